Context: an optimization exercise on an open-source flow, tuned for small area. The choices shown serve that exercise and are no tape-out recipe.
At most, simulation tests tie the RTL to the original design; equivalence was not proved.
The runs stand in the order in which they began. Some may have run side by side, so a run need not build on the results above it, and the first need not be the original design.
Not every run is shown, and edits may drop behaviour that the tests do not exercise.
Function not checked in run 2: the RTL went through the layout flow alone.
Power is estimated from default activity; no workload was simulated.

## flow/design.v

```verilog
package tetrisPkg;
    localparam int BoardRows = 20;
    localparam int BoardCols = 10;
    localparam int BoardCells = BoardRows * BoardCols;
    localparam int SpawnCol = 5;
    localparam int SpawnRow = 1;
    localparam int PieceCount = 5;
    localparam logic [1:0] KeyIdle = 2'd0;
    localparam logic [1:0] KeyLeft = 2'd1;
    localparam logic [1:0] KeyRight = 2'd2;
    localparam logic [1:0] KeyRotate = 2'd3;
    localparam logic [1:0] MoveLeft = 2'd0;
    localparam logic [1:0] MoveRight = 2'd1;
    localparam logic [1:0] MoveRotate = 2'd2;
    localparam logic [1:0] MoveDrop = 2'd3;
    function automatic logic [5:0] extraRow(input logic [2:0] i);
        case (i)
            3'd0: extraRow = 6'h3f;
            3'd1: extraRow = 6'h00;
            3'd2: extraRow = 6'h01;
            3'd3: extraRow = 6'h00;
            3'd4: extraRow = 6'h3f;
            3'd5: extraRow = 6'h01;
            3'd6: extraRow = 6'h01;
            default: extraRow = 6'h3f;
        endcase
    endfunction
    function automatic logic [4:0] extraCol(input logic [2:0] i);
        case (i)
            3'd0: extraCol = 5'h00;
            3'd1: extraCol = 5'h01;
            3'd2: extraCol = 5'h00;
            3'd3: extraCol = 5'h1f;
            3'd4: extraCol = 5'h01;
            3'd5: extraCol = 5'h01;
            3'd6: extraCol = 5'h1f;
            default: extraCol = 5'h1f;
        endcase
    endfunction
    function automatic logic [43:0] pieceCells(input logic [15:0] p);
        logic [2:0] shape;
        logic [1:0] rot;
        logic [23:0] dr;
        logic [19:0] dc;
        shape = p[15:13];
        rot = p[12:11];
        case (shape)
            3'd0: begin
                if (rot[0]) begin
                    dr = {6'h01, 6'h00, 6'h3f, 6'h3e};
                    dc = {5'h00, 5'h00, 5'h00, 5'h00};
                end else begin
                    dr = {6'h00, 6'h00, 6'h00, 6'h00};
                    dc = {5'h01, 5'h00, 5'h1f, 5'h1e};
                end
            end
            3'd1: begin
                dr = {6'h00, 6'h00, 6'h3f, 6'h3f};
                dc = {5'h01, 5'h00, 5'h01, 5'h00};
            end
            3'd2, 3'd3: begin
                if (rot[0]) begin
                    dr = {extraRow({shape[0], rot}), 6'h01, 6'h00, 6'h3f};
                    dc = {extraCol({shape[0], rot}), 5'h00, 5'h00, 5'h00};
                end else begin
                    dr = {extraRow({shape[0], rot}), 6'h00, 6'h00, 6'h00};
                    dc = {extraCol({shape[0], rot}), 5'h01, 5'h00, 5'h1f};
                end
            end
            default: begin
                if (rot[0]) begin
                    dr = {6'h01, 6'h3f, 6'h00, 6'h00};
                    dc = {5'h00, 5'h1f, 5'h00, 5'h1f};
                end else begin
                    dr = {6'h3f, 6'h3f, 6'h00, 6'h00};
                    dc = {5'h01, 5'h00, 5'h00, 5'h1f};
                end
            end
        endcase
        pieceCells = {p[10:5] + dr[23:18], p[4:0] + dc[19:15],
                      p[10:5] + dr[17:12], p[4:0] + dc[14:10],
                      p[10:5] + dr[11:6],  p[4:0] + dc[9:5],
                      p[10:5] + dr[5:0],   p[4:0] + dc[4:0]};
    endfunction
endpackage
`timescale 1ns/10ps
module moveRequest #(
    parameter int TickCycles = 16
) (
    input  logic        clk,
    input  logic        rstReg,
    input  logic [1:0]  keyboardSignal,
    input  logic [15:0] activePiece,
    output logic [18:0] action
);
    localparam int CountWidth = (TickCycles > 1) ? $clog2(TickCycles) : 1;
    localparam int Gap = 3;
    logic [1:0] prevKey;
    logic [CountWidth-1:0] tickCount;
    logic [1:0] busyCount;
    logic keyPending;
    logic dropPending;
    logic [1:0] pendKind;
    logic [1:0] keyKind;
    logic keyEvent;
    logic tick;
    function automatic logic [15:0] stepPiece(input logic [15:0] p, input logic [1:0] k);
        logic [15:0] n;
        n = p;
        case (k)
            tetrisPkg::MoveLeft: n[4:0] = p[4:0] - 5'd1;
            tetrisPkg::MoveRight: n[4:0] = p[4:0] + 5'd1;
            tetrisPkg::MoveRotate: n[12:11] = p[12:11] + 2'd1;
            default: n[10:5] = p[10:5] + 6'd1;
        endcase
        stepPiece = n;
    endfunction
    assign keyEvent = (keyboardSignal != tetrisPkg::KeyIdle) && (keyboardSignal != prevKey);
    assign tick = (tickCount == CountWidth'(TickCycles - 1));
    always_comb begin
        case (keyboardSignal)
            tetrisPkg::KeyLeft: keyKind = tetrisPkg::MoveLeft;
            tetrisPkg::KeyRight: keyKind = tetrisPkg::MoveRight;
            default: keyKind = tetrisPkg::MoveRotate;
        endcase
    end
    always_ff @(posedge clk) begin
        if (rstReg) begin
            prevKey <= tetrisPkg::KeyIdle;
            tickCount <= '0;
            busyCount <= '0;
            keyPending <= 1'b0;
            dropPending <= 1'b0;
            pendKind <= tetrisPkg::MoveLeft;
            action <= '0;
        end else begin
            prevKey <= keyboardSignal;
            tickCount <= tick ? '0 : tickCount + 1'b1;
            action[18] <= 1'b0;
            if (busyCount != 0) begin
                busyCount <= busyCount - 1'b1;
            end else if (keyPending) begin
                action <= {1'b1, pendKind, stepPiece(activePiece, pendKind)};
                keyPending <= 1'b0;
                busyCount <= 2'(Gap);
            end else if (dropPending) begin
                action <= {1'b1, tetrisPkg::MoveDrop, stepPiece(activePiece, tetrisPkg::MoveDrop)};
                dropPending <= 1'b0;
                busyCount <= 2'(Gap);
            end
            if (keyEvent) begin
                keyPending <= 1'b1;
                pendKind <= keyKind;
            end
            if (tick) begin
                dropPending <= 1'b1;
            end
        end
    end
endmodule
`timescale 1ns/10ps
module collisionCheck (
    input  logic         clk,
    input  logic         rstReg,
    input  logic [18:0]  action,
    input  logic [199:0] settled,
    output logic [62:0]  verdict
);
    logic [62:0] shaped;
    logic blocked;
    function automatic logic cellBlocked(input logic [10:0] c, input logic [199:0] b);
        logic [5:0] row;
        logic [4:0] col;
        row = c[10:5];
        col = c[4:0];
        if (row[5] || row >= 6'd20) begin
            cellBlocked = 1'b1;
        end else if (col[4] || col >= 5'd10) begin
            cellBlocked = 1'b1;
        end else begin
            cellBlocked = b[row * 8'd10 + col];
        end
    endfunction
    always_ff @(posedge clk) begin
        if (rstReg) begin
            shaped <= '0;
        end else begin
            shaped[62:44] <= action;
            shaped[43:0] <= tetrisPkg::pieceCells(action[15:0]);
        end
    end
    always_comb begin
        blocked = 1'b0;
        for (int i = 0; i < 4; i++) begin
            blocked = blocked | cellBlocked(shaped[11*i +: 11], settled);
        end
    end
    always_ff @(posedge clk) begin
        if (rstReg) begin
            verdict <= '0;
        end else begin
            verdict[62] <= shaped[62];
            verdict[61] <= shaped[62] && !blocked;
            verdict[60] <= shaped[62] && blocked && (shaped[61:60] == tetrisPkg::MoveDrop);
            verdict[59:44] <= shaped[59:44];
            verdict[43:0] <= shaped[43:0];
        end
    end
endmodule
`timescale 1ns/10ps
module boardStore (
    input  logic         clk,
    input  logic         rstReg,
    input  logic [62:0]  verdict,
    output logic [15:0]  activePiece,
    output logic [199:0] settled,
    output logic [6:0]   score,
    output logic [2:0]   nextBlock,
    output logic [199:0] objects
);
    logic [199:0] settledReg;
    logic [199:0] activeMask;
    logic [15:0] activeReg;
    logic [2:0] nextReg;
    logic [6:0] scoreReg;
    logic [199:0] merged;
    logic [199:0] compacted;
    logic [4:0] clearedRows;
    logic [6:0] scoreGain;
    logic [15:0] spawnNext;
    logic [15:0] spawnFirst;
    function automatic logic [199:0] cellMask(input logic [43:0] cells);
        logic [199:0] mask;
        logic signed [11:0] idx;
        mask = '0;
        for (int i = 0; i < 4; i++) begin
            idx = $signed(cells[11*i+5 +: 6]) * 12'sd10 + $signed(cells[11*i +: 5]);
            for (int j = 0; j < 200; j++) begin
                if (idx == j) begin
                    mask[j] = 1'b1;
                end
            end
        end
        cellMask = mask;
    endfunction
    function automatic logic [15:0] spawnPiece(input logic [2:0] shape);
        spawnPiece = {shape, 2'd0, 6'(tetrisPkg::SpawnRow), 5'(tetrisPkg::SpawnCol)};
    endfunction
    assign merged = settledReg | activeMask;
    always_comb begin
        int dst;
        compacted = '0;
        clearedRows = '0;
        dst = tetrisPkg::BoardRows - 1;
        for (int r = tetrisPkg::BoardRows - 1; r >= 0; r--) begin
            if (&merged[r*10 +: 10]) begin
                clearedRows = clearedRows + 1'b1;
            end else begin
                compacted[dst*10 +: 10] = merged[r*10 +: 10];
                dst = dst - 1;
            end
        end
    end
    assign scoreGain = 7'(1 + 10 * clearedRows);
    assign spawnNext = spawnPiece(nextReg);
    assign spawnFirst = spawnPiece(3'd0);
    always_ff @(posedge clk) begin
        if (rstReg) begin
            settledReg <= '0;
            activeReg <= spawnFirst;
            activeMask <= cellMask(tetrisPkg::pieceCells(spawnFirst));
            scoreReg <= '0;
            nextReg <= 3'd1;
        end else if (verdict[62] && verdict[60]) begin
            settledReg <= compacted;
            scoreReg <= scoreReg + scoreGain;
            activeReg <= spawnNext;
            activeMask <= cellMask(tetrisPkg::pieceCells(spawnNext));
            nextReg <= (nextReg == 3'(tetrisPkg::PieceCount - 1)) ? 3'd0 : nextReg + 1'b1;
        end else if (verdict[62] && verdict[61]) begin
            activeReg <= verdict[59:44];
            activeMask <= cellMask(verdict[43:0]);
        end
    end
    assign activePiece = activeReg;
    assign settled = settledReg;
    assign score = scoreReg;
    assign nextBlock = nextReg;
    assign objects = settledReg | activeMask;
endmodule
`timescale 1ns/10ps
module gameControl #(
    parameter int TickCycles = 16
) (
    input  logic         clk,
    input  logic         rstReg,
    input  logic [1:0]   keyboardSignal,
    output logic [6:0]   score,
    output logic [2:0]   nextBlock,
    output logic [199:0] objects
);
    logic [15:0] activePiece;
    logic [18:0] action;
    logic [62:0] verdict;
    logic [199:0] settled;
    moveRequest #(
        .TickCycles(TickCycles)
    ) requestStage (
        .clk           (clk),
        .rstReg        (rstReg),
        .keyboardSignal(keyboardSignal),
        .activePiece   (activePiece),
        .action        (action)
    );
    collisionCheck checkStage (
        .clk    (clk),
        .rstReg (rstReg),
        .action (action),
        .settled(settled),
        .verdict(verdict)
    );
    boardStore storeStage (
        .clk        (clk),
        .rstReg     (rstReg),
        .verdict    (verdict),
        .activePiece(activePiece),
        .settled    (settled),
        .score      (score),
        .nextBlock  (nextBlock),
        .objects    (objects)
    );
endmodule
```

## flow/run.sh

```bash
#!/bin/bash
# synth_recipe.tcl (not shown) runs the flow's synth.tcl, then flattens the netlist and writes it again
# the make line also repeats each setting of config.mk as NAME=value (left out here)
make -C /OpenROAD-flow-scripts/flow DESIGN_CONFIG=/design/flow/config.mk WORK_HOME=/design/flow/orfs CLKGATE_MAP_FILE= SYNTH_SCRIPT=/design/flow/synth_recipe.tcl finish
```

## flow/config.mk

```make
export PLATFORM = sky130hd
export DESIGN_NAME = gameControl
export DESIGN_NICKNAME = gameControl
export VERILOG_FILES = /design/flow/design.v
export SDC_FILE = /design/flow/constraint.sdc
export NUM_CORES = 8
export LEC_CHECK = 0
export CAP_MARGIN = 20
export CORE_MARGIN = 2
export CORE_UTILIZATION = 25
export SLEW_MARGIN = 20
```

## flow/constraint.sdc

```tcl
create_clock -name core_clock -period 22.0 [get_ports {clk}]
set_input_delay 4.4000 -clock core_clock [delete_from_list [all_inputs] [get_ports {clk}]]
set_output_delay 4.4000 -clock core_clock [all_outputs]
set_load 0.01 [all_outputs]
```

==> results_dict.tcl, run 1 <==
set metrics [dict create \
    synth-edff-count 200 \
    vias 227000 \
    dp.cells 33100 \
    ys_top_cells_by_area "ha_1 (9.0%), nor2_1 (7.7%), nand2_1 (7.6%), a21oi_1 (6.0%), o21ai_0 (5.1%)" \
    period_share_pct 97.5 \
    layout.nets 26500 \
    seqPwrFrac_pct 20.1 \
    r2r_cells 72 \
    antenna_found_initial 187 \
    start_util_pct 25.1 \
    grt_busiest_layer "met2" \
    synth_comb_area_leader "compound AO/OA/AOI/OAI gates" \
    yosysSeqAreaShare_pct 9.16 \
    power_mw 6.74 \
    async_reset_ff_share_pct 0 \
    multiInputGateArea_sq_mm 0.131 \
    maxCapViolCount 0 \
    port_buffers 213 \
    cts_tree "done" \
    slowest_delay_ps 1060 \
    p_int_mw 3.14 \
    dieArea_sq_mm 0.603 \
    r2r-start "storeStage.activeMask[178]" \
    drv_slew 0 \
    die_w_microns 777 \
    p_sw_share_pct 53.3 \
    area_growth_pct 28.2 \
    place_area_sq_mm 0.188 \
    slew_headroom_pct 7.48 \
    track_usage_pct 49.8 \
    clock_latency_ps 780 \
    seq_area_sq_mm 0.0137 \
    cts_hold_buf 0 \
    post_drt_wl_per_cell_microns 47.5 \
    synthMuxAreaShare_pct 4.90 \
    powerDensity_mw_per_mm2 35.2 \
    synth_xor_area_share_pct 5.82 \
    worstPathRequired_ps 22600 \
    fin_cells 33400 \
    grt_util_met3_pct 15.4 \
    hold_path_class "reg -> reg" \
    critPathArrivalTime_ps 22050 \
    cp_max_fo 36 \
    clock-sinks 583 \
    reg2reg_slack_ps 540 \
    pwr-share-comb_pct 59.0 \
    p_leak_nw 79.3 \
    row_count 283 \
    die_y_microns 777 \
    cts_root_buf "clkbuf_16" \
    pin_count 214 \
    via_per_inst 6.79 \
    gp_congestion 1.15 \
    place_ws_ps -2320 \
    synthAdderAreaFrac_pct 9.59 \
    peakVddDrop_v 0.000108 \
    grt-ovfl-total 0 \
    met2_usage_pct 72.8 \
    layout-drive-gt1-share_pct 19.3 \
    yosysWarnings 3 \
    worstHoldPathCells 2 \
    ys_ff_latch 583 \
    ys.flop_type "dfxtp_1" \
    synth_top_area_share_pct 8.97 \
    hpwlAfterDp_microns 1340000 \
    synth_cell_types 138 \
    fillCellCount 65200 \
    finalWorstSetupSlack_ps 542 \
    drc 0 \
    synth_top_area_cell "ha_1" \
    grt_pass1_wl_microns 2040000 \
    hp-start "checkStage.shaped[61]" \
    grt_util_met1_pct 57.0 \
    cts_buffers 77 \
    synth_area_per_cell_sq_um 6.60 \
    synth_compound_area_share_pct 36.8 \
    syn_area_sq_mm 0.149 \
    synth_cells 22600 \
    endpoint "storeStage.settledReg[134]" \
    fin_crit_ps 21460 \
    ctsHtreeMaxLevel 3 \
    finalSetupViolCount 0 \
    cpMaxStageDelayCell "xnor2_2" \
    pwr-share-clk_pct 20.8 \
    coreArea_sq_mm 0.595 \
    antenna_left 0 \
    drt_iter0_drc 37400 \
    critPathLaunchType "register" \
    max_freq_ghz 0.0466 \
    status "timing/DRC/antenna clean" \
    wirelength_microns 1590000 \
    grt_pass1_vias 208000 \
    grt_max_degree 85 \
    clkTransAtPathRegs_ps 70 \
    crit_path_frequent_cell "ha_1" \
    synthSimpleGateAreaFrac_pct 29.0 \
    design_area_sq_mm 0.191 \
    end_kind "register" \
    finalHoldViolCount 0 \
    worstSetupPathType "reg -> reg" \
    switchingPower_mw 3.59 \
    dr.pass1.iters 21 \
    final.setup.tns_ps 0 \
    crit_start "storeStage.activeMask[178]" \
    skew_ps 79.0 \
    worst_pin_slew_ps 1380 \
    ctsLongestPathBuffers 3 \
    timing.rr.end "storeStage.settledReg[134]" \
]
## power groups by stage
stage	Combinational, mW	Clock (mW)	Sequential (mW)
floorplan	1.67	0	1.26
global placement	3.66	0	1.37
detailed placement	3.67	0	1.37
CTS	3.68	1.40	1.35
global route	3.92	1.43	1.36
finish	3.98	1.40	1.36
## Yosys cell counts (230+ instances only)
| cell | instances |
|---|---|
| a211oi_1 | 275 |
| a21o_1 | 286 |
| a21oi_1 | 1801 |
| a22oi_1 | 406 |
| a31oi_1 | 303 |
| clkbuf_1 | 1052 |
| dfxtp_1 | 383 |
| ha_1 | 1071 |
| inv_1 | 602 |
| mux4_2 | 256 |
| nand2_1 | 3005 |
| nand2b_1 | 262 |
| nand3_1 | 607 |
| nor2_1 | 3061 |
| nor3_1 | 757 |
| nor4_1 | 230 |
| o21ai_0 | 1536 |
| o22ai_1 | 981 |
| or2_2 | 234 |
| or3_1 | 232 |
| xnor2_1 | 550 |
| xor2_1 | 356 |
## worst min-delay path by stage
stage | endpoint | slack (ps)
finish | checkStage.verdict[60] | 430
global route | checkStage.verdict[49] | 460
CTS | checkStage.verdict[60] | 430
detailed placement | checkStage.verdict[60] | 420
global placement | checkStage.verdict[51] | 420
floorplan | checkStage.verdict[60] | 410
## flip-flops by register name (all words and copies together), names as in the netlist
signal,count
checkStage.shaped,63
checkStage.verdict,63
requestStage.action,19
requestStage.busyCount,2
requestStage.dropPending,1
requestStage.keyPending,1
requestStage.pendKind,2
requestStage.prevKey,2
requestStage.tickCount,4
storeStage.activeMask,200
storeStage.activeReg,16
storeStage.nextReg,3
storeStage.scoreReg,7
storeStage.settledReg,200
## cell usage in the layout, fill, tap and decap left out, types with 200 or more instances in the layout
cell,netlist,routed
a211oi_1,275,262
a21o_1,286,286
a21oi_1,1801,1786
a222oi_1,204,204
a22oi_1,406,404
a31oi_1,303,293
buf_4,4,3483
clkdlybuf4s50_1,0,212
dfxtp_1,383,375
edfxtp_1,200,200
ha_1,1071,1066
inv_1,602,601
mux4_2,256,256
nand2_1,3005,3000
nand2b_1,262,259
nand3_1,607,605
nor2_1,3061,2969
nor2b_1,223,219
nor3_1,757,716
o211ai_1,208,208
o21a_1,208,208
o21ai_0,1536,1473
o22ai_1,981,977
or2_2,234,234
or3_1,232,232
xnor2_1,550,516
xor2_1,356,342
## kinds of logic (layout without fill, tap and decap cells)
family | count (synthesis) | after routing
AOI/OAI and AO/OA | 8243 | 8243
DFF | 583 | 583
buffers and inverters | 1839 | 4663
and+or+nand+nor | 9502 | 9502
xor gates and xnor gates | 942 | 942
other | 2 | 119
muxes | 403 | 403
adders and majority gates | 1118 | 1118
## layout make-up
class	count	share of cell area, %
flip-flops and latches	583	7.15
repair buffers	3884	16.6
inverters	638	1.26
clock inverters	33	0.250
multi-input cells	20200	68.3
diodes	113	0.148
clock buffers	108	1.13
well taps	7837	5.12
## critical path, delay by kind of cell (launching register included)
kind / cells / cell delay, ps
compound gates: 25 / 5730
fa+ha+maj: 8 / 3030
xor+xnor: 4 / 2060
flops: 1 / 370
buf+inv: 16 / 3260
simple gates: 19 / 6690
## metrics by stage
| stage | utilization, % | hold WS, ps |
|---|---|---|
| detailed placement | 31.6 | 424 |
| floorplan | - | 408 |
| global route | 32.2 | 455 |
| finish | 32.2 | 427 |
| global placement | 31.5 | 420 |
| CTS | 32.0 | 428 |
## routing by layer
| metal | up-vias | wire length, microns |
|---|---|---|
| li1 | 92000 | - |
| met1 | 112000 | 575000 |
| met2 | 17600 | 645000 |
| met3 | 4902 | 172000 |
| met4 | 114 | 192000 |
| met5 | - | 1430 |
## what timing repair did
action,4_1_cts,5_1_grt
resized for setup,32,73
setup buffers,1,10
pin swaps,4,16
endpoints found under the setup margin,200,200
hold endpoints to repair,0,0
==> inputs of run 2 (changes only) <==
==> flow/design.v (replaced) <==
package tetrisPkg;
    localparam int BoardRows = 20;
    localparam int BoardCols = 10;
    localparam int BoardCells = BoardRows * BoardCols;
    localparam int SpawnCol = 5;
    localparam int SpawnRow = 1;
    localparam int PieceCount = 5;
    localparam logic [1:0] KeyIdle = 2'd0;
    localparam logic [1:0] KeyLeft = 2'd1;
    localparam logic [1:0] KeyRight = 2'd2;
    localparam logic [1:0] KeyRotate = 2'd3;
    localparam logic [1:0] MoveLeft = 2'd0;
    localparam logic [1:0] MoveRight = 2'd1;
    localparam logic [1:0] MoveRotate = 2'd2;
    localparam logic [1:0] MoveDrop = 2'd3;
    function automatic logic [15:0] pieceGrid(input logic [2:0] next, input logic [1:0] rot);
        case ({next, rot})
            5'd0: pieceGrid = 16'h06c0;
            5'd1: pieceGrid = 16'h4620;
            5'd2: pieceGrid = 16'h06c0;
            5'd3: pieceGrid = 16'h4620;
            5'd4: pieceGrid = 16'h0f00;
            5'd5: pieceGrid = 16'h4444;
            5'd6: pieceGrid = 16'h0f00;
            5'd7: pieceGrid = 16'h4444;
            5'd8: pieceGrid = 16'h0cc0;
            5'd9: pieceGrid = 16'h0cc0;
            5'd10: pieceGrid = 16'h0cc0;
            5'd11: pieceGrid = 16'h0cc0;
            5'd12: pieceGrid = 16'h0e40;
            5'd13: pieceGrid = 16'h4c40;
            5'd14: pieceGrid = 16'h4e00;
            5'd15: pieceGrid = 16'h4640;
            5'd16: pieceGrid = 16'h0e80;
            5'd17: pieceGrid = 16'hc440;
            5'd18: pieceGrid = 16'h2e00;
            5'd19: pieceGrid = 16'h4460;
            default: pieceGrid = 16'h0000;
        endcase
    endfunction
    function automatic logic [5:0] pieceCell(input logic [2:0] next, input logic [1:0] rot, input logic [1:0] i);
        case ({next, rot, i})
            7'd0: pieceCell = 6'o70;
            7'd1: pieceCell = 6'o71;
            7'd2: pieceCell = 6'o07;
            7'd3: pieceCell = 6'o00;
            7'd4: pieceCell = 6'o77;
            7'd5: pieceCell = 6'o07;
            7'd6: pieceCell = 6'o00;
            7'd7: pieceCell = 6'o10;
            7'd8: pieceCell = 6'o70;
            7'd9: pieceCell = 6'o71;
            7'd10: pieceCell = 6'o07;
            7'd11: pieceCell = 6'o00;
            7'd12: pieceCell = 6'o77;
            7'd13: pieceCell = 6'o07;
            7'd14: pieceCell = 6'o00;
            7'd15: pieceCell = 6'o10;
            7'd16: pieceCell = 6'o06;
            7'd17: pieceCell = 6'o07;
            7'd18: pieceCell = 6'o00;
            7'd19: pieceCell = 6'o01;
            7'd20: pieceCell = 6'o60;
            7'd21: pieceCell = 6'o70;
            7'd22: pieceCell = 6'o00;
            7'd23: pieceCell = 6'o10;
            7'd24: pieceCell = 6'o06;
            7'd25: pieceCell = 6'o07;
            7'd26: pieceCell = 6'o00;
            7'd27: pieceCell = 6'o01;
            7'd28: pieceCell = 6'o60;
            7'd29: pieceCell = 6'o70;
            7'd30: pieceCell = 6'o00;
            7'd31: pieceCell = 6'o10;
            7'd32: pieceCell = 6'o70;
            7'd33: pieceCell = 6'o71;
            7'd34: pieceCell = 6'o00;
            7'd35: pieceCell = 6'o01;
            7'd36: pieceCell = 6'o70;
            7'd37: pieceCell = 6'o71;
            7'd38: pieceCell = 6'o00;
            7'd39: pieceCell = 6'o01;
            7'd40: pieceCell = 6'o70;
            7'd41: pieceCell = 6'o71;
            7'd42: pieceCell = 6'o00;
            7'd43: pieceCell = 6'o01;
            7'd44: pieceCell = 6'o70;
            7'd45: pieceCell = 6'o71;
            7'd46: pieceCell = 6'o00;
            7'd47: pieceCell = 6'o01;
            7'd48: pieceCell = 6'o70;
            7'd49: pieceCell = 6'o07;
            7'd50: pieceCell = 6'o00;
            7'd51: pieceCell = 6'o01;
            7'd52: pieceCell = 6'o70;
            7'd53: pieceCell = 6'o00;
            7'd54: pieceCell = 6'o01;
            7'd55: pieceCell = 6'o10;
            7'd56: pieceCell = 6'o07;
            7'd57: pieceCell = 6'o00;
            7'd58: pieceCell = 6'o01;
            7'd59: pieceCell = 6'o10;
            7'd60: pieceCell = 6'o70;
            7'd61: pieceCell = 6'o07;
            7'd62: pieceCell = 6'o00;
            7'd63: pieceCell = 6'o10;
            7'd64: pieceCell = 6'o71;
            7'd65: pieceCell = 6'o07;
            7'd66: pieceCell = 6'o00;
            7'd67: pieceCell = 6'o01;
            7'd68: pieceCell = 6'o70;
            7'd69: pieceCell = 6'o00;
            7'd70: pieceCell = 6'o10;
            7'd71: pieceCell = 6'o11;
            7'd72: pieceCell = 6'o07;
            7'd73: pieceCell = 6'o00;
            7'd74: pieceCell = 6'o01;
            7'd75: pieceCell = 6'o17;
            7'd76: pieceCell = 6'o77;
            7'd77: pieceCell = 6'o70;
            7'd78: pieceCell = 6'o00;
            7'd79: pieceCell = 6'o10;
            default: pieceCell = 6'o00;
        endcase
    endfunction
endpackage
`timescale 1ns/10ps
module moveRequest #(
    parameter int TickCycles = 16
) (
    input  logic        clk,
    input  logic        rstReg,
    input  logic [1:0]  keyboardSignal,
    output logic [1:0]  kind,
    output logic [1:0]  busy
);
    localparam int CountWidth = (TickCycles > 1) ? $clog2(TickCycles) : 1;
    localparam int Gap = 3;
    logic [1:0] prevKey;
    logic [CountWidth-1:0] tickCount;
    logic [1:0] busyCount;
    logic keyPending;
    logic dropPending;
    logic [1:0] pendKind;
    logic [1:0] kindReg;
    logic [1:0] keyKind;
    logic keyEvent;
    logic tick;
    assign keyEvent = (keyboardSignal != tetrisPkg::KeyIdle) && (keyboardSignal != prevKey);
    assign tick = (tickCount == CountWidth'(TickCycles - 1));
    always_comb begin
        case (keyboardSignal)
            tetrisPkg::KeyLeft: keyKind = tetrisPkg::MoveLeft;
            tetrisPkg::KeyRight: keyKind = tetrisPkg::MoveRight;
            default: keyKind = tetrisPkg::MoveRotate;
        endcase
    end
    assign kind = (busyCount != 0) ? kindReg : (keyPending ? pendKind : tetrisPkg::MoveDrop);
    assign busy = busyCount;
    always_ff @(posedge clk) begin
        if (busyCount == 0) begin
            kindReg <= kind;
        end
    end
    always_ff @(posedge clk) begin
        if (rstReg) begin
            prevKey <= tetrisPkg::KeyIdle;
            tickCount <= '0;
            busyCount <= '0;
            keyPending <= 1'b0;
            dropPending <= 1'b0;
            pendKind <= tetrisPkg::MoveLeft;
        end else begin
            prevKey <= keyboardSignal;
            tickCount <= tick ? '0 : tickCount + 1'b1;
            if (busyCount != 0) begin
                busyCount <= busyCount - 1'b1;
            end else if (keyPending) begin
                keyPending <= 1'b0;
                busyCount <= 2'(Gap);
            end else if (dropPending) begin
                dropPending <= 1'b0;
                busyCount <= 2'(Gap);
            end
            if (keyEvent) begin
                keyPending <= 1'b1;
                pendKind <= keyKind;
            end
            if (tick) begin
                dropPending <= 1'b1;
            end
        end
    end
endmodule
`timescale 1ns/10ps
module collisionCheck (
    input  logic         clk,
    input  logic [1:0]   kind,
    input  logic [1:0]   busy,
    input  logic [2:0]   next,
    input  logic [1:0]   rot,
    input  logic [4:0]   row,
    input  logic [3:0]   col,
    input  logic [199:0] settled,
    output logic         blocked
);
    logic [5:0] off;
    logic [2:0] dRow;
    logic [2:0] dCol;
    logic [5:0] cellRow;
    logic [4:0] cellCol;
    logic [19:0] rowHot;
    logic [9:0] colHot;
    logic [9:0] rowBits;
    logic cellBlocked;
    logic acc;
    assign off = tetrisPkg::pieceCell(next, rot + {1'b0, kind == tetrisPkg::MoveRotate}, busy);
    always_comb begin
        case ({off[5:3], kind == tetrisPkg::MoveDrop})
            4'b110_0: dRow = 3'b110;
            4'b110_1: dRow = 3'b111;
            4'b111_0: dRow = 3'b111;
            4'b111_1: dRow = 3'b000;
            4'b000_0: dRow = 3'b000;
            4'b000_1: dRow = 3'b001;
            4'b001_0: dRow = 3'b001;
            default:  dRow = 3'b010;
        endcase
        case ({off[2:0], kind})
            5'b110_00: dCol = 3'b101;
            5'b110_01: dCol = 3'b111;
            5'b111_00: dCol = 3'b110;
            5'b111_01: dCol = 3'b000;
            5'b000_00: dCol = 3'b111;
            5'b000_01: dCol = 3'b001;
            5'b001_00: dCol = 3'b000;
            5'b001_01: dCol = 3'b010;
            default:   dCol = off[2:0];
        endcase
        cellRow = {1'b0, row} + {{3{dRow[2]}}, dRow};
        cellCol = {1'b0, col} + {{2{dCol[2]}}, dCol};
        for (int r = 0; r < 20; r++) rowHot[r] = (cellRow == 6'(r));
        for (int c = 0; c < 10; c++) colHot[c] = (cellCol == 5'(c));
        for (int c = 0; c < 10; c++) begin
            rowBits[c] = 1'b0;
            for (int r = 0; r < 20; r++) rowBits[c] = rowBits[c] | (rowHot[r] & settled[10*r + c]);
        end
        cellBlocked = ~(|rowHot) | ~(|colHot) | (|(colHot & rowBits));
    end
    always_ff @(posedge clk) begin
        acc <= (busy == 2'd0) ? cellBlocked : (acc | cellBlocked);
    end
    assign blocked = acc | cellBlocked;
endmodule
`timescale 1ns/10ps
module pieceMask (
    input  logic [2:0]  next,
    input  logic [1:0]  rot,
    input  logic [4:0]  row,
    input  logic [3:0]  col,
    output logic [19:0] inRange,
    output logic [39:0] rowMask
);
    logic [15:0] grid;
    logic [15:0] gridRows;
    logic [9:0] colEq;
    assign grid = tetrisPkg::pieceGrid(next, rot);
    always_comb begin
        for (int k = 0; k < 4; k++) begin
            case (row[1:0])
                2'd0: gridRows[4*k +: 4] = grid[4*((k + 2) % 4) +: 4];
                2'd1: gridRows[4*k +: 4] = grid[4*((k + 1) % 4) +: 4];
                2'd2: gridRows[4*k +: 4] = grid[4*((k + 0) % 4) +: 4];
                default: gridRows[4*k +: 4] = grid[4*((k + 3) % 4) +: 4];
            endcase
        end
        for (int c = 0; c < 10; c++) begin
            colEq[c] = (col == 4'(c));
        end
        for (int k = 0; k < 4; k++) begin
            for (int c = 0; c < 10; c++) begin
                rowMask[10*k + c] = 1'b0;
                for (int j = 0; j < 4; j++) begin
                    if (c + 2 - j >= 0 && c + 2 - j < 10) begin
                        rowMask[10*k + c] = rowMask[10*k + c] | (gridRows[4*k + j] & colEq[c + 2 - j]);
                    end
                end
            end
        end
        inRange = '0;
        for (int v = 1; v < 20; v++) begin
            if (row == 5'(v)) begin
                for (int r = 0; r < 20; r++) begin
                    if (r >= v - 2 && r <= v + 1) inRange[r] = 1'b1;
                end
            end
        end
    end
endmodule
module rowClear (
    input  logic         rstReg,
    input  logic         lock,
    input  logic [199:0] merged,
    output logic [99:0]  take,
    output logic         keep,
    output logic [2:0]   clearedRows
);
    logic [19:0] full;
    logic [20:0] atLeast [5];
    always_comb begin
        for (int r = 0; r < 20; r++) begin
            full[r] = &merged[10*r +: 10];
        end
        for (int j = 0; j < 5; j++) begin
            atLeast[j][20] = 1'b0;
        end
        for (int q = 19; q >= 0; q--) begin
            atLeast[0][q] = atLeast[0][q+1] | full[q];
            for (int j = 1; j < 5; j++) begin
                atLeast[j][q] = atLeast[j][q+1] | (full[q] & atLeast[j-1][q+1]);
            end
        end
        for (int k = 0; k < 5; k++) begin
            for (int r = 0; r < 20; r++) begin
                if (r - k >= 0) begin
                    take[20*k + r] = !rstReg && lock && !full[r-k]
                                   && (k == 0 || atLeast[k-1][r-k+1]) && !atLeast[k][r-k+1];
                end else begin
                    take[20*k + r] = 1'b0;
                end
            end
        end
        keep = !rstReg && !lock;
        clearedRows = atLeast[3][0] ? 3'd4 : atLeast[2][0] ? 3'd3 : atLeast[1][0] ? 3'd2
                    : atLeast[0][0] ? 3'd1 : 3'd0;
    end
endmodule
module settledStore (
    input  logic         clk,
    input  logic [99:0]  take,
    input  logic         keep,
    input  logic [199:0] merged,
    output logic [199:0] settled
);
    logic [199:0] settledNext;
    always_comb begin
        for (int r = 0; r < 20; r++) begin
            for (int c = 0; c < 10; c++) begin
                settledNext[10*r + c] = keep & settled[10*r + c];
                for (int k = 0; k < 5; k++) begin
                    if (r - k >= 0) begin
                        settledNext[10*r + c] = settledNext[10*r + c] | (take[20*k + r] & merged[10*(r-k) + c]);
                    end
                end
            end
        end
    end
    always_ff @(posedge clk) begin
        settled <= settledNext;
    end
endmodule
module boardStore (
    input  logic         clk,
    input  logic         rstReg,
    input  logic         commit,
    input  logic [1:0]   kind,
    input  logic         blocked,
    output logic [2:0]   next,
    output logic [1:0]   rot,
    output logic [4:0]   row,
    output logic [3:0]   col,
    output logic [199:0] settled,
    output logic [6:0]   score,
    output logic [2:0]   nextBlock,
    output logic [199:0] objects
);
    logic [4:0] rowReg;
    logic [3:0] colReg;
    logic [1:0] rotReg;
    logic [2:0] nextReg;
    logic [6:0] scoreReg;
    logic lock;
    logic accept;
    logic [19:0] inRange;
    logic [39:0] rowMask;
    logic [99:0] take;
    logic keep;
    logic [2:0] clearedRows;
    logic [6:0] scoreGain;
    assign next = nextReg;
    assign rot = rotReg;
    assign row = rowReg;
    assign col = colReg;
    assign lock = commit && blocked && (kind == tetrisPkg::MoveDrop);
    assign accept = commit && !blocked;
    pieceMask maskUnit (
        .next   (nextReg),
        .rot    (rotReg),
        .row    (rowReg),
        .col    (colReg),
        .inRange(inRange),
        .rowMask(rowMask)
    );
    always_comb begin
        for (int r = 0; r < 20; r++) begin
            for (int c = 0; c < 10; c++) begin
                objects[10*r + c] = settled[10*r + c] | (inRange[r] & rowMask[10*(r % 4) + c]);
            end
        end
    end
    rowClear clearUnit (
        .rstReg     (rstReg),
        .lock       (lock),
        .merged     (objects),
        .take       (take),
        .keep       (keep),
        .clearedRows(clearedRows)
    );
    settledStore cells (
        .clk    (clk),
        .take   (take),
        .keep   (keep),
        .merged (objects),
        .settled(settled)
    );
    assign scoreGain = 7'd1 + 7'd10 * 7'(clearedRows);
    always_ff @(posedge clk) begin
        if (rstReg) begin
            rowReg <= 5'(tetrisPkg::SpawnRow);
            colReg <= 4'(tetrisPkg::SpawnCol);
            rotReg <= 2'd0;
            scoreReg <= '0;
            nextReg <= 3'd1;
        end else if (lock) begin
            scoreReg <= scoreReg + scoreGain;
            rowReg <= 5'(tetrisPkg::SpawnRow);
            colReg <= 4'(tetrisPkg::SpawnCol);
            rotReg <= 2'd0;
            nextReg <= (nextReg == 3'(tetrisPkg::PieceCount - 1)) ? 3'd0 : nextReg + 1'b1;
        end else if (accept) begin
            case (kind)
                tetrisPkg::MoveLeft: colReg <= colReg - 1'b1;
                tetrisPkg::MoveRight: colReg <= colReg + 1'b1;
                tetrisPkg::MoveRotate: rotReg <= rotReg + 1'b1;
                default: rowReg <= rowReg + 1'b1;
            endcase
        end
    end
    assign score = scoreReg;
    assign nextBlock = nextReg;
endmodule
`timescale 1ns/10ps
module gameControl #(
    parameter int TickCycles = 16
) (
    input  logic         clk,
    input  logic         rstReg,
    input  logic [1:0]   keyboardSignal,
    output logic [6:0]   score,
    output logic [2:0]   nextBlock,
    output logic [199:0] objects
);
    logic [1:0] kind;
    logic [1:0] busy;
    logic blocked;
    logic [2:0] next;
    logic [1:0] rot;
    logic [4:0] row;
    logic [3:0] col;
    logic [199:0] settled;
    moveRequest #(
        .TickCycles(TickCycles)
    ) requestStage (
        .clk           (clk),
        .rstReg        (rstReg),
        .keyboardSignal(keyboardSignal),
        .kind          (kind),
        .busy          (busy)
    );
    collisionCheck checkStage (
        .clk    (clk),
        .kind   (kind),
        .busy   (busy),
        .next   (next),
        .rot    (rot),
        .row    (row),
        .col    (col),
        .settled(settled),
        .blocked(blocked)
    );
    boardStore storeStage (
        .clk      (clk),
        .rstReg   (rstReg),
        .commit   (busy == 2'd1),
        .kind     (kind),
        .blocked  (blocked),
        .next     (next),
        .rot      (rot),
        .row      (row),
        .col      (col),
        .settled  (settled),
        .score    (score),
        .nextBlock(nextBlock),
        .objects  (objects)
    );
endmodule
==> flow/flow/run.sh (new file) <==
#!/bin/bash
set -euo pipefail
here=$(pwd)
rm -rf scripts
mkdir scripts
for f in "$FLOW_HOME"/scripts/*; do
    ln -s "$f" scripts/
done
rm scripts/abc_area.script
cp flow/abc_area.script scripts/abc_area.script
export SCRIPTS_DIR="$here/scripts"
export BUFFER_PORTS_ARGS="-buffer_cell sky130_fd_sc_hd__buf_1"
bash standard.sh > standard.log 2>&1
==> flow/flow/abc_area.script (new file) <==
strash
&get -n
&st
&dch -f
&nf -R 1000
&put
==> flow/standard.sh (new file) <==
#!/bin/bash
# synth_recipe.tcl (not shown) runs the flow's synth.tcl, then flattens the netlist and writes it again
# the make line also repeats each setting of config.mk as NAME=value (left out here)
make -C /OpenROAD-flow-scripts/flow DESIGN_CONFIG=/design/flow/config.mk WORK_HOME=/design/flow/orfs CLKGATE_MAP_FILE= SYNTH_SCRIPT=/design/flow/synth_recipe.tcl "${@:-finish}"
--- a/flow/config.mk
+++ b/flow/config.mk
@@ -7,5 +7,7 @@
 export LEC_CHECK = 0
+export ABC_AREA = 1
 export CAP_MARGIN = 20
 export CORE_MARGIN = 2
-export CORE_UTILIZATION = 25
+export CORE_UTILIZATION = 40
+export CTS_BUF_LIST = sky130_fd_sc_hd__clkbuf_4
 export SLEW_MARGIN = 20
removed: flow/run.sh
==> results_dict.tcl, run 2 <==
set metrics [dict create \
    design_area_sq_mm 0.0221 \
    via_per_inst 7.47 \
    slew_headroom_pct 18.4 \
    post_drt_wl_per_cell_microns 33.2 \
    worstPathRequired_ps 22780 \
    port_buffers 213 \
    grt_pass1_vias 24700 \
    whs_endpoint "requestStage.tickCount[0]" \
    worstSetupPathType "reg -> reg" \
    critPathArrivalTime_ps 12720 \
    cts_hold_buf 0 \
    wirelength_microns 120000 \
    ctsHtreeMaxLevel 3 \
    cp_max_fo 96 \
    ctsLongestPathBuffers 3 \
    final_common_cell "a21oi_1" \
    maxCapViolCount 0 \
    p_leak_nw 7.51 \
    synth_cells 2542 \
    end_kind "register" \
    ys_top_cells_by_area "dfxtp_1 (25%), a21oi_1 (10%), o221ai_1 (7.9%), o21ai_0 (6.2%), nand2_1 (5.5%)" \
    drv_slew 0 \
    start_util_pct 40.7 \
    antenna_found_initial 3 \
    drc 0 \
    area_growth_pct 19.5 \
    synth_top_area_share_pct 25.3 \
    clock_latency_ps 900 \
    period_share_pct 54.2 \
    dr.pass1.iters 13 \
    row_count 78 \
    worst_pin_slew_ps 1210 \
    grt_util_met1_pct 61.5 \
    ys.flop_type "dfxtp_1" \
    antenna_left 0 \
    vias 27100 \
    dieArea_sq_mm 0.0481 \
    r2r_cells 42 \
    die_y_microns 219 \
    largest_reg_flops 200 \
    ys_ff_latch 236 \
    grt_busiest_layer "met2" \
    critPathLaunchType "register" \
    cts_root_buf "clkbuf_4" \
    met2_usage_pct 69.1 \
    drt_iter0_drc 5036 \
    hold_path_class "reg -> reg" \
    worstHoldPathCells 1 \
    post-route-util_pct 48.6 \
    synth_area_per_cell_sq_um 7.29 \
    yosys-top-cells-count "a21oi_1 (381), nand2_1 (270), dfxtp_1 (234)" \
    timing.rr.end "storeStage.cells.settled[67]" \
    synth_top_area_cell "dfxtp_1" \
    r2r-start "requestStage.busyCount[1]" \
    synth_cell_types 58 \
    mostFrequentLayoutCells "a21oi_1 (381), nand2_1 (270), clkinv_1 (234), dfxtp_1 (234), o21ai_0 (219)" \
    yosysSeqAreaShare_pct 25.6 \
    grt_max_degree 97 \
    rsz0062_at_grt "false" \
    async_reset_ff_share_pct 0 \
    fin_crit_ps 11930 \
    power_mw 1.88 \
    place_area_sq_mm 0.0211 \
    syn_area_sq_mm 0.0185 \
    slowest_delay_ps 960 \
    yosysWarnings 7 \
    layout.nets 3021 \
    hpwlAfterDp_microns 89300 \
    holdWs_ps 449 \
    grt_util_met3_pct 16.7 \
    layout-drive-gt1-share_pct 8.69 \
    powerDensity_mw_per_mm2 84.9 \
    grt_pass1_wl_microns 170000 \
    clkTransAtPathRegs_ps 60 \
    largestRegisters "storeStage.cells.settled: 200 flops, storeStage.scoreReg: 7 flops, storeStage.rowReg: 5 flops" \
    grt-ovfl-total 0 \
    cpMaxStageDelayCell "buf_4" \
    cts_tree "done" \
    coreArea_sq_mm 0.0456 \
    cts_resized 0 \
    synth-edff-count 2 \
    synth.most_common_cell "a21oi_1" \
    pin_count 214 \
    cts_setup_buffers 0 \
    final.setup.tns_ps 0 \
    finalHoldViolCount 0 \
    finalSetupViolCount 0 \
    hp-start "requestStage.tickCount[0]" \
    skew_ps 113 \
    status "timing/DRC/antenna clean" \
    track_usage_pct 48.2 \
    die_w_microns 219 \
    reg2reg_slack_ps 10070 \
    top_register "storeStage.cells.settled" \
    gp_congestion 1.07 \
    cts_buffers 75 \
    max_freq_ghz 0.0838 \
    clock-sinks 236 \
    peakVddDrop_v 0.0000840 \
]
[run 2: changes by cell type after synthesis, moves of 1027 or more]
cell | before | now
a21oi_1 | 1801 | 381
nor2_1 | 3061 | 174
ha_1 | 1071 | 44
o21ai_0 | 1536 | 230
clkbuf_1 | 1052 | 0
nand2_1 | 3005 | 270
[run 2: area by class of cell]
cell class,instances,area (sq um)
flip-flops and latches,236,4740
clock inverters,18,166
clock buffers,104,781
diodes,5,12.5
multi-input cells,2082,13000
fillers,4779,23400
repair buffers,351,1830
inverters,224,841
well taps,600,751
[run 2: report_power, final]
part           total (mW)  switching [mW]  internal (mW)
logic               0.932           0.698          0.234
clock network       0.480           0.229          0.251
registers           0.468          0.0250          0.442
[run 2: through the flow]
step           worst slack (ps)  cells
6_report                  10070   3620
5_1_grt                    9550   3619
4_1_cts                   10630   3614
3_5_place_dp              10750   3492
3_3_place_gp              11120   3491
2_1_floorplan              6890   2542
[run 2: worst max path at each step]
stage / from / endpoint / slack (ps) / cells after the start
after floorplan: requestStage.busyCount[0] / storeStage.cells.settled[50] / 6890 / 40
after global placement: storeStage.nextReg[0] / storeStage.scoreReg[6] / 11120 / 35
after detailed placement: requestStage.busyCount[1] / storeStage.cells.settled[67] / 10750 / 42
after CTS: requestStage.busyCount[1] / storeStage.cells.settled[67] / 10630 / 42
after global routing: requestStage.busyCount[0] / storeStage.cells.settled[60] / 9550 / 42
final: requestStage.busyCount[1] / storeStage.cells.settled[67] / 10070 / 42
[run 2: critical path, delay by kind of cell, from the launching register on]
family,cells,cell delay (ps)
buffers and inverters,4,1860
flip-flops,1,580
AND/OR/NAND/NOR,16,3610
AO/OA/AOI/OAI,16,3630
XOR/XNOR,2,810
adder cells (fa/ha/maj),4,1260
[run 2: cells by family (layout without fill, tap and decap cells)]
| kind of cell | Yosys count | after routing | synth area share, % |
|---|---|---|---|
| flops | 236 | 236 | 25.6 |
| simple gates | 779 | 779 | 20.0 |
| mux | 4 | 4 | 0.284 |
| compound gates | 1221 | 1221 | 44.8 |
| buf+inv | 224 | 697 | 4.54 |
| fa+ha+maj | 49 | 49 | 3.40 |
| other cells | 1 | 6 | 0.0202 |
| xor+xnor | 28 | 28 | 1.32 |
[run 2: layer usage]
| metal | part of all wire (%) | up-vias | routed length [microns] |
|---|---|---|---|
| li1 | - | 11100 | - |
| met1 | 37 | 12800 | 44400 |
| met2 | 40 | 2501 | 48300 |
| met3 | 15 | 676 | 18100 |
| met4 | 7.9 | 2 | 9510 |
| met5 | 0.035 | - | 42 |
==> inputs of run 3 (changes only) <==
--- a/flow/design.v
+++ b/flow/design.v
@@ -337,2 +337,29 @@
 endmodule
+module settledCell #(
+    parameter int Sources = 5
+) (
+    input  logic               clk,
+    input  logic               keep,
+    input  logic [Sources-1:0] take,
+    input  logic [Sources-1:0] src,
+    input  logic               pieceRow,
+    input  logic               pieceCol,
+    output logic               settled,
+    output logic               object
+);
+    logic [5:0] term;
+    logic nextValue;
+    assign object = settled | (pieceRow & pieceCol);
+    always_comb begin
+        term = '0;
+        term[0] = keep & settled;
+        for (int k = 0; k < Sources; k++) begin
+            term[k + 1] = take[k] & src[k];
+        end
+        nextValue = ~(~(term[0] | term[1] | term[2]) & ~(term[3] | term[4] | term[5]));
+    end
+    always_ff @(posedge clk) begin
+        settled <= nextValue;
+    end
+endmodule
 module settledStore (
@@ -341,21 +368,30 @@
     input  logic         keep,
-    input  logic [199:0] merged,
-    output logic [199:0] settled
+    input  logic [19:0]  inRange,
+    input  logic [39:0]  rowMask,
+    output logic [199:0] settled,
+    output logic [199:0] objects
 );
-    logic [199:0] settledNext;
-    always_comb begin
-        for (int r = 0; r < 20; r++) begin
-            for (int c = 0; c < 10; c++) begin
-                settledNext[10*r + c] = keep & settled[10*r + c];
-                for (int k = 0; k < 5; k++) begin
-                    if (r - k >= 0) begin
-                        settledNext[10*r + c] = settledNext[10*r + c] | (take[20*k + r] & merged[10*(r-k) + c]);
-                    end
-                end
+    for (genvar r = 0; r < 20; r++) begin : rows
+        localparam int Sources = (r < 4) ? r + 1 : 5;
+        for (genvar c = 0; c < 10; c++) begin : cols
+            logic [Sources-1:0] take_;
+            logic [Sources-1:0] src;
+            for (genvar k = 0; k < Sources; k++) begin : srcs
+                assign take_[k] = take[20*k + r];
+                assign src[k] = objects[10*(r-k) + c];
             end
+            settledCell #(
+                .Sources(Sources)
+            ) store (
+                .clk     (clk),
+                .keep    (keep),
+                .take    (take_),
+                .src     (src),
+                .pieceRow(inRange[r]),
+                .pieceCol(rowMask[10*(r % 4) + c]),
+                .settled (settled[10*r + c]),
+                .object  (objects[10*r + c])
+            );
         end
     end
-    always_ff @(posedge clk) begin
-        settled <= settledNext;
-    end
 endmodule
@@ -403,9 +439,2 @@
     );
-    always_comb begin
-        for (int r = 0; r < 20; r++) begin
-            for (int c = 0; c < 10; c++) begin
-                objects[10*r + c] = settled[10*r + c] | (inRange[r] & rowMask[10*(r % 4) + c]);
-            end
-        end
-    end
     rowClear clearUnit (
@@ -422,4 +451,6 @@
         .keep   (keep),
-        .merged (objects),
-        .settled(settled)
+        .inRange(inRange),
+        .rowMask(rowMask),
+        .settled(settled),
+        .objects(objects)
     );
--- a/flow/config.mk
+++ b/flow/config.mk
@@ -12,2 +12,7 @@
 export CTS_BUF_LIST = sky130_fd_sc_hd__clkbuf_4
+export CTS_CLUSTER_DIAMETER = 60
+export CTS_CLUSTER_SIZE = 8
+export GPL_TIMING_DRIVEN = 0
 export SLEW_MARGIN = 20
+export SYNTH_HIERARCHICAL = 1
+export SYNTH_MINIMUM_KEEP_SIZE = 0
==> results_dict.tcl, run 3 <==
set metrics [dict create \
    critPathLaunchType "register" \
    crit_path_frequent_cell "a221o_1" \
    antenna_left 0 \
    pin_count 214 \
    hp-start "requestStage.tickCount[0]" \
    gp_congestion 1.02 \
    cpLargestDelayFamily "compound AO/OA/AOI/OAI gates" \
    peakVddDrop_v 0.000113 \
    worstPathRequired_ps 22640 \
    synth_area_per_cell_sq_um 8.26 \
    clock-sinks 236 \
    maxCapViolCount 0 \
    largestRegisters "storeStage.cells.rows.cols.store.settled: 200 flops, storeStage.scoreReg: 7 flops, storeStage.rowReg: 5 flops" \
    cts_hold_buf 0 \
    track_usage_pct 39.5 \
    cts_setup_buffers 0 \
    max_freq_ghz 0.0762 \
    place_area_sq_mm 0.0191 \
    cts_root_buf "clkbuf_4" \
    grt-ovfl-total 0 \
    status "timing/DRC/antenna clean" \
    period_share_pct 59.6 \
    fillCellCount 4273 \
    hold_path_class "reg -> reg" \
    slowest_delay_ps 800 \
    post_drt_wl_per_cell_microns 31.8 \
    dr.pass1.iters 12 \
    wirelength_microns 91800 \
    reg2reg_slack_ps 8880 \
    coreArea_sq_mm 0.0419 \
    worst_pin_slew_ps 1240 \
    top_register "storeStage.cells.rows.cols.store.settled" \
    port_buffers 213 \
    cpMaxStageDelayCell "a21oi_1" \
    skew_ps 110 \
    r2r-start "requestStage.busyCount[1]" \
    grt_max_degree 28 \
    fin_crit_ps 13120 \
    die_w_microns 210 \
    drt_iter0_drc 6518 \
    cts_tree "done" \
    area_growth_pct 16.3 \
    worstSetupPathType "reg -> reg" \
    syn_area_sq_mm 0.0169 \
    finalHoldViolCount 0 \
    grt_pass1_wl_microns 132000 \
    end_kind "register" \
    synth_cells 2050 \
    cts_resized 0 \
    p_leak_nw 8.61 \
    hpwlAfterDp_microns 67600 \
    place_ws_ps 9030 \
    start_util_pct 40.5 \
    drc 0 \
    row_count 75 \
    powerDensity_mw_per_mm2 89.8 \
    layout.nets 2379 \
    clkTransAtPathRegs_ps 110 \
    finalWorstSetupSlack_ps 8880 \
    cts_buffers 37 \
    worst-path-buf-inv 5 \
    clock_latency_ps 820 \
    final_common_cell "a222oi_1" \
    finalSetupViolCount 0 \
    ctsHtreeMaxLevel 2 \
    largest_reg_flops 200 \
    rsz0062_at_grt "false" \
    cp_max_fo 15 \
    mostFrequentLayoutCells "a222oi_1 (375), nand2_1 (357), dfxtp_1 (234)" \
    post-route-util_pct 47.1 \
    slew_headroom_pct 17.1 \
    drv_slew 0 \
    crit_start "requestStage.busyCount[1]" \
    yosysWarnings 17 \
    grt_pass1_vias 20200 \
    via_per_inst 7.78 \
    dieArea_sq_mm 0.0440 \
    die_y_microns 210 \
    antenna_found_initial 1 \
    layout-drive-gt1-share_pct 7.71 \
    design_area_sq_mm 0.0197 \
    critPathArrivalTime_ps 13760 \
    ctsLongestPathBuffers 3 \
    vias 22500 \
]
-- run 3: per-layer routing --
layer  vias up  routed length, microns  global-route usage, %
li1       9420                       -                      -
met1     10600                   33800                   51.4
met2      2089                   37300                   56.9
met3       397                   14400                   11.9
met4         0                    6340                   24.6
met5         -                       0                      0
-- run 3: cell type report --
type                    count  area [sq um]  share of cell area [%]
multi-input cells        1767         12400                    63.0
clock buffers              44           330                    1.68
repair buffers            248          1230                    6.24
diodes                      3          7.51                  0.0381
clock inverters             6          78.8                   0.400
inverters                  34           128                   0.648
flip-flops and latches    236          4740                    24.1
well taps                 539           674                    3.42
plain buffers              13          97.6                   0.495
-- run 3: power breakdown --
part | total, mW | switching, mW | internal [mW]
clock network | 0.296 | 0.180 | 0.116
logic | 1.00 | 0.729 | 0.272
registers | 0.472 | 0.0286 | 0.444
total | 1.77 | 0.938 | 0.831
-- run 3: path summary, 6_finish.rpt --
| kind | end | cells past startpoint |
|---|---|---|
| setup reg to reg | storeStage.cells.rows[8].cols[5].store.settled | 42 |
| hold reg to reg | requestStage.tickCount[0] | 1 |
| hold / removal | requestStage.tickCount[0] | 1 |
| setup / recovery | storeStage.cells.rows[8].cols[5].store.settled | 42 |
-- run 3: stage by stage --
| step | power [mW] | hold slack, ps | std cells | setup TNS, ps |
|---|---|---|---|---|
| 2_1_floorplan | 1.07 | 418 | 2050 | 0 |
| 3_3_place_gp | 1.33 | 434 | 2802 | -9490 |
| 3_5_place_dp | 1.43 | 438 | 2836 | 0 |
| 4_1_cts | 1.72 | 454 | 2886 | 0 |
| 5_1_grt | 1.85 | 482 | 2888 | 0 |
| 6_report | 1.77 | 451 | 2890 | 0 |
==> inputs of run 4 (changes only) <==
--- a/flow/design.v
+++ b/flow/design.v
@@ -125,2 +125,328 @@
     endfunction
+    function automatic logic [5:0] moveCell(input logic [2:0] next, input logic [1:0] rot,
+                                            input logic [1:0] kind, input logic [1:0] i);
+        case ({next, rot, kind, i})
+            9'd0: moveCell = 6'o77;
+            9'd1: moveCell = 6'o70;
+            9'd2: moveCell = 6'o06;
+            9'd3: moveCell = 6'o07;
+            9'd4: moveCell = 6'o71;
+            9'd5: moveCell = 6'o72;
+            9'd6: moveCell = 6'o00;
+            9'd7: moveCell = 6'o01;
+            9'd8: moveCell = 6'o77;
+            9'd9: moveCell = 6'o07;
+            9'd10: moveCell = 6'o00;
+            9'd11: moveCell = 6'o10;
+            9'd12: moveCell = 6'o00;
+            9'd13: moveCell = 6'o01;
+            9'd14: moveCell = 6'o17;
+            9'd15: moveCell = 6'o10;
+            9'd16: moveCell = 6'o76;
+            9'd17: moveCell = 6'o06;
+            9'd18: moveCell = 6'o07;
+            9'd19: moveCell = 6'o17;
+            9'd20: moveCell = 6'o70;
+            9'd21: moveCell = 6'o00;
+            9'd22: moveCell = 6'o01;
+            9'd23: moveCell = 6'o11;
+            9'd24: moveCell = 6'o70;
+            9'd25: moveCell = 6'o71;
+            9'd26: moveCell = 6'o07;
+            9'd27: moveCell = 6'o00;
+            9'd28: moveCell = 6'o07;
+            9'd29: moveCell = 6'o17;
+            9'd30: moveCell = 6'o10;
+            9'd31: moveCell = 6'o20;
+            9'd32: moveCell = 6'o77;
+            9'd33: moveCell = 6'o70;
+            9'd34: moveCell = 6'o06;
+            9'd35: moveCell = 6'o07;
+            9'd36: moveCell = 6'o71;
+            9'd37: moveCell = 6'o72;
+            9'd38: moveCell = 6'o00;
+            9'd39: moveCell = 6'o01;
+            9'd40: moveCell = 6'o77;
+            9'd41: moveCell = 6'o07;
+            9'd42: moveCell = 6'o00;
+            9'd43: moveCell = 6'o10;
+            9'd44: moveCell = 6'o00;
+            9'd45: moveCell = 6'o01;
+            9'd46: moveCell = 6'o17;
+            9'd47: moveCell = 6'o10;
+            9'd48: moveCell = 6'o76;
+            9'd49: moveCell = 6'o06;
+            9'd50: moveCell = 6'o07;
+            9'd51: moveCell = 6'o17;
+            9'd52: moveCell = 6'o70;
+            9'd53: moveCell = 6'o00;
+            9'd54: moveCell = 6'o01;
+            9'd55: moveCell = 6'o11;
+            9'd56: moveCell = 6'o70;
+            9'd57: moveCell = 6'o71;
+            9'd58: moveCell = 6'o07;
+            9'd59: moveCell = 6'o00;
+            9'd60: moveCell = 6'o07;
+            9'd61: moveCell = 6'o17;
+            9'd62: moveCell = 6'o10;
+            9'd63: moveCell = 6'o20;
+            9'd64: moveCell = 6'o05;
+            9'd65: moveCell = 6'o06;
+            9'd66: moveCell = 6'o07;
+            9'd67: moveCell = 6'o00;
+            9'd68: moveCell = 6'o07;
+            9'd69: moveCell = 6'o00;
+            9'd70: moveCell = 6'o01;
+            9'd71: moveCell = 6'o02;
+            9'd72: moveCell = 6'o60;
+            9'd73: moveCell = 6'o70;
+            9'd74: moveCell = 6'o00;
+            9'd75: moveCell = 6'o10;
+            9'd76: moveCell = 6'o16;
+            9'd77: moveCell = 6'o17;
+            9'd78: moveCell = 6'o10;
+            9'd79: moveCell = 6'o11;
+            9'd80: moveCell = 6'o67;
+            9'd81: moveCell = 6'o77;
+            9'd82: moveCell = 6'o07;
+            9'd83: moveCell = 6'o17;
+            9'd84: moveCell = 6'o61;
+            9'd85: moveCell = 6'o71;
+            9'd86: moveCell = 6'o01;
+            9'd87: moveCell = 6'o11;
+            9'd88: moveCell = 6'o06;
+            9'd89: moveCell = 6'o07;
+            9'd90: moveCell = 6'o00;
+            9'd91: moveCell = 6'o01;
+            9'd92: moveCell = 6'o70;
+            9'd93: moveCell = 6'o00;
+            9'd94: moveCell = 6'o10;
+            9'd95: moveCell = 6'o20;
+            9'd96: moveCell = 6'o05;
+            9'd97: moveCell = 6'o06;
+            9'd98: moveCell = 6'o07;
+            9'd99: moveCell = 6'o00;
+            9'd100: moveCell = 6'o07;
+            9'd101: moveCell = 6'o00;
+            9'd102: moveCell = 6'o01;
+            9'd103: moveCell = 6'o02;
+            9'd104: moveCell = 6'o60;
+            9'd105: moveCell = 6'o70;
+            9'd106: moveCell = 6'o00;
+            9'd107: moveCell = 6'o10;
+            9'd108: moveCell = 6'o16;
+            9'd109: moveCell = 6'o17;
+            9'd110: moveCell = 6'o10;
+            9'd111: moveCell = 6'o11;
+            9'd112: moveCell = 6'o67;
+            9'd113: moveCell = 6'o77;
+            9'd114: moveCell = 6'o07;
+            9'd115: moveCell = 6'o17;
+            9'd116: moveCell = 6'o61;
+            9'd117: moveCell = 6'o71;
+            9'd118: moveCell = 6'o01;
+            9'd119: moveCell = 6'o11;
+            9'd120: moveCell = 6'o06;
+            9'd121: moveCell = 6'o07;
+            9'd122: moveCell = 6'o00;
+            9'd123: moveCell = 6'o01;
+            9'd124: moveCell = 6'o70;
+            9'd125: moveCell = 6'o00;
+            9'd126: moveCell = 6'o10;
+            9'd127: moveCell = 6'o20;
+            9'd128: moveCell = 6'o77;
+            9'd129: moveCell = 6'o70;
+            9'd130: moveCell = 6'o07;
+            9'd131: moveCell = 6'o00;
+            9'd132: moveCell = 6'o71;
+            9'd133: moveCell = 6'o72;
+            9'd134: moveCell = 6'o01;
+            9'd135: moveCell = 6'o02;
+            9'd136: moveCell = 6'o70;
+            9'd137: moveCell = 6'o71;
+            9'd138: moveCell = 6'o00;
+            9'd139: moveCell = 6'o01;
+            9'd140: moveCell = 6'o00;
+            9'd141: moveCell = 6'o01;
+            9'd142: moveCell = 6'o10;
+            9'd143: moveCell = 6'o11;
+            9'd144: moveCell = 6'o77;
+            9'd145: moveCell = 6'o70;
+            9'd146: moveCell = 6'o07;
+            9'd147: moveCell = 6'o00;
+            9'd148: moveCell = 6'o71;
+            9'd149: moveCell = 6'o72;
+            9'd150: moveCell = 6'o01;
+            9'd151: moveCell = 6'o02;
+            9'd152: moveCell = 6'o70;
+            9'd153: moveCell = 6'o71;
+            9'd154: moveCell = 6'o00;
+            9'd155: moveCell = 6'o01;
+            9'd156: moveCell = 6'o00;
+            9'd157: moveCell = 6'o01;
+            9'd158: moveCell = 6'o10;
+            9'd159: moveCell = 6'o11;
+            9'd160: moveCell = 6'o77;
+            9'd161: moveCell = 6'o70;
+            9'd162: moveCell = 6'o07;
+            9'd163: moveCell = 6'o00;
+            9'd164: moveCell = 6'o71;
+            9'd165: moveCell = 6'o72;
+            9'd166: moveCell = 6'o01;
+            9'd167: moveCell = 6'o02;
+            9'd168: moveCell = 6'o70;
+            9'd169: moveCell = 6'o71;
+            9'd170: moveCell = 6'o00;
+            9'd171: moveCell = 6'o01;
+            9'd172: moveCell = 6'o00;
+            9'd173: moveCell = 6'o01;
+            9'd174: moveCell = 6'o10;
+            9'd175: moveCell = 6'o11;
+            9'd176: moveCell = 6'o77;
+            9'd177: moveCell = 6'o70;
+            9'd178: moveCell = 6'o07;
+            9'd179: moveCell = 6'o00;
+            9'd180: moveCell = 6'o71;
+            9'd181: moveCell = 6'o72;
+            9'd182: moveCell = 6'o01;
+            9'd183: moveCell = 6'o02;
+            9'd184: moveCell = 6'o70;
+            9'd185: moveCell = 6'o71;
+            9'd186: moveCell = 6'o00;
+            9'd187: moveCell = 6'o01;
+            9'd188: moveCell = 6'o00;
+            9'd189: moveCell = 6'o01;
+            9'd190: moveCell = 6'o10;
+            9'd191: moveCell = 6'o11;
+            9'd192: moveCell = 6'o77;
+            9'd193: moveCell = 6'o06;
+            9'd194: moveCell = 6'o07;
+            9'd195: moveCell = 6'o00;
+            9'd196: moveCell = 6'o71;
+            9'd197: moveCell = 6'o00;
+            9'd198: moveCell = 6'o01;
+            9'd199: moveCell = 6'o02;
+            9'd200: moveCell = 6'o70;
+            9'd201: moveCell = 6'o00;
+            9'd202: moveCell = 6'o01;
+            9'd203: moveCell = 6'o10;
+            9'd204: moveCell = 6'o00;
+            9'd205: moveCell = 6'o17;
+            9'd206: moveCell = 6'o10;
+            9'd207: moveCell = 6'o11;
+            9'd208: moveCell = 6'o77;
+            9'd209: moveCell = 6'o07;
+            9'd210: moveCell = 6'o00;
+            9'd211: moveCell = 6'o17;
+            9'd212: moveCell = 6'o71;
+            9'd213: moveCell = 6'o01;
+            9'd214: moveCell = 6'o02;
+            9'd215: moveCell = 6'o11;
+            9'd216: moveCell = 6'o07;
+            9'd217: moveCell = 6'o00;
+            9'd218: moveCell = 6'o01;
+            9'd219: moveCell = 6'o10;
+            9'd220: moveCell = 6'o00;
+            9'd221: moveCell = 6'o10;
+            9'd222: moveCell = 6'o11;
+            9'd223: moveCell = 6'o20;
+            9'd224: moveCell = 6'o06;
+            9'd225: moveCell = 6'o07;
+            9'd226: moveCell = 6'o00;
+            9'd227: moveCell = 6'o17;
+            9'd228: moveCell = 6'o00;
+            9'd229: moveCell = 6'o01;
+            9'd230: moveCell = 6'o02;
+            9'd231: moveCell = 6'o11;
+            9'd232: moveCell = 6'o70;
+            9'd233: moveCell = 6'o07;
+            9'd234: moveCell = 6'o00;
+            9'd235: moveCell = 6'o10;
+            9'd236: moveCell = 6'o17;
+            9'd237: moveCell = 6'o10;
+            9'd238: moveCell = 6'o11;
+            9'd239: moveCell = 6'o20;
+            9'd240: moveCell = 6'o77;
+            9'd241: moveCell = 6'o06;
+            9'd242: moveCell = 6'o07;
+            9'd243: moveCell = 6'o17;
+            9'd244: moveCell = 6'o71;
+            9'd245: moveCell = 6'o00;
+            9'd246: moveCell = 6'o01;
+            9'd247: moveCell = 6'o11;
+            9'd248: moveCell = 6'o70;
+            9'd249: moveCell = 6'o07;
+            9'd250: moveCell = 6'o00;
+            9'd251: moveCell = 6'o01;
+            9'd252: moveCell = 6'o00;
+            9'd253: moveCell = 6'o17;
+            9'd254: moveCell = 6'o10;
+            9'd255: moveCell = 6'o20;
+            9'd256: moveCell = 6'o70;
+            9'd257: moveCell = 6'o06;
+            9'd258: moveCell = 6'o07;
+            9'd259: moveCell = 6'o00;
+            9'd260: moveCell = 6'o72;
+            9'd261: moveCell = 6'o00;
+            9'd262: moveCell = 6'o01;
+            9'd263: moveCell = 6'o02;
+            9'd264: moveCell = 6'o70;
+            9'd265: moveCell = 6'o00;
+            9'd266: moveCell = 6'o10;
+            9'd267: moveCell = 6'o11;
+            9'd268: moveCell = 6'o01;
+            9'd269: moveCell = 6'o17;
+            9'd270: moveCell = 6'o10;
+            9'd271: moveCell = 6'o11;
+            9'd272: moveCell = 6'o77;
+            9'd273: moveCell = 6'o07;
+            9'd274: moveCell = 6'o17;
+            9'd275: moveCell = 6'o10;
+            9'd276: moveCell = 6'o71;
+            9'd277: moveCell = 6'o01;
+            9'd278: moveCell = 6'o11;
+            9'd279: moveCell = 6'o12;
+            9'd280: moveCell = 6'o07;
+            9'd281: moveCell = 6'o00;
+            9'd282: moveCell = 6'o01;
+            9'd283: moveCell = 6'o17;
+            9'd284: moveCell = 6'o00;
+            9'd285: moveCell = 6'o10;
+            9'd286: moveCell = 6'o20;
+            9'd287: moveCell = 6'o21;
+            9'd288: moveCell = 6'o06;
+            9'd289: moveCell = 6'o07;
+            9'd290: moveCell = 6'o00;
+            9'd291: moveCell = 6'o16;
+            9'd292: moveCell = 6'o00;
+            9'd293: moveCell = 6'o01;
+            9'd294: moveCell = 6'o02;
+            9'd295: moveCell = 6'o10;
+            9'd296: moveCell = 6'o77;
+            9'd297: moveCell = 6'o70;
+            9'd298: moveCell = 6'o00;
+            9'd299: moveCell = 6'o10;
+            9'd300: moveCell = 6'o17;
+            9'd301: moveCell = 6'o10;
+            9'd302: moveCell = 6'o11;
+            9'd303: moveCell = 6'o27;
+            9'd304: moveCell = 6'o76;
+            9'd305: moveCell = 6'o77;
+            9'd306: moveCell = 6'o07;
+            9'd307: moveCell = 6'o17;
+            9'd308: moveCell = 6'o70;
+            9'd309: moveCell = 6'o71;
+            9'd310: moveCell = 6'o01;
+            9'd311: moveCell = 6'o11;
+            9'd312: moveCell = 6'o71;
+            9'd313: moveCell = 6'o07;
+            9'd314: moveCell = 6'o00;
+            9'd315: moveCell = 6'o01;
+            9'd316: moveCell = 6'o07;
+            9'd317: moveCell = 6'o00;
+            9'd318: moveCell = 6'o10;
+            9'd319: moveCell = 6'o20;
+            default: moveCell = 6'o00;
+        endcase
+    endfunction
 endpackage
@@ -207,2 +533,3 @@
     logic [5:0] off;
+    logic [1:0] rotN;
     logic [2:0] dRow;
@@ -211,2 +538,6 @@
     logic [4:0] cellCol;
+    logic [4:0] rowHi;
+    logic [3:0] rowLo;
+    logic [2:0] colHi;
+    logic [3:0] colLo;
     logic [19:0] rowHot;
@@ -214,36 +545,33 @@
     logic [9:0] rowBits;
+    logic [6:0] grp;
+    logic [3:0] cgrp;
     logic cellBlocked;
     logic acc;
-    assign off = tetrisPkg::pieceCell(next, rot + {1'b0, kind == tetrisPkg::MoveRotate}, busy);
     always_comb begin
-        case ({off[5:3], kind == tetrisPkg::MoveDrop})
-            4'b110_0: dRow = 3'b110;
-            4'b110_1: dRow = 3'b111;
-            4'b111_0: dRow = 3'b111;
-            4'b111_1: dRow = 3'b000;
-            4'b000_0: dRow = 3'b000;
-            4'b000_1: dRow = 3'b001;
-            4'b001_0: dRow = 3'b001;
-            default:  dRow = 3'b010;
-        endcase
-        case ({off[2:0], kind})
-            5'b110_00: dCol = 3'b101;
-            5'b110_01: dCol = 3'b111;
-            5'b111_00: dCol = 3'b110;
-            5'b111_01: dCol = 3'b000;
-            5'b000_00: dCol = 3'b111;
-            5'b000_01: dCol = 3'b001;
-            5'b001_00: dCol = 3'b000;
-            5'b001_01: dCol = 3'b010;
-            default:   dCol = off[2:0];
-        endcase
+        rotN = (kind == tetrisPkg::MoveRotate) ? rot + 2'd1 : rot;
+        off = tetrisPkg::pieceCell(next, rotN, busy);
+        dRow = off[5:3] + {2'b00, kind == tetrisPkg::MoveDrop};
+        dCol = off[2:0];
+        if (kind == tetrisPkg::MoveLeft) dCol = off[2:0] - 3'd1;
+        if (kind == tetrisPkg::MoveRight) dCol = off[2:0] + 3'd1;
         cellRow = {1'b0, row} + {{3{dRow[2]}}, dRow};
         cellCol = {1'b0, col} + {{2{dCol[2]}}, dCol};
-        for (int r = 0; r < 20; r++) rowHot[r] = (cellRow == 6'(r));
-        for (int c = 0; c < 10; c++) colHot[c] = (cellCol == 5'(c));
+        for (int h = 0; h < 5; h++) rowHi[h] = (cellRow[5:2] == 4'(h));
+        for (int l = 0; l < 4; l++) rowLo[l] = (cellRow[1:0] == 2'(l));
+        for (int h = 0; h < 3; h++) colHi[h] = (cellCol[4:2] == 3'(h));
+        for (int l = 0; l < 4; l++) colLo[l] = (cellCol[1:0] == 2'(l));
+        for (int r = 0; r < 20; r++) rowHot[r] = rowHi[r / 4] & rowLo[r % 4];
+        for (int c = 0; c < 10; c++) colHot[c] = colHi[c / 4] & colLo[c % 4];
         for (int c = 0; c < 10; c++) begin
-            rowBits[c] = 1'b0;
-            for (int r = 0; r < 20; r++) rowBits[c] = rowBits[c] | (rowHot[r] & settled[10*r + c]);
+            for (int g = 0; g < 7; g++) begin
+                grp[g] = 1'b0;
+                for (int r = 3 * g; r < 3 * g + 3 && r < 20; r++) grp[g] = grp[g] | (rowHot[r] & settled[10*r + c]);
+            end
+            rowBits[c] = |grp;
         end
-        cellBlocked = ~(|rowHot) | ~(|colHot) | (|(colHot & rowBits));
+        for (int g = 0; g < 4; g++) begin
+            cgrp[g] = 1'b0;
+            for (int c = 3 * g; c < 3 * g + 3 && c < 10; c++) cgrp[g] = cgrp[g] | (colHot[c] & rowBits[c]);
+        end
+        cellBlocked = ~(|rowHot) | ~(|colHot) | (|cgrp);
     end
@@ -265,3 +593,8 @@
     logic [15:0] gridRows;
+    logic [3:0] colLo;
+    logic [2:0] colHi;
     logic [9:0] colEq;
+    logic [4:0] rowHi;
+    logic [3:0] rowLo;
+    logic [19:0] rowEq;
     assign grid = tetrisPkg::pieceGrid(next, rot);
@@ -276,5 +609,5 @@
         end
-        for (int c = 0; c < 10; c++) begin
-            colEq[c] = (col == 4'(c));
-        end
+        for (int l = 0; l < 4; l++) colLo[l] = (col[1:0] == 2'(l));
+        for (int h = 0; h < 3; h++) colHi[h] = (col[3:2] == 2'(h));
+        for (int c = 0; c < 10; c++) colEq[c] = colHi[c / 4] & colLo[c % 4];
         for (int k = 0; k < 4; k++) begin
@@ -289,9 +622,8 @@
         end
-        inRange = '0;
-        for (int v = 1; v < 20; v++) begin
-            if (row == 5'(v)) begin
-                for (int r = 0; r < 20; r++) begin
-                    if (r >= v - 2 && r <= v + 1) inRange[r] = 1'b1;
-                end
-            end
+        for (int l = 0; l < 4; l++) rowLo[l] = (row[1:0] == 2'(l));
+        for (int h = 0; h < 5; h++) rowHi[h] = (row[4:2] == 3'(h));
+        for (int r = 0; r < 20; r++) rowEq[r] = rowHi[r / 4] & rowLo[r % 4];
+        for (int r = 0; r < 20; r++) begin
+            inRange[r] = 1'b0;
+            for (int v = r - 1; v <= r + 2; v++) if (v >= 0 && v < 20) inRange[r] = inRange[r] | rowEq[v];
         end
--- a/flow/flow/run.sh
+++ b/flow/flow/run.sh
@@ -11,2 +11,3 @@
 export SCRIPTS_DIR="$here/scripts"
+export ADDER_MAP_FILE=
 export BUFFER_PORTS_ARGS="-buffer_cell sky130_fd_sc_hd__buf_1"
--- a/flow/config.mk
+++ b/flow/config.mk
@@ -8,3 +8,3 @@
 export ABC_AREA = 1
-export CAP_MARGIN = 20
+export CAP_MARGIN = 10
 export CORE_MARGIN = 2
@@ -12,6 +12,6 @@
 export CTS_BUF_LIST = sky130_fd_sc_hd__clkbuf_4
-export CTS_CLUSTER_DIAMETER = 60
-export CTS_CLUSTER_SIZE = 8
+export CTS_CLUSTER_DIAMETER = 50
+export CTS_CLUSTER_SIZE = 6
 export GPL_TIMING_DRIVEN = 0
-export SLEW_MARGIN = 20
+export SLEW_MARGIN = 10
 export SYNTH_HIERARCHICAL = 1
==> results_dict.tcl, run 4 <==
set metrics [dict create \
    status "timing/DRC/antenna clean" \
    vias 21700 \
    p_leak_nw 8.23 \
    area_growth_pct 15.0 \
    peakVddDrop_v 0.0000619 \
    via_per_inst 7.72 \
    largestRegisters "storeStage.cells.rows.cols.store.settled: 200 flops, storeStage.scoreReg: 7 flops, storeStage.rowReg: 5 flops" \
    wirelength_microns 86800 \
    finalSetupViolCount 0 \
    slew_headroom_pct 3.42 \
    top_register "storeStage.cells.rows.cols.store.settled" \
    cts_resized 0 \
    row_count 74 \
    gp_congestion 0.990 \
    cp_max_fo 27 \
    layout.nets 2266 \
    coreArea_sq_mm 0.0406 \
    drv_slew 0 \
    power_mw 1.32 \
    synth_area_per_cell_sq_um 8.28 \
    crit_path_frequent_cell "a21oi_1" \
    ctsLongestPathBuffers 3 \
    clock-sinks 236 \
    p_int_uw 721 \
    rsz0062_at_grt "false" \
    dr.pass1.iters 15 \
    final.setup.tns_ps 0 \
    worstPathRequired_ps 22650 \
    worstHoldPathCells 1 \
    layout-drive-gt1-share_pct 6.11 \
    fillCellCount 4121 \
    cts_setup_buffers 0 \
    cts_buffers 48 \
    final_common_cell "a222oi_1" \
    grt_pass1_wl_microns 125000 \
    clkTransAtPathRegs_ps 70 \
    post_drt_wl_per_cell_microns 30.9 \
    dieArea_sq_mm 0.0426 \
    cpMaxStageDelayCell "dfxtp_1" \
    cts_tree "done" \
    die_w_microns 206 \
    track_usage_pct 38.9 \
    grt_max_degree 38 \
    pwr-share-comb_pct 39.6 \
    antenna_left 0 \
    antenna_found_initial 6 \
    pwr-share-clk_pct 25.7 \
    hold_path_class "reg -> reg" \
    hpwlAfterDp_microns 62400 \
    grt_pass1_vias 19700 \
    grt-ovfl-total 0 \
    largest_reg_flops 200 \
    critPathArrivalTime_ps 13130 \
    syn_area_sq_mm 0.0164 \
    drt_iter0_drc 6501 \
    cts_root_buf "clkbuf_4" \
    die_y_microns 206 \
    worstSetupPathType "reg -> reg" \
    maxCapViolCount 0 \
    port_buffers 213 \
    r2r_cells 39 \
    yosysWarnings 17 \
    pin_count 214 \
    clock_latency_ps 830 \
    switchingPower_uw 598 \
    cts_hold_buf 0 \
    drc 0 \
    skew_ps 83.6 \
    ctsHtreeMaxLevel 2 \
    synth_cells 1977 \
    start_util_pct 40.3 \
    finalHoldViolCount 0 \
    powerDensity_mw_per_mm2 70.0 \
    max_freq_ghz 0.0801 \
    p_sw_share_pct 45.3 \
    mostFrequentLayoutCells "a222oi_1 (429), nand2_1 (359), dfxtp_1 (234)" \
    slowest_delay_ps 880 \
    worst_pin_slew_ps 1440 \
    critPathLaunchType "register" \
    fin_crit_ps 12480 \
    end_kind "register" \
    period_share_pct 56.7 \
    seqPwrFrac_pct 34.7 \
]
==> run 4: area by class of cell <==
cell class / instances / area, sq um / share of cell area (%)
clock buffer: 56 / 420 / 2.23
multi-input combinational: 1703 / 11700 / 61.9
sequential: 236 / 4740 / 25.2
buffer: 13 / 97.6 / 0.518
tap: 532 / 666 / 3.53
antenna: 4 / 10.0 / 0.0531
timing repair buffer: 235 / 1040 / 5.52
inverter: 25 / 93.8 / 0.498
clock inverter: 7 / 106 / 0.565
==> run 4: layer usage <==
| metal | share of wire [%] | up-vias | global-route usage, % |
|---|---|---|---|
| li1 | - | 9192 | - |
| met1 | 36 | 10200 | 50.0 |
| met2 | 42 | 1948 | 56.9 |
| met3 | 16 | 360 | 12.9 |
| met4 | 6.4 | 6 | 22.1 |
| met5 | 0.046 | - | 0 |
==> run 4: power by group through the flow <==
stage	registers, mW	clock network, mW	logic [mW]
CTS	0.457	0.339	0.499
global route	0.460	0.356	0.555
floorplan	0.462	0	0.334
finish	0.457	0.339	0.522
detailed placement	0.467	0	0.497
global placement	0.466	0	0.478
==> run 4: worst paths after layout <==
kind | slack, ps | start | endpoint
hold / removal | 450 | checkStage.acc | checkStage.acc
setup reg to reg | 9520 | storeStage.nextReg[0] | storeStage.scoreReg[6]
hold reg to reg | 450 | checkStage.acc | checkStage.acc
setup / recovery | 9520 | storeStage.nextReg[0] | storeStage.scoreReg[6]
==> run 4: worst max-delay path: cells and delay by family (launching register included) <==
family | cells | cell delay (ps)
AOI/OAI and AO/OA | 27 | 8660
and+or+nand+nor | 9 | 1920
DFF | 1 | 880
xor gates and xnor gates | 2 | 530
buffers and inverters | 1 | 340
==> run 4: per-stage QoR <==
stage,instance area [sq um],hold WS (ps),cells,setup slack (ps),util [%]
after global routing,18800,486,2811,8550,46.3
after floorplan,16400,419,1977,8220,-
after CTS,18700,453,2803,10280,45.9
after detailed placement,18100,436,2740,10340,44.6
final,18800,450,2811,9520,46.3
after global placement,17800,427,2722,1760,43.9
==> inputs of run 5 (changes only) <==
==> flow/design.v (replaced) <==
package tetrisPkg;
    localparam int BoardRows = 20;
    localparam int BoardCols = 10;
    localparam int BoardCells = BoardRows * BoardCols;
    localparam int SpawnCol = 5;
    localparam int SpawnRow = 1;
    localparam int PieceCount = 5;
    localparam logic [1:0] KeyIdle = 2'd0;
    localparam logic [1:0] KeyLeft = 2'd1;
    localparam logic [1:0] KeyRight = 2'd2;
    localparam logic [1:0] KeyRotate = 2'd3;
    localparam logic [1:0] MoveLeft = 2'd0;
    localparam logic [1:0] MoveRight = 2'd1;
    localparam logic [1:0] MoveRotate = 2'd2;
    localparam logic [1:0] MoveDrop = 2'd3;
    function automatic logic [15:0] pieceGrid(input logic [2:0] next, input logic [1:0] rot);
        case ({next, rot})
            5'd0: pieceGrid = 16'h06c0;
            5'd1: pieceGrid = 16'h4620;
            5'd2: pieceGrid = 16'h06c0;
            5'd3: pieceGrid = 16'h4620;
            5'd4: pieceGrid = 16'h0f00;
            5'd5: pieceGrid = 16'h4444;
            5'd6: pieceGrid = 16'h0f00;
            5'd7: pieceGrid = 16'h4444;
            5'd8: pieceGrid = 16'h0cc0;
            5'd9: pieceGrid = 16'h0cc0;
            5'd10: pieceGrid = 16'h0cc0;
            5'd11: pieceGrid = 16'h0cc0;
            5'd12: pieceGrid = 16'h0e40;
            5'd13: pieceGrid = 16'h4c40;
            5'd14: pieceGrid = 16'h4e00;
            5'd15: pieceGrid = 16'h4640;
            5'd16: pieceGrid = 16'h0e80;
            5'd17: pieceGrid = 16'hc440;
            5'd18: pieceGrid = 16'h2e00;
            5'd19: pieceGrid = 16'h4460;
            default: pieceGrid = 16'h0000;
        endcase
    endfunction
    function automatic logic [5:0] pieceCell(input logic [2:0] next, input logic [1:0] rot, input logic [1:0] i);
        case ({next, rot, i})
            7'd0: pieceCell = 6'o00;
            7'd1: pieceCell = 6'o70;
            7'd2: pieceCell = 6'o71;
            7'd3: pieceCell = 6'o07;
            7'd4: pieceCell = 6'o00;
            7'd5: pieceCell = 6'o77;
            7'd6: pieceCell = 6'o07;
            7'd7: pieceCell = 6'o10;
            7'd8: pieceCell = 6'o00;
            7'd9: pieceCell = 6'o70;
            7'd10: pieceCell = 6'o71;
            7'd11: pieceCell = 6'o07;
            7'd12: pieceCell = 6'o00;
            7'd13: pieceCell = 6'o77;
            7'd14: pieceCell = 6'o07;
            7'd15: pieceCell = 6'o10;
            7'd16: pieceCell = 6'o00;
            7'd17: pieceCell = 6'o06;
            7'd18: pieceCell = 6'o07;
            7'd19: pieceCell = 6'o01;
            7'd20: pieceCell = 6'o00;
            7'd21: pieceCell = 6'o60;
            7'd22: pieceCell = 6'o70;
            7'd23: pieceCell = 6'o10;
            7'd24: pieceCell = 6'o00;
            7'd25: pieceCell = 6'o06;
            7'd26: pieceCell = 6'o07;
            7'd27: pieceCell = 6'o01;
            7'd28: pieceCell = 6'o00;
            7'd29: pieceCell = 6'o60;
            7'd30: pieceCell = 6'o70;
            7'd31: pieceCell = 6'o10;
            7'd32: pieceCell = 6'o00;
            7'd33: pieceCell = 6'o70;
            7'd34: pieceCell = 6'o71;
            7'd35: pieceCell = 6'o01;
            7'd36: pieceCell = 6'o00;
            7'd37: pieceCell = 6'o70;
            7'd38: pieceCell = 6'o71;
            7'd39: pieceCell = 6'o01;
            7'd40: pieceCell = 6'o00;
            7'd41: pieceCell = 6'o70;
            7'd42: pieceCell = 6'o71;
            7'd43: pieceCell = 6'o01;
            7'd44: pieceCell = 6'o00;
            7'd45: pieceCell = 6'o70;
            7'd46: pieceCell = 6'o71;
            7'd47: pieceCell = 6'o01;
            7'd48: pieceCell = 6'o00;
            7'd49: pieceCell = 6'o70;
            7'd50: pieceCell = 6'o07;
            7'd51: pieceCell = 6'o01;
            7'd52: pieceCell = 6'o00;
            7'd53: pieceCell = 6'o70;
            7'd54: pieceCell = 6'o01;
            7'd55: pieceCell = 6'o10;
            7'd56: pieceCell = 6'o00;
            7'd57: pieceCell = 6'o10;
            7'd58: pieceCell = 6'o07;
            7'd59: pieceCell = 6'o01;
            7'd60: pieceCell = 6'o00;
            7'd61: pieceCell = 6'o10;
            7'd62: pieceCell = 6'o07;
            7'd63: pieceCell = 6'o70;
            7'd64: pieceCell = 6'o00;
            7'd65: pieceCell = 6'o71;
            7'd66: pieceCell = 6'o07;
            7'd67: pieceCell = 6'o01;
            7'd68: pieceCell = 6'o00;
            7'd69: pieceCell = 6'o70;
            7'd70: pieceCell = 6'o10;
            7'd71: pieceCell = 6'o11;
            7'd72: pieceCell = 6'o00;
            7'd73: pieceCell = 6'o17;
            7'd74: pieceCell = 6'o07;
            7'd75: pieceCell = 6'o01;
            7'd76: pieceCell = 6'o00;
            7'd77: pieceCell = 6'o70;
            7'd78: pieceCell = 6'o10;
            7'd79: pieceCell = 6'o77;
            default: pieceCell = 6'o00;
        endcase
    endfunction
endpackage
`timescale 1ns/10ps
module moveRequest #(
    parameter int TickCycles = 16
) (
    input  logic        clk,
    input  logic        rstReg,
    input  logic [1:0]  keyboardSignal,
    output logic [1:0]  kind,
    output logic [1:0]  busy
);
    localparam int CountWidth = (TickCycles > 1) ? $clog2(TickCycles) : 1;
    localparam int Gap = 3;
    logic [1:0] prevKey;
    logic [CountWidth-1:0] tickCount;
    logic [1:0] busyCount;
    logic keyPending;
    logic dropPending;
    logic [1:0] pendKind;
    logic [1:0] kindReg;
    logic [1:0] keyKind;
    logic keyEvent;
    logic tick;
    assign keyEvent = (keyboardSignal != tetrisPkg::KeyIdle) && (keyboardSignal != prevKey);
    assign tick = (tickCount == CountWidth'(TickCycles - 1));
    always_comb begin
        case (keyboardSignal)
            tetrisPkg::KeyLeft: keyKind = tetrisPkg::MoveLeft;
            tetrisPkg::KeyRight: keyKind = tetrisPkg::MoveRight;
            default: keyKind = tetrisPkg::MoveRotate;
        endcase
    end
    assign kind = (busyCount != 0) ? kindReg : (keyPending ? pendKind : tetrisPkg::MoveDrop);
    assign busy = busyCount;
    always_ff @(posedge clk) begin
        if (busyCount == 0) begin
            kindReg <= kind;
        end
    end
    always_ff @(posedge clk) begin
        if (rstReg) begin
            prevKey <= tetrisPkg::KeyIdle;
            tickCount <= '0;
            busyCount <= '0;
            keyPending <= 1'b0;
            dropPending <= 1'b0;
            pendKind <= tetrisPkg::MoveLeft;
        end else begin
            prevKey <= keyboardSignal;
            tickCount <= tick ? '0 : tickCount + 1'b1;
            if (busyCount != 0) begin
                busyCount <= busyCount - 1'b1;
            end else if (keyPending) begin
                keyPending <= 1'b0;
                busyCount <= 2'(Gap);
            end else if (dropPending) begin
                dropPending <= 1'b0;
                busyCount <= 2'(Gap);
            end
            if (keyEvent) begin
                keyPending <= 1'b1;
                pendKind <= keyKind;
            end
            if (tick) begin
                dropPending <= 1'b1;
            end
        end
    end
endmodule
`timescale 1ns/10ps
module collisionCheck (
    input  logic         clk,
    input  logic [1:0]   kind,
    input  logic [1:0]   busy,
    input  logic [2:0]   next,
    input  logic [1:0]   rot,
    input  logic [4:0]   row,
    input  logic [3:0]   col,
    input  logic [199:0] settled,
    output logic         blocked
);
    logic [5:0] off;
    logic [1:0] rotN;
    logic [2:0] dRow;
    logic [2:0] dCol;
    logic [5:0] cellRow;
    logic [4:0] cellCol;
    logic [4:0] rowHi;
    logic [3:0] rowLo;
    logic [2:0] colHi;
    logic [3:0] colLo;
    logic [19:0] rowHot;
    logic [9:0] colHot;
    logic [9:0] rowBits;
    logic [6:0] grp;
    logic [3:0] cgrp;
    logic cellBlocked;
    logic acc;
    always_comb begin
        rotN = (kind == tetrisPkg::MoveRotate) ? rot + 2'd1 : rot;
        off = tetrisPkg::pieceCell(next, rotN, busy);
        dRow = off[5:3] + {2'b00, kind == tetrisPkg::MoveDrop};
        dCol = off[2:0];
        if (kind == tetrisPkg::MoveLeft) dCol = off[2:0] - 3'd1;
        if (kind == tetrisPkg::MoveRight) dCol = off[2:0] + 3'd1;
        cellRow = {1'b0, row} + {{3{dRow[2]}}, dRow};
        cellCol = {1'b0, col} + {{2{dCol[2]}}, dCol};
        for (int h = 0; h < 5; h++) rowHi[h] = (cellRow[5:2] == 4'(h));
        for (int l = 0; l < 4; l++) rowLo[l] = (cellRow[1:0] == 2'(l));
        for (int h = 0; h < 3; h++) colHi[h] = (cellCol[4:2] == 3'(h));
        for (int l = 0; l < 4; l++) colLo[l] = (cellCol[1:0] == 2'(l));
        for (int r = 0; r < 20; r++) rowHot[r] = rowHi[r / 4] & rowLo[r % 4];
        for (int c = 0; c < 10; c++) colHot[c] = colHi[c / 4] & colLo[c % 4];
        for (int c = 0; c < 10; c++) begin
            for (int g = 0; g < 7; g++) begin
                grp[g] = 1'b0;
                for (int r = 3 * g; r < 3 * g + 3 && r < 20; r++) grp[g] = grp[g] | (rowHot[r] & settled[10*r + c]);
            end
            rowBits[c] = |grp;
        end
        for (int g = 0; g < 4; g++) begin
            cgrp[g] = 1'b0;
            for (int c = 3 * g; c < 3 * g + 3 && c < 10; c++) cgrp[g] = cgrp[g] | (colHot[c] & rowBits[c]);
        end
        cellBlocked = ~(|rowHot) | ~(|colHot) | (|cgrp);
    end
    always_ff @(posedge clk) begin
        acc <= (busy == 2'd0) ? cellBlocked : (acc | cellBlocked);
    end
    assign blocked = acc | cellBlocked;
endmodule
`timescale 1ns/10ps
module pieceMask (
    input  logic [2:0]  next,
    input  logic [1:0]  rot,
    input  logic [4:0]  row,
    input  logic [3:0]  col,
    output logic [19:0] inRange,
    output logic [39:0] rowMask
);
    logic [15:0] grid;
    logic [15:0] gridRows;
    logic [3:0] colLo;
    logic [2:0] colHi;
    logic [9:0] colEq;
    logic [4:0] rowHi;
    logic [3:0] rowLo;
    logic [19:0] rowEq;
    assign grid = tetrisPkg::pieceGrid(next, rot);
    always_comb begin
        for (int k = 0; k < 4; k++) begin
            case (row[1:0])
                2'd0: gridRows[4*k +: 4] = grid[4*((k + 2) % 4) +: 4];
                2'd1: gridRows[4*k +: 4] = grid[4*((k + 1) % 4) +: 4];
                2'd2: gridRows[4*k +: 4] = grid[4*((k + 0) % 4) +: 4];
                default: gridRows[4*k +: 4] = grid[4*((k + 3) % 4) +: 4];
            endcase
        end
        for (int l = 0; l < 4; l++) colLo[l] = (col[1:0] == 2'(l));
        for (int h = 0; h < 3; h++) colHi[h] = (col[3:2] == 2'(h));
        for (int c = 0; c < 10; c++) colEq[c] = colHi[c / 4] & colLo[c % 4];
        for (int k = 0; k < 4; k++) begin
            for (int c = 0; c < 10; c++) begin
                rowMask[10*k + c] = 1'b0;
                for (int j = 0; j < 4; j++) begin
                    if (c + 2 - j >= 0 && c + 2 - j < 10) begin
                        rowMask[10*k + c] = rowMask[10*k + c] | (gridRows[4*k + j] & colEq[c + 2 - j]);
                    end
                end
            end
        end
        for (int l = 0; l < 4; l++) rowLo[l] = (row[1:0] == 2'(l));
        for (int h = 0; h < 5; h++) rowHi[h] = (row[4:2] == 3'(h));
        for (int r = 0; r < 20; r++) rowEq[r] = rowHi[r / 4] & rowLo[r % 4];
        for (int r = 0; r < 20; r++) begin
            inRange[r] = 1'b0;
            for (int v = r - 1; v <= r + 2; v++) if (v >= 0 && v < 20) inRange[r] = inRange[r] | rowEq[v];
        end
    end
endmodule
module rowClear (
    input  logic         rstReg,
    input  logic         lock,
    input  logic [199:0] merged,
    output logic [99:0]  take,
    output logic         keep,
    output logic [2:0]   clearedRows
);
    logic [19:0] full;
    logic [20:0] atLeast [4];
    logic doLock;
    assign doLock = !rstReg && lock;
    always_comb begin
        for (int r = 0; r < 20; r++) begin
            full[r] = &merged[10*r +: 10];
        end
        for (int j = 0; j < 4; j++) begin
            atLeast[j][20] = 1'b0;
        end
        for (int q = 19; q >= 0; q--) begin
            atLeast[0][q] = atLeast[0][q+1] | full[q];
            for (int j = 1; j < 4; j++) begin
                atLeast[j][q] = atLeast[j][q+1] | (full[q] & atLeast[j-1][q+1]);
            end
        end
        for (int k = 0; k < 5; k++) begin
            for (int r = 0; r < 20; r++) begin
                if (r - k >= 0) begin
                    take[20*k + r] = doLock && (k == 0 || atLeast[k-1][r-k+1])
                                   && (k == 4 || !atLeast[k][r-k]);
                end else begin
                    take[20*k + r] = 1'b0;
                end
            end
        end
        keep = !rstReg && !lock;
        clearedRows = atLeast[3][0] ? 3'd4 : atLeast[2][0] ? 3'd3 : atLeast[1][0] ? 3'd2
                    : atLeast[0][0] ? 3'd1 : 3'd0;
    end
endmodule
module settledCell #(
    parameter int Sources = 5
) (
    input  logic               clk,
    input  logic               keep,
    input  logic [Sources-1:0] take,
    input  logic [Sources-1:0] src,
    input  logic               pieceRow,
    input  logic               pieceCol,
    output logic               settled,
    output logic               object
);
    logic [5:0] term;
    logic nextValue;
    assign object = settled | (pieceRow & pieceCol);
    always_comb begin
        term = '0;
        term[0] = keep & settled;
        term[1] = take[0] & object;
        for (int k = 1; k < Sources; k++) begin
            term[k + 1] = take[k] & src[k];
        end
        nextValue = ~(~(term[0] | term[1] | term[2]) & ~(term[3] | term[4] | term[5]));
    end
    always_ff @(posedge clk) begin
        settled <= nextValue;
    end
endmodule
module settledStore (
    input  logic         clk,
    input  logic [99:0]  take,
    input  logic         keep,
    input  logic [19:0]  inRange,
    input  logic [39:0]  rowMask,
    output logic [199:0] settled,
    output logic [199:0] objects
);
    for (genvar r = 0; r < 20; r++) begin : rows
        localparam int Sources = (r < 4) ? r + 1 : 5;
        for (genvar c = 0; c < 10; c++) begin : cols
            logic [Sources-1:0] take_;
            logic [Sources-1:0] src;
            assign src[0] = 1'b0;
            for (genvar k = 0; k < Sources; k++) begin : srcs
                assign take_[k] = take[20*k + r];
            end
            for (genvar k = 1; k < Sources; k++) begin : above
                assign src[k] = objects[10*(r-k) + c];
            end
            settledCell #(
                .Sources(Sources)
            ) store (
                .clk     (clk),
                .keep    (keep),
                .take    (take_),
                .src     (src),
                .pieceRow(inRange[r]),
                .pieceCol(rowMask[10*(r % 4) + c]),
                .settled (settled[10*r + c]),
                .object  (objects[10*r + c])
            );
        end
    end
endmodule
module boardStore (
    input  logic         clk,
    input  logic         rstReg,
    input  logic         commit,
    input  logic [1:0]   kind,
    input  logic         blocked,
    output logic [1:0]   rot,
    output logic [4:0]   row,
    output logic [3:0]   col,
    output logic [199:0] settled,
    output logic [6:0]   score,
    output logic [2:0]   nextBlock,
    output logic [199:0] objects
);
    logic [4:0] rowReg;
    logic [3:0] colReg;
    logic [1:0] rotReg;
    logic [2:0] nextReg;
    logic [6:0] scoreReg;
    logic lock;
    logic accept;
    logic [19:0] inRange;
    logic [39:0] rowMask;
    logic [99:0] take;
    logic keep;
    logic [2:0] clearedRows;
    logic [6:0] scoreGain;
    assign rot = rotReg;
    assign row = rowReg;
    assign col = colReg;
    assign lock = commit && blocked && (kind == tetrisPkg::MoveDrop);
    assign accept = commit && !blocked;
    pieceMask maskUnit (
        .next   (nextReg),
        .rot    (rotReg),
        .row    (rowReg),
        .col    (colReg),
        .inRange(inRange),
        .rowMask(rowMask)
    );
    rowClear clearUnit (
        .rstReg     (rstReg),
        .lock       (lock),
        .merged     (objects),
        .take       (take),
        .keep       (keep),
        .clearedRows(clearedRows)
    );
    settledStore cells (
        .clk    (clk),
        .take   (take),
        .keep   (keep),
        .inRange(inRange),
        .rowMask(rowMask),
        .settled(settled),
        .objects(objects)
    );
    assign scoreGain = 7'd1 + 7'd10 * 7'(clearedRows);
    always_ff @(posedge clk) begin
        if (rstReg) begin
            rowReg <= 5'(tetrisPkg::SpawnRow);
            colReg <= 4'(tetrisPkg::SpawnCol);
            rotReg <= 2'd0;
            scoreReg <= '0;
            nextReg <= 3'd1;
        end else if (lock) begin
            scoreReg <= scoreReg + scoreGain;
            rowReg <= 5'(tetrisPkg::SpawnRow);
            colReg <= 4'(tetrisPkg::SpawnCol);
            rotReg <= 2'd0;
            nextReg <= (nextReg == 3'(tetrisPkg::PieceCount - 1)) ? 3'd0 : nextReg + 1'b1;
        end else if (accept) begin
            case (kind)
                tetrisPkg::MoveLeft: colReg <= colReg - 1'b1;
                tetrisPkg::MoveRight: colReg <= colReg + 1'b1;
                tetrisPkg::MoveRotate: rotReg <= rotReg + 1'b1;
                default: rowReg <= rowReg + 1'b1;
            endcase
        end
    end
    assign score = scoreReg;
    assign nextBlock = nextReg;
endmodule
`timescale 1ns/10ps
module gameControl #(
    parameter int TickCycles = 16
) (
    input  logic         clk,
    input  logic         rstReg,
    input  logic [1:0]   keyboardSignal,
    output logic [6:0]   score,
    output logic [2:0]   nextBlock,
    output logic [199:0] objects
);
    logic [1:0] kind;
    logic [1:0] busy;
    logic blocked;
    logic [1:0] rot;
    logic [4:0] row;
    logic [3:0] col;
    logic [199:0] settled;
    moveRequest #(
        .TickCycles(TickCycles)
    ) requestStage (
        .clk           (clk),
        .rstReg        (rstReg),
        .keyboardSignal(keyboardSignal),
        .kind          (kind),
        .busy          (busy)
    );
    collisionCheck checkStage (
        .clk    (clk),
        .kind   (kind),
        .busy   (busy),
        .next   (nextBlock),
        .rot    (rot),
        .row    (row),
        .col    (col),
        .settled(settled),
        .blocked(blocked)
    );
    boardStore storeStage (
        .clk      (clk),
        .rstReg   (rstReg),
        .commit   (busy == 2'd1),
        .kind     (kind),
        .blocked  (blocked),
        .rot      (rot),
        .row      (row),
        .col      (col),
        .settled  (settled),
        .score    (score),
        .nextBlock(nextBlock),
        .objects  (objects)
    );
endmodule
--- a/flow/flow/run.sh
+++ b/flow/flow/run.sh
@@ -13,2 +13,3 @@
 export BUFFER_PORTS_ARGS="-buffer_cell sky130_fd_sc_hd__buf_1"
+export CTS_ARGS="-sink_clustering_enable -repair_clock_nets -buf_list sky130_fd_sc_hd__clkbuf_4 -sink_clustering_size 6 -sink_clustering_max_diameter 50 -dont_use_dummy_load"
 bash standard.sh > standard.log 2>&1
==> results_dict.tcl, run 5 <==
set metrics [dict create \
    status "timing/DRC/antenna clean" \
    cpLargestDelayFamily "compound AO/OA/AOI/OAI gates" \
    port_buffers 213 \
    grt_max_degree 42 \
    layout-drive-gt1-share_pct 4.38 \
    track_usage_pct 39.1 \
    post_drt_wl_per_cell_microns 31.2 \
    max_freq_ghz 0.0844 \
    drv_slew 0 \
    worstSetupPathType "reg -> reg" \
    largestRegisters "storeStage.cells.rows.cols.store.settled: 200 flops, storeStage.scoreReg: 7 flops, storeStage.rowReg: 5 flops" \
    cts_resized 0 \
    worstHoldPathCells 2 \
    synth_area_per_cell_sq_um 8.32 \
    hp-start "checkStage.acc" \
    largest_reg_flops 200 \
    antenna_found_initial 1 \
    pin_count 214 \
    worst-path-buf-inv 1 \
    design_area_sq_mm 0.0181 \
    whs_endpoint "checkStage.acc" \
    holdWs_ps 442 \
    final.setup.tns_ps 0 \
    reg2reg_slack_ps 10150 \
    powerDensity_mw_per_mm2 67.7 \
    rsz0062_at_grt "false" \
    crit_path_frequent_cell "a21oi_1" \
    power_mw 1.22 \
    mostFrequentLayoutCells "a222oi_1 (429), nand2_1 (335), dfxtp_1 (234)" \
    row_count 73 \
    via_per_inst 7.75 \
    ctsLongestPathBuffers 3 \
    final_common_cell "a222oi_1" \
    dr.pass1.iters 17 \
    skew_ps 130 \
    cts_buffers 47 \
    place_area_sq_mm 0.0177 \
    syn_area_sq_mm 0.0159 \
    worstPathRequired_ps 22690 \
    post-route-util_pct 45.9 \
    cpMaxStageDelayCell "dfxtp_1" \
    hpwlAfterDp_microns 60600 \
    finalWorstSetupSlack_ps 10150 \
    gp_congestion 0.975 \
    die_w_microns 203 \
    finalHoldViolCount 0 \
    peakVddDrop_v 0.0000581 \
    timing.rr.end "storeStage.scoreReg[6]" \
    worst_pin_slew_ps 1390 \
    wirelength_microns 84800 \
    hold_path_class "reg -> reg" \
    ctsHtreeMaxLevel 2 \
    r2r-start "storeStage.nextReg[0]" \
    cts_root_buf "clkbuf_4" \
    cts_tree "done" \
    clock_latency_ps 830 \
    vias 21100 \
    dieArea_sq_mm 0.0414 \
    coreArea_sq_mm 0.0395 \
    start_util_pct 40.3 \
    r2r_cells 39 \
    fin_crit_ps 11850 \
    fin_cells 2721 \
    slowest_delay_ps 940 \
    place_ws_ps 10770 \
    cts_hold_buf 0 \
    cts_setup_buffers 0 \
    grt-ovfl-total 0 \
    layout.nets 2199 \
    die_y_microns 203 \
    area_growth_pct 13.9 \
    synth_cells 1912 \
    drt_iter0_drc 6339 \
    antenna_left 0 \
    critPathArrivalTime_ps 12540 \
    grt_pass1_wl_microns 123000 \
    clock-sinks 236 \
    dp.cells 2668 \
    clkTransAtPathRegs_ps 70 \
    end_kind "register" \
    maxCapViolCount 0 \
    slew_headroom_pct 7.17 \
    yosysWarnings 17 \
    finalSetupViolCount 0 \
    crit_start "storeStage.nextReg[0]" \
    grt_pass1_vias 19200 \
    top_register "storeStage.cells.rows.cols.store.settled" \
    period_share_pct 53.9 \
    p_leak_nw 8.07 \
    drc 0 \
    cp_max_fo 30 \
    critPathLaunchType "register" \
]
[run 5: how the worst max path moves through the flow]
stage / cells past startpoint / end / slack, ps
final: 39 / storeStage.scoreReg[6] / 10150
after global routing: 40 / storeStage.scoreReg[6] / 9300
after CTS: 38 / storeStage.scoreReg[6] / 10780
after detailed placement: 38 / storeStage.scoreReg[6] / 10770
after global placement: 35 / storeStage.cells.rows[14].cols[6].store.settled / 2200
after floorplan: 35 / storeStage.cells.rows[10].cols[0].store.settled / 8820
[run 5: power by group]
part	internal (mW)	total, mW	switching (mW)
combinational	0.119	0.488	0.369
sequential	0.439	0.460	0.0207
clock	0.0971	0.278	0.180
total	0.655	1.22	0.570
[run 5: worst register-to-register path, delay by kind of cell (launching register included)]
kind,cells,cell delay (ps)
AOI/OAI and AO/OA,26,7940
xor gates and xnor gates,2,500
buffers and inverters,1,320
DFF,1,940
and+or+nand+nor,10,2110
[run 5: layout make-up]
type / instances / area [sq um]
multi-input cells: 1649 / 11200
repair buffers: 234 / 1050
inverters: 27 / 101
well taps: 525 / 657
flip-flops and latches: 236 / 4740
diodes: 3 / 7.51
fillers: 4052 / 21400
clock buffers: 47 / 353
[run 5: routing by layer]
metal / track usage (%) / vias to the layer above / part of all wire, %
met2: 57.4 / 1909 / 41
met4: 22.6 / 0 / 6.5
li1: - / 8925 / -
met5: 0 / - / 0
met3: 12.3 / 373 / 15
met1: 50.5 / 9892 / 37
==> inputs of run 6 (changes only) <==
--- a/flow/config.mk
+++ b/flow/config.mk
@@ -8,3 +8,3 @@
 export ABC_AREA = 1
-export CAP_MARGIN = 10
+export CAP_MARGIN = 20
 export CORE_MARGIN = 2
@@ -15,3 +15,3 @@
 export GPL_TIMING_DRIVEN = 0
-export SLEW_MARGIN = 10
+export SLEW_MARGIN = 20
 export SYNTH_HIERARCHICAL = 1
==> results_dict.tcl, run 6 <==
set metrics [dict create \
    clkTransAtPathRegs_ps 80 \
    antenna_found_initial 4 \
    grt_pass1_vias 18900 \
    area_growth_pct 14.2 \
    cts_setup_buffers 0 \
    vias 21100 \
    die_w_microns 203 \
    synth_area_per_cell_sq_um 8.32 \
    drc 0 \
    powerDensity_mw_per_mm2 67.6 \
    track_usage_pct 38.8 \
    whs_endpoint "checkStage.acc" \
    slew_headroom_pct 19.7 \
    cts_hold_buf 0 \
    gp_congestion 0.975 \
    max_freq_ghz 0.0826 \
    peakVddDrop_v 0.0000607 \
    worstPathRequired_ps 22680 \
    synth_cells 1912 \
    yosysWarnings 17 \
    maxCapViolCount 0 \
    grt_pass1_wl_microns 122000 \
    grt_max_degree 55 \
    worstHoldPathCells 2 \
    cp_max_fo 30 \
    dr.pass1.iters 15 \
    finalSetupViolCount 0 \
    crit_path_frequent_cell "a21oi_1" \
    mostFrequentLayoutCells "a222oi_1 (429), nand2_1 (335), dfxtp_1 (234)" \
    worst_pin_slew_ps 1200 \
    p_sw_share_pct 46.6 \
    slowest_delay_ps 940 \
    via_per_inst 7.78 \
    post_drt_wl_per_cell_microns 31.0 \
    coreArea_sq_mm 0.0395 \
    fin_crit_ps 12110 \
    pwr-share-comb_pct 39.9 \
    dieArea_sq_mm 0.0414 \
    drt_iter0_drc 6360 \
    fillCellCount 4076 \
    hold_path_class "reg -> reg" \
    skew_ps 115 \
    die_y_microns 203 \
    worstSetupPathType "reg -> reg" \
    switchingPower_uw 572 \
    port_buffers 213 \
    rsz0062_at_grt "false" \
    period_share_pct 55.0 \
    largest_reg_flops 200 \
    cpMaxStageDelayCell "dfxtp_1" \
    finalHoldViolCount 0 \
    timing.rr.end "storeStage.scoreReg[6]" \
    status "timing/DRC/antenna clean" \
    start_util_pct 40.3 \
    end_kind "register" \
    hp-start "checkStage.acc" \
    seq_area_sq_mm 0.00474 \
    drv_slew 0 \
    r2r_cells 38 \
    hpwlAfterDp_microns 60000 \
    top_register "storeStage.cells.rows.cols.store.settled" \
    r2r-start "storeStage.nextReg[0]" \
    final.setup.tns_ps 0 \
    p_leak_nw 8.07 \
    clock-sinks 236 \
    cts_buffers 47 \
    wirelength_microns 84300 \
    multiInputGateArea_sq_mm 0.0113 \
    row_count 73 \
    power_mw 1.23 \
    seqPwrFrac_pct 37.4 \
    final_common_cell "a222oi_1" \
    clock_latency_ps 830 \
    ctsHtreeMaxLevel 2 \
    grt-ovfl-total 0 \
    critPathLaunchType "register" \
    ctsLongestPathBuffers 3 \
    largestRegisters "storeStage.cells.rows.cols.store.settled: 200 flops, storeStage.scoreReg: 7 flops, storeStage.rowReg: 5 flops" \
    reg2reg_slack_ps 9890 \
    layout.nets 2195 \
    pin_count 214 \
    cts_tree "done" \
    layout-drive-gt1-share_pct 4.98 \
    antenna_left 0 \
    cts_root_buf "clkbuf_4" \
    cts_resized 0 \
    p_int_uw 656 \
    critPathArrivalTime_ps 12780 \
    pwr-share-clk_pct 22.6 \
    syn_area_sq_mm 0.0159 \
]
[run 6: changes by cell type in the layout (fill, tap and decap cells not counted), sizes merged]
cell    previous run  this run
buf              231       229
diode              3         5
clkbuf            50        48
[run 6: how the worst max path moves through the flow]
stage                              startpoint                                               to  slack (ps)  depth (start not counted)
finish                  storeStage.nextReg[0]                           storeStage.scoreReg[6]        9890                         38
global route            storeStage.nextReg[0]                           storeStage.scoreReg[6]        9030                         40
CTS                     storeStage.nextReg[0]                           storeStage.scoreReg[6]       10640                         38
detailed placement      storeStage.nextReg[0]                           storeStage.scoreReg[6]       10610                         38
global placement    requestStage.busyCount[0]  storeStage.cells.rows[14].cols[6].store.settled        2200                         35
floorplan           requestStage.busyCount[0]  storeStage.cells.rows[10].cols[0].store.settled        8820                         35
[run 6: cell type report]
| cell class | instances | area share (%) |
|---|---|---|
| Antenna cell | 5 | 0.0689 |
| Sequential cell | 236 | 26.1 |
| Tap cell | 525 | 3.62 |
| Inverter | 27 | 0.558 |
| Multi-Input combinational cell | 1649 | 62.1 |
| Clock buffer | 47 | 1.94 |
| Timing Repair Buffer | 230 | 5.60 |
[run 6: layer usage]
metal | track usage [%] | up-vias | wire (microns)
met5 | 0 | - | 0
li1 | - | 8921 | -
met1 | 50.4 | 9947 | 30900
met3 | 11.8 | 377 | 12900
met2 | 56.5 | 1902 | 35000
met4 | 22.7 | 0 | 5480
[run 6: worst max-delay path, delay by kind of cell, from the launching register on]
family                 cells  cell delay, ps
AO/OA/AOI/OAI             25            7940
XOR/XNOR                   2             490
buffers and inverters      1             330
flip-flops                 1             940
AND/OR/NAND/NOR           10            2310
[run 6: stage by stage]
stage | std cells | instance area, sq um | setup WS, ps | utilization (%) | hold WS [ps]
final | 2719 | 18200 | 9890 | 46.0 | 447
after global routing | 2716 | 18200 | 9030 | 46.0 | 489
after CTS | 2710 | 18100 | 10640 | 45.8 | 446
after detailed placement | 2663 | 17700 | 10610 | 44.9 | 434
after global placement | 2650 | 17400 | 2200 | 44.0 | 426
after floorplan | 1912 | 15900 | 8820 | - | 414
[run 6: power by group through the flow]
stage	registers, mW	logic [mW]	clock network (mW)
after floorplan	0.465	0.300	0
after global placement	0.468	0.441	0
after detailed placement	0.469	0.464	0
after CTS	0.459	0.465	0.276
after global routing	0.462	0.521	0.292
final	0.460	0.490	0.278
==> inputs of run 7 (changes only) <==
==> flow/flow/abc_area.script (replaced) <==
strash
&get -n
&st
&deepsyn -I 4 -J 100
&dch -f
&nf -R 1000
&put
==> results_dict.tcl, run 7 <==
set metrics [dict create \
    worst-path-stages 50 \
    dr.pass1.iters 15 \
    powerDensity_mw_per_mm2 68.6 \
    finalHoldViolCount 0 \
    place_ws_ps 9830 \
    cp_max_fo 18 \
    cpMaxStageDelayCell "dfxtp_1" \
    end_kind "register" \
    worst_pin_slew_ps 1290 \
    layout-drive-gt1-share_pct 5.29 \
    syn_area_sq_mm 0.0155 \
    cts_setup_buffers 0 \
    status "timing/DRC/antenna clean" \
    dp.cells 2605 \
    switchingPower_uw 567 \
    skew_ps 114 \
    period_share_pct 57.8 \
    wl_met1_microns 35000 \
    vias 21200 \
    fin_cells 2657 \
    peakVddDrop_v 0.0000368 \
    critPathArrivalTime_ps 13340 \
    finalSetupViolCount 0 \
    clock_latency_ps 820 \
    crit_path_frequent_cell "nand2_1" \
    antenna_left 0 \
    worstSetupPathType "reg -> reg" \
    crit_start "storeStage.nextReg[0]" \
    seqPwrFrac_pct 37.5 \
    largest_reg_flops 200 \
    final.setup.tns_ps 0 \
    mostFrequentLayoutCells "a222oi_1 (384), nand2_1 (309), dfxtp_1 (234)" \
    cts_buffers 47 \
    pin_count 214 \
    r2r-start "storeStage.nextReg[0]" \
    grt_max_degree 35 \
    top_register "storeStage.cells.rows.cols.store.settled" \
    grt-ovfl-total 0 \
    reg2reg_slack_ps 9280 \
    die_y_microns 201 \
    drv_slew 0 \
    p_sw_share_pct 46.5 \
    r2r_cells 50 \
    max_freq_ghz 0.0786 \
    antenna_found_initial 3 \
    worstHoldPathCells 1 \
    fillCellCount 3934 \
    hpwlAfterDp_microns 68500 \
    hold_path_class "reg -> reg" \
    final_common_cell "a222oi_1" \
    port_buffers 213 \
    fin_crit_ps 12720 \
    maxCapViolCount 0 \
    slowest_delay_ps 710 \
    finalWorstSetupSlack_ps 9280 \
    met2_length_microns 38300 \
    track_usage_pct 45.3 \
    p_int_uw 653 \
    coreArea_sq_mm 0.0384 \
    wirelength_microns 96000 \
    worst-path-buf-inv 4 \
    clock-sinks 236 \
    cts_resized 0 \
    yosysWarnings 17 \
    ctsLongestPathBuffers 3 \
    ctsHtreeMaxLevel 2 \
    rsz0062_at_grt "false" \
    die_w_microns 201 \
    via_per_inst 7.99 \
    drt_iter0_drc 6630 \
    critPathLaunchType "register" \
    grt_pass1_vias 19100 \
    wl_met3_microns 15400 \
    hp-start "requestStage.tickCount[3]" \
    layout.nets 2141 \
    synth_cells 1857 \
    cts_hold_buf 0 \
    pwr-share-clk_pct 22.7 \
    gp_congestion 1.03 \
    dieArea_sq_mm 0.0403 \
    cpLargestDelayFamily "compound AO/OA/AOI/OAI gates" \
    row_count 72 \
    grt_pass1_wl_microns 136000 \
    cts_root_buf "clkbuf_4" \
    start_util_pct 40.3 \
    area_growth_pct 14.9 \
    synth_area_per_cell_sq_um 8.33 \
    top_layer "met5" \
    clkTransAtPathRegs_ps 70 \
    pwr-share-comb_pct 39.8 \
    post_drt_wl_per_cell_microns 36.1 \
    cts_tree "done" \
    drc 0 \
    slew_headroom_pct 13.7 \
    largestRegisters "storeStage.cells.rows.cols.store.settled: 200 flops, storeStage.scoreReg: 7 flops, storeStage.rowReg: 5 flops" \
    worstPathRequired_ps 22620 \
    p_leak_nw 8.01 \
]
[run 7: metrics by stage]
stage	hold slack (ps)	util (%)	cell area (sq um)	power, mW
5_1_grt	465	46.3	17800	1.25
3_3_place_gp	440	44.1	16900	0.888
4_1_cts	458	46.2	17700	1.18
6_report	460	46.4	17800	1.22
2_1_floorplan	422	-	15500	0.711
3_5_place_dp	441	45.2	17400	0.918
[run 7: worst paths after layout]
kind	end
setup reg to reg	storeStage.scoreReg[6]
hold / removal	requestStage.tickCount[3]
hold reg to reg	requestStage.tickCount[3]
setup / recovery	storeStage.scoreReg[6]
[run 7: layout make-up]
type                    count  area, sq um  share of cell area (%)
clock buffers              47          353                    1.98
multi-input cells        1585        10800                    60.9
well taps                 518          648                    3.64
repair buffers            231         1060                    5.96
diodes                      4         10.0                  0.0563
flip-flops and latches    236         4740                    26.7
inverters                  36          135                   0.760
[run 7: power groups by stage]
stage,registers [mW],logic [mW],clock network [mW]
2_1_floorplan,0.461,0.250,0
3_3_place_gp,0.467,0.422,0
5_1_grt,0.460,0.498,0.291
4_1_cts,0.457,0.453,0.274
6_report,0.458,0.486,0.277
3_5_place_dp,0.467,0.451,0
[run 7: metal layers]
layer	global-route usage (%)	up-vias
met4	27.3	2
met2	64.5	2121
li1	-	8569
met5	0	-
met3	14.9	460
met1	59.2	10100
[run 7: worst register-to-register path, delay by kind of cell (launching register included)]
family / cells / cell delay, ps
AOI/OAI and AO/OA: 22 / 5660
buffers and inverters: 4 / 600
DFF: 1 / 710
muxes: 1 / 420
and+or+nand+nor: 21 / 4580
adders and majority gates: 2 / 660
==> inputs of run 8 (changes only) <==
--- a/flow/design.v
+++ b/flow/design.v
@@ -208,10 +208,5 @@
     logic [1:0] rotN;
-    logic [2:0] dRow;
-    logic [2:0] dCol;
-    logic [5:0] cellRow;
-    logic [4:0] cellCol;
-    logic [4:0] rowHi;
-    logic [3:0] rowLo;
-    logic [2:0] colHi;
-    logic [3:0] colLo;
+    logic signed [2:0] dRow, dCol;
+    logic signed [5:0] cellRow;
+    logic signed [4:0] cellCol;
     logic [19:0] rowHot;
@@ -219,5 +214,3 @@
     logic [9:0] rowBits;
-    logic [6:0] grp;
-    logic [3:0] cgrp;
-    logic cellBlocked;
+    logic onBoard, hit, cellBlocked;
     logic acc;
@@ -226,26 +219,15 @@
         off = tetrisPkg::pieceCell(next, rotN, busy);
-        dRow = off[5:3] + {2'b00, kind == tetrisPkg::MoveDrop};
-        dCol = off[2:0];
-        if (kind == tetrisPkg::MoveLeft) dCol = off[2:0] - 3'd1;
-        if (kind == tetrisPkg::MoveRight) dCol = off[2:0] + 3'd1;
-        cellRow = {1'b0, row} + {{3{dRow[2]}}, dRow};
-        cellCol = {1'b0, col} + {{2{dCol[2]}}, dCol};
-        for (int h = 0; h < 5; h++) rowHi[h] = (cellRow[5:2] == 4'(h));
-        for (int l = 0; l < 4; l++) rowLo[l] = (cellRow[1:0] == 2'(l));
-        for (int h = 0; h < 3; h++) colHi[h] = (cellCol[4:2] == 3'(h));
-        for (int l = 0; l < 4; l++) colLo[l] = (cellCol[1:0] == 2'(l));
-        for (int r = 0; r < 20; r++) rowHot[r] = rowHi[r / 4] & rowLo[r % 4];
-        for (int c = 0; c < 10; c++) colHot[c] = colHi[c / 4] & colLo[c % 4];
+        dRow = $signed(off[5:3]) + ((kind == tetrisPkg::MoveDrop) ? 3'sd1 : 3'sd0);
+        dCol = $signed(off[2:0]) + ((kind == tetrisPkg::MoveLeft) ? -3'sd1 : (kind == tetrisPkg::MoveRight) ? 3'sd1 : 3'sd0);
+        cellRow = $signed({1'b0, row}) + dRow;
+        cellCol = $signed({1'b0, col}) + dCol;
+        for (int r = 0; r < 20; r++) rowHot[r] = (cellRow == 6'(r));
+        for (int c = 0; c < 10; c++) colHot[c] = (cellCol == 5'(c));
+        onBoard = (cellRow >= 0) && (cellRow < 20) && (cellCol >= 0) && (cellCol < 10);
         for (int c = 0; c < 10; c++) begin
-            for (int g = 0; g < 7; g++) begin
-                grp[g] = 1'b0;
-                for (int r = 3 * g; r < 3 * g + 3 && r < 20; r++) grp[g] = grp[g] | (rowHot[r] & settled[10*r + c]);
-            end
-            rowBits[c] = |grp;
+            rowBits[c] = 1'b0;
+            for (int r = 0; r < 20; r++) rowBits[c] = rowBits[c] | (rowHot[r] & settled[10*r + c]);
         end
-        for (int g = 0; g < 4; g++) begin
-            cgrp[g] = 1'b0;
-            for (int c = 3 * g; c < 3 * g + 3 && c < 10; c++) cgrp[g] = cgrp[g] | (colHot[c] & rowBits[c]);
-        end
-        cellBlocked = ~(|rowHot) | ~(|colHot) | (|cgrp);
+        hit = |(colHot & rowBits);
+        cellBlocked = ~onBoard | hit;
     end
--- a/flow/flow/run.sh
+++ b/flow/flow/run.sh
@@ -13,3 +13,3 @@
 export BUFFER_PORTS_ARGS="-buffer_cell sky130_fd_sc_hd__buf_1"
-export CTS_ARGS="-sink_clustering_enable -repair_clock_nets -buf_list sky130_fd_sc_hd__clkbuf_4 -sink_clustering_size 6 -sink_clustering_max_diameter 50 -dont_use_dummy_load"
+export CTS_ARGS="-sink_clustering_enable -repair_clock_nets -buf_list sky130_fd_sc_hd__clkbuf_4 -sink_clustering_size 7 -sink_clustering_max_diameter 50 -dont_use_dummy_load"
 bash standard.sh > standard.log 2>&1
--- a/flow/config.mk
+++ b/flow/config.mk
@@ -8,3 +8,3 @@
 export ABC_AREA = 1
-export CAP_MARGIN = 20
+export CAP_MARGIN = 15
 export CORE_MARGIN = 2
@@ -13,5 +13,5 @@
 export CTS_CLUSTER_DIAMETER = 50
-export CTS_CLUSTER_SIZE = 6
+export CTS_CLUSTER_SIZE = 7
 export GPL_TIMING_DRIVEN = 0
-export SLEW_MARGIN = 20
+export SLEW_MARGIN = 15
 export SYNTH_HIERARCHICAL = 1
==> results_dict.tcl, run 8 <==
set metrics [dict create \
    yosysWarnings 17 \
    drc 0 \
    seq_area_sq_mm 0.00474 \
    post_drt_wl_per_cell_microns 35.6 \
    critPathArrivalTime_ps 12850 \
    die_w_microns 201 \
    wirelength_microns 95000 \
    cts_setup_buffers 0 \
    antenna_left 0 \
    clkTransAtPathRegs_ps 90 \
    clock-sinks 236 \
    cts_root_buf "clkbuf_4" \
    largest_reg_flops 200 \
    synth_cells 1868 \
    worstPathRequired_ps 22640 \
    hpwlAfterDp_microns 67600 \
    fin_crit_ps 12210 \
    vias 21200 \
    critPathLaunchType "register" \
    track_usage_pct 45.1 \
    peakVddDrop_v 0.0000302 \
    dp.cells 2618 \
    finalWorstSetupSlack_ps 9790 \
    final.setup.tns_ps 0 \
    power_mw 1.19 \
    reg2reg_slack_ps 9790 \
    ctsLongestPathBuffers 3 \
    layout-drive-gt1-share_pct 4.57 \
    drt_iter0_drc 6258 \
    p_leak_nw 7.95 \
    slowest_delay_ps 770 \
    final_common_cell "a222oi_1" \
    place_ws_ps 10380 \
    cts_resized 0 \
    period_share_pct 55.5 \
    area_growth_pct 14.4 \
    cts_hold_buf 0 \
    grt_max_degree 38 \
    top_register "storeStage.cells.rows.cols.store.settled" \
    start_util_pct 40.3 \
    layout.nets 2152 \
    synth_area_per_cell_sq_um 8.29 \
    die_y_microns 201 \
    rsz0062_at_grt "false" \
    grt_pass1_vias 19500 \
    worstSetupPathType "reg -> reg" \
    finalSetupViolCount 0 \
    mostFrequentLayoutCells "a222oi_1 (378), nand2_1 (311), dfxtp_1 (234)" \
    fillCellCount 3965 \
    grt-ovfl-total 0 \
    port_buffers 213 \
    multiInputGateArea_sq_mm 0.0108 \
    antenna_found_initial 4 \
    clock_latency_ps 810 \
    maxCapViolCount 0 \
    status "timing/DRC/antenna clean" \
    largestRegisters "storeStage.cells.rows.cols.store.settled: 200 flops, storeStage.scoreReg: 7 flops, storeStage.rowReg: 5 flops" \
    row_count 72 \
    drv_slew 0 \
    gp_congestion 1.02 \
    skew_ps 106 \
    syn_area_sq_mm 0.0155 \
    holdWs_ps 462 \
    fin_cells 2667 \
    hold_path_class "reg -> reg" \
    grt_pass1_wl_microns 135000 \
    crit_path_frequent_cell "nand2_1" \
    cp_max_fo 21 \
    end_kind "register" \
    cts_tree "done" \
    pin_count 214 \
    finalHoldViolCount 0 \
    dieArea_sq_mm 0.0403 \
    worst_pin_slew_ps 1440 \
    powerDensity_mw_per_mm2 67.2 \
    max_freq_ghz 0.0819 \
    dr.pass1.iters 17 \
    ctsHtreeMaxLevel 2 \
    via_per_inst 7.95 \
    cts_buffers 43 \
    cpMaxStageDelayCell "dfxtp_1" \
    coreArea_sq_mm 0.0384 \
    slew_headroom_pct 3.48 \
]
-- run 8: layer usage --
layer / GRT usage [%] / vias up / wire length, microns
met1: 56.1 / 9980 / 34100
met3: 17.4 / 525 / 15300
met2: 64.1 / 2088 / 37600
met4: 30.6 / 0 / 8000
li1: - / 8613 / -
met5: 0 / - / 0
-- run 8: stage by stage --
step / instance area, sq um / util, %
floorplan: 15500 / -
finish: 17700 / 46.1
global placement: 16900 / 44.1
detailed placement: 17300 / 45.1
global route: 17700 / 46.1
CTS: 17600 / 45.9
-- run 8: final cells by class --
class                      count  area share (%)
timing repair buffer         235            6.14
multi-input combinational   1597            60.8
clock buffer                  43            1.82
sequential                   236            26.8
tap                          518            3.66
antenna                        3          0.0424
inverter                      35           0.742
-- run 8: worst max-delay path: cells and delay by family, from the launching register on --
family | cells | cell delay (ps)
flip-flops | 1 | 770
AND/OR/NAND/NOR | 23 | 4570
XOR/XNOR | 2 | 500
AO/OA/AOI/OAI | 21 | 5970
buffers and inverters | 3 | 270
-- run 8: final timing paths --
kind	from	endpoint	depth (start not counted)
setup / recovery	storeStage.nextReg[0]	storeStage.scoreReg[6]	49
hold / removal	requestStage.tickCount[3]	requestStage.tickCount[3]	1
setup reg to reg	storeStage.nextReg[0]	storeStage.scoreReg[6]	49
hold reg to reg	requestStage.tickCount[3]	requestStage.tickCount[3]	1
-- run 8: report_power, final --
part	total [mW]	internal (mW)	leakage (nW)	switching (mW)
sequential	0.458	0.437	1.91	0.0209
combinational	0.466	0.122	5.85	0.344
clock	0.265	0.0891	0.198	0.176
total	1.19	0.648	7.95	0.542
==> inputs of run 9 (changes only) <==
--- a/flow/config.mk
+++ b/flow/config.mk
@@ -15,2 +15,3 @@
 export GPL_TIMING_DRIVEN = 0
+export PLACE_DENSITY = 0.75
 export SLEW_MARGIN = 15
==> results_dict.tcl, run 9 <==
set metrics [dict create \
    via_per_inst 8.12 \
    area_growth_pct 14.5 \
    timing.rr.end "storeStage.scoreReg[6]" \
    grt_busiest_layer "met2" \
    ctsLongestPathBuffers 3 \
    start_util_pct 40.3 \
    cts_resized 0 \
    place_area_sq_mm 0.0173 \
    final.setup.tns_ps 0 \
    track_usage_pct 44.0 \
    worst-path-stages 48 \
    fin_crit_ps 11920 \
    pin_count 214 \
    drt_iter0_drc 7994 \
    mostFrequentLayoutCells "a222oi_1 (378), nand2_1 (311), dfxtp_1 (234)" \
    finalHoldViolCount 0 \
    status "timing/DRC/antenna clean" \
    gp_congestion 1.06 \
    yosysWarnings 17 \
    port_buffers 213 \
    worst_pin_slew_ps 1460 \
    cts_hold_buf 0 \
    antenna_found_initial 4 \
    largest_reg_flops 200 \
    holdWs_ps 452 \
    grt-ovfl-total 0 \
    grt_pass1_vias 19500 \
    place_ws_ps 10570 \
    reg2reg_slack_ps 10080 \
    grt_util_met3_pct 17.5 \
    p_leak_nw 7.96 \
    powerDensity_mw_per_mm2 67.5 \
    layout.nets 2153 \
    vias 21700 \
    dieArea_sq_mm 0.0403 \
    worstPathRequired_ps 22720 \
    row_count 72 \
    met2_usage_pct 62.4 \
    cts_setup_buffers 0 \
    finalSetupViolCount 0 \
    drv_slew 0 \
    grt_util_met1_pct 55.1 \
    cp_max_fo 21 \
    clock-sinks 236 \
    slew_headroom_pct 2.53 \
    hpwlAfterDp_microns 66300 \
    crit_path_frequent_cell "nand2_1" \
    die_w_microns 201 \
    period_share_pct 54.2 \
    post-route-util_pct 46.2 \
    cts_root_buf "clkbuf_4" \
    synth_cells 1868 \
    syn_area_sq_mm 0.0155 \
    antenna_left 0 \
    r2r_cells 48 \
    die_y_microns 201 \
    drc 0 \
    clkTransAtPathRegs_ps 80 \
    clock_latency_ps 840 \
    hp-start "requestStage.tickCount[3]" \
    peakVddDrop_v 0.0000405 \
    cpLargestDelayFamily "simple AND/OR/NAND/NOR gates" \
    slowest_delay_ps 1080 \
    worst-path-buf-inv 2 \
    grt_pass1_wl_microns 133000 \
    endpoint "storeStage.scoreReg[6]" \
    synth_area_per_cell_sq_um 8.29 \
    design_area_sq_mm 0.0177 \
    wirelength_microns 93700 \
    largestRegisters "storeStage.cells.rows.cols.store.settled: 200 flops, storeStage.scoreReg: 7 flops, storeStage.rowReg: 5 flops" \
    coreArea_sq_mm 0.0384 \
    finalWorstSetupSlack_ps 10080 \
    r2r-start "storeStage.nextReg[0]" \
    post_drt_wl_per_cell_microns 35.1 \
    grt_max_degree 36 \
    critPathArrivalTime_ps 12640 \
    hold_path_class "reg -> reg" \
    cpMaxStageDelayCell "nor2_1" \
    critPathLaunchType "register" \
    dr.pass1.iters 17 \
    crit_start "storeStage.nextReg[0]" \
    top_register "storeStage.cells.rows.cols.store.settled" \
    end_kind "register" \
    cts_tree "done" \
    max_freq_ghz 0.0839 \
    final_common_cell "a222oi_1" \
    layout-drive-gt1-share_pct 4.19 \
    cts_buffers 42 \
    ctsHtreeMaxLevel 2 \
    skew_ps 89.5 \
    rsz0062_at_grt "false" \
    maxCapViolCount 0 \
    worstSetupPathType "reg -> reg" \
]
==> run 9: power by group <==
group,switching [mW],internal [mW]
clock,0.174,0.0872
combinational,0.353,0.124
sequential,0.0211,0.437
total,0.548,0.649
==> run 9: worst min-delay path by stage <==
stage | to | slack (ps) | depth (start not counted)
final | requestStage.tickCount[3] | 450 | 1
after detailed placement | requestStage.tickCount[3] | 440 | 1
after floorplan | requestStage.tickCount[3] | 420 | 1
after global routing | requestStage.tickCount[3] | 460 | 1
after CTS | requestStage.tickCount[3] | 450 | 1
after global placement | requestStage.tickCount[3] | 430 | 1
==> run 9: cell type report <==
class / count / area (sq um)
Sequential cell: 236 / 4740
Tap cell: 518 / 648
Multi-Input combinational cell: 1597 / 10700
Antenna cell: 7 / 17.5
Inverter: 35 / 131
Fill cell: 3885 / 20700
Clock buffer: 42 / 315
Timing Repair Buffer: 237 / 1130
==> run 9: layer usage <==
metal / wire length (microns) / vias to the layer above
li1: - / 8637
met1: 32100 / 10100
met2: 36700 / 2319
met3: 16600 / 646
met4: 8290 / 4
met5: 56 / -
==> run 9: per-stage QoR <==
step,instances,power (mW)
2_1_floorplan,1868,0.716
3_3_place_gp,2599,0.884
3_5_place_dp,2620,0.911
4_1_cts,2662,1.16
5_1_grt,2667,1.22
6_report,2672,1.20

## what the ideal ports hide
The flow's constraints put no driver on any port. The routed layouts listed below were extracted and timed again, unchanged, in two steps. Step 1 (the two cells are an assumption about what drives the block):
set clk [get_ports {clk}]
set_driving_cell -lib_cell sky130_fd_sc_hd__clkbuf_16 $clk
set_driving_cell -lib_cell sky130_fd_sc_hd__buf_2 [delete_from_list [all_inputs] $clk]
Step 2 adds t to the input delays and takes it off the output delays; t is the mean of the earliest and latest rising clock arrival at the registers after step 1. Input paths then give back, and output paths get back, about the clock's delay inside the block. a / b / c = ideal / step 1 / step 2; a / b = the first two.
| run | shift t [ns] | setup slack, ns | hold WS [ns] |
|---|---|---|---|
| run 1 | 0.830 | 0.542 / 0.542 / 0.542 | 0.427 / 0.427 / 0.427 |
| run 2 | 0.905 | 10.066 / 10.066 / 10.066 | 0.449 / 0.449 / 0.449 |
| run 3 | 0.819 | 8.884 / 8.884 / 8.884 | 0.451 / 0.451 / 0.451 |
| run 4 | 0.845 | 9.517 / 9.517 / 9.517 | 0.450 / 0.450 / 0.450 |
| run 5 | 0.825 | 10.147 / 10.147 / 10.147 | 0.442 / 0.442 / 0.442 |
| run 6 | 0.826 | 9.893 / 9.892 / 9.892 | 0.447 / 0.447 / 0.447 |
| run 7 | 0.815 | 9.282 / 9.282 / 9.282 | 0.460 / 0.460 / 0.460 |
| run 8 | 0.813 | 9.795 / 9.795 / 9.795 | 0.462 / 0.462 / 0.462 |
| run 9 | 0.846 | 10.080 / 10.080 / 10.080 | 0.452 / 0.452 / 0.452 |
After both steps setup and hold are still met in every run listed. For run 6, which loses most, drivers alone change the setup slack by -0.001 ns; drivers and shift together by -0.001 ns.
